What follows belongs to an exercise in optimizing a design on an open flow for small area and a short achievable clock period; a production flow would make more cautious choices.
In this exercise RTL edits were held to simulation tests only and were not proved equivalent to the original.
The runs stand in the order in which they began. Some may have run side by side, so a run need not build on the results above it, and the first need not be the original design.
Some runs may be left out. An edit can pass the tests and still lose a function that they never use.
Power is estimated from default activity; no workload was simulated.

<file path="config.mk">
export PLATFORM = sky130hd
export DESIGN_NAME = riscCore
export DESIGN_NICKNAME = riscCore
export VERILOG_FILES = /design/flow/design.v
export SDC_FILE = /design/flow/constraint.sdc
export NUM_CORES = 4
export LEC_CHECK = 0
export CAP_MARGIN = 20
export CORE_MARGIN = 2
export CORE_UTILIZATION = 30
export PLACE_DENSITY = 0.45
export SLEW_MARGIN = 20
</file>
<file path="constraint.sdc">
create_clock -name core_clock -period 16.0 [get_ports {clk}]
set_input_delay 3.2000 -clock core_clock [delete_from_list [all_inputs] [get_ports {clk}]]
set_output_delay 3.2000 -clock core_clock [all_outputs]
set_load 0.01 [all_outputs]
</file>
<file path="design.v">
`default_nettype none
package corePkg;
	typedef logic [31:0] word_t;      
	typedef logic [23:0] pword_t;     
	localparam int IMEM_WORDS = 64;
	localparam int DMEM_WORDS = 64;
	localparam logic [6:0] OP_RTYPE  = 7'b0110011;  
	localparam logic [6:0] OP_ITYPE  = 7'b0010011;  
	localparam logic [6:0] OP_LOAD   = 7'b0000011;  
	localparam logic [6:0] OP_STORE  = 7'b0100011;  
	localparam logic [6:0] OP_BRANCH = 7'b1100011;  
	localparam logic [1:0] M_ADDI  = 2'b00;
	localparam logic [1:0] M_BEQ   = 2'b01;
	localparam logic [1:0] M_BGE   = 2'b10;
	localparam logic [1:0] M_OTHER = 2'b11;
	localparam logic [1:0] S_R    = 2'b00;
	localparam logic [1:0] S_LW   = 2'b01;
	localparam logic [1:0] S_SW   = 2'b10;
	localparam logic [1:0] S_SLLI = 2'b11;
endpackage
`default_nettype wire
`default_nettype none
module programCounter (
	input  wire              clk,
	input  wire              rst,
	input  wire              run,
	input  wire              taken,
	input  wire [11:0]       off,     
	output logic [31:0]      pc,
	output logic [5:0]       seqIdx,
	output logic [5:0]       tgtIdx,
	output logic [5:0]       runIdx
);
	logic [31:1] pcq;
	logic [31:1] seqPc, tgtPc;
	assign seqPc  = pcq + 31'd2;
	assign tgtPc  = pcq + {{19{off[11]}}, off};
	assign seqIdx = seqPc[7:2];
	assign tgtIdx = tgtPc[7:2];
	assign runIdx = taken ? tgtIdx : seqIdx;
	assign pc     = {pcq, 1'b0};
	always_ff @(posedge clk) begin
		if (rst) begin
			pcq <= '0;
		end else if (run) begin
			pcq <= taken ? tgtPc : seqPc;
		end
	end
endmodule
`default_nettype wire
`default_nettype none
module instrDecoder (
	input  wire corePkg::word_t  ins,
	output corePkg::pword_t      pw
);
	logic [6:0] op;
	logic [2:0] f3;
	logic [4:0] rd, rs1, rs2;
	assign op  = ins[6:0];
	assign f3  = ins[14:12];
	assign rd  = ins[11:7];
	assign rs1 = ins[19:15];
	assign rs2 = ins[24:20];
	always_comb begin
		pw = {corePkg::M_ADDI, 12'd0, 5'd0, rs1};  
		case (op)
			corePkg::OP_RTYPE: begin
				logic [1:0] rop;
				case ({ins[30], ins[25], f3})
					5'b10_000: rop = 2'b01;  
					5'b00_100: rop = 2'b10;  
					5'b01_000: rop = 2'b11;  
					default:   rop = 2'b00;  
				endcase
				pw = {corePkg::M_OTHER, corePkg::S_R, 3'd0, rop, rd, rs2, rs1};
			end
			corePkg::OP_ITYPE: begin
				if (f3 == 3'd1)
					pw = {corePkg::M_OTHER, corePkg::S_SLLI, 5'd0, ins[24:20], rd, rs1};
				else
					pw = {corePkg::M_ADDI, ins[31:20], rd, rs1};
			end
			corePkg::OP_LOAD:
				pw = {corePkg::M_OTHER, corePkg::S_LW, 2'd0, ins[27:20], rd, rs1};
			corePkg::OP_STORE:
				pw = {corePkg::M_OTHER, corePkg::S_SW, 2'd0, ins[27:25], ins[11:7], rs2, rs1};
			corePkg::OP_BRANCH: begin
				if (f3 == 3'd0)
					pw = {corePkg::M_BEQ, ins[31], ins[7], ins[30:25], ins[11:8], rs2, rs1};
				else if (f3 == 3'd5)
					pw = {corePkg::M_BGE, ins[31], ins[7], ins[30:25], ins[11:8], rs2, rs1};
			end
			default: ;
		endcase
	end
endmodule
`default_nettype wire
`default_nettype none
module regFile (
	input  wire                 clk,
	input  wire                 rst,
	input  wire                 we,      
	input  wire [4:0]           rd,
	input  wire corePkg::word_t wdata,
	input  wire [4:0]           ra,
	input  wire [4:0]           rb,
	output corePkg::word_t      aNext,
	output corePkg::word_t      bNext
);
	corePkg::word_t regs [1:31];
	corePkg::word_t d, pdata, aRaw, bRaw, aP, bP;
	logic [4:0]     prd;
	logic           pv;
	logic [31:0]    selA, selB;
	assign selA = 32'd1 << ra;
	assign selB = 32'd1 << rb;
	always_comb begin
		aRaw = '0;
		bRaw = '0;
		for (int i = 1; i < 32; i++) begin
			aRaw = aRaw | (regs[i] & {32{selA[i]}});
			bRaw = bRaw | (regs[i] & {32{selB[i]}});
		end
	end
	assign aP    = (pv && prd == ra) ? pdata : aRaw;
	assign bP    = (pv && prd == rb) ? pdata : bRaw;
	assign aNext = rst ? '0 : ((we && rd == ra) ? wdata : aP);
	assign bNext = rst ? '0 : ((we && rd == rb) ? wdata : bP);
	assign d = rst ? '0 : pdata;
	always_ff @(posedge clk) begin
		pv    <= we && !rst;
		prd   <= rd;
		pdata <= wdata;
		for (int i = 1; i < 32; i++) begin
			if (rst || (pv && prd == 5'(i))) begin
				regs[i] <= d;
			end
		end
	end
endmodule
`default_nettype wire
`default_nettype none
module aluUnit (
	input  wire corePkg::word_t  a,
	input  wire corePkg::word_t  b,
	input  wire corePkg::pword_t iw,
	input  wire corePkg::word_t  loadData,
	output corePkg::word_t       result,
	output logic                 taken
);
	logic [1:0]  m, s, rop;
	logic [11:0] y;
	logic        isR, isAddi, isLw, isSlli;
	corePkg::word_t opb, sum, prod, shl, other;
	assign m   = iw[23:22];
	assign y   = iw[21:10];
	assign s   = y[11:10];
	assign rop = y[6:5];
	assign isAddi = (m == corePkg::M_ADDI);
	assign isR    = (m == corePkg::M_OTHER) && (s == corePkg::S_R);
	assign isLw   = (m == corePkg::M_OTHER) && (s == corePkg::S_LW);
	assign isSlli = (m == corePkg::M_OTHER) && (s == corePkg::S_SLLI);
	assign opb  = isAddi ? {{20{y[11]}}, y} : ((isR && rop == 2'b01) ? ~b : b);
	assign sum  = a + opb + {31'd0, isR && rop == 2'b01};
	mulLo32 u_mul (.a(a), .b(b), .p(prod));
	assign shl  = a << y[4:0];
	always_comb begin
		if (isR && rop == 2'b10)   other = a ^ b;
		else if (isLw)             other = loadData;
		else if (isSlli)           other = shl;
		else                       other = sum;
	end
	assign result = (isR && rop == 2'b11) ? prod : other;
	assign taken = ((m == corePkg::M_BEQ) && (a == b)) ||
	               ((m == corePkg::M_BGE) && ($signed(a) >= $signed(b)));
endmodule
`default_nettype wire
`default_nettype none
module mulLo32 (
	input  wire [31:0] a,
	input  wire [31:0] b,
	output wire [31:0] p
);
	wire neg0 = b[1];
	wire one0 = b[0] ^ 1'b0;
	wire two0 = (b[1] & ~b[0] & ~1'b0) | (~b[1] & b[0] & 1'b0);
	wire p0_0 = ((one0 & a[0]) | (two0 & 1'b0)) ^ neg0;
	wire p0_1 = ((one0 & a[1]) | (two0 & a[0])) ^ neg0;
	wire p0_2 = ((one0 & a[2]) | (two0 & a[1])) ^ neg0;
	wire p0_3 = ((one0 & a[3]) | (two0 & a[2])) ^ neg0;
	wire p0_4 = ((one0 & a[4]) | (two0 & a[3])) ^ neg0;
	wire p0_5 = ((one0 & a[5]) | (two0 & a[4])) ^ neg0;
	wire p0_6 = ((one0 & a[6]) | (two0 & a[5])) ^ neg0;
	wire p0_7 = ((one0 & a[7]) | (two0 & a[6])) ^ neg0;
	wire p0_8 = ((one0 & a[8]) | (two0 & a[7])) ^ neg0;
	wire p0_9 = ((one0 & a[9]) | (two0 & a[8])) ^ neg0;
	wire p0_10 = ((one0 & a[10]) | (two0 & a[9])) ^ neg0;
	wire p0_11 = ((one0 & a[11]) | (two0 & a[10])) ^ neg0;
	wire p0_12 = ((one0 & a[12]) | (two0 & a[11])) ^ neg0;
	wire p0_13 = ((one0 & a[13]) | (two0 & a[12])) ^ neg0;
	wire p0_14 = ((one0 & a[14]) | (two0 & a[13])) ^ neg0;
	wire p0_15 = ((one0 & a[15]) | (two0 & a[14])) ^ neg0;
	wire p0_16 = ((one0 & a[16]) | (two0 & a[15])) ^ neg0;
	wire p0_17 = ((one0 & a[17]) | (two0 & a[16])) ^ neg0;
	wire p0_18 = ((one0 & a[18]) | (two0 & a[17])) ^ neg0;
	wire p0_19 = ((one0 & a[19]) | (two0 & a[18])) ^ neg0;
	wire p0_20 = ((one0 & a[20]) | (two0 & a[19])) ^ neg0;
	wire p0_21 = ((one0 & a[21]) | (two0 & a[20])) ^ neg0;
	wire p0_22 = ((one0 & a[22]) | (two0 & a[21])) ^ neg0;
	wire p0_23 = ((one0 & a[23]) | (two0 & a[22])) ^ neg0;
	wire p0_24 = ((one0 & a[24]) | (two0 & a[23])) ^ neg0;
	wire p0_25 = ((one0 & a[25]) | (two0 & a[24])) ^ neg0;
	wire p0_26 = ((one0 & a[26]) | (two0 & a[25])) ^ neg0;
	wire p0_27 = ((one0 & a[27]) | (two0 & a[26])) ^ neg0;
	wire p0_28 = ((one0 & a[28]) | (two0 & a[27])) ^ neg0;
	wire p0_29 = ((one0 & a[29]) | (two0 & a[28])) ^ neg0;
	wire p0_30 = ((one0 & a[30]) | (two0 & a[29])) ^ neg0;
	wire p0_31 = ((one0 & a[31]) | (two0 & a[30])) ^ neg0;
	wire neg1 = b[3];
	wire one1 = b[2] ^ b[1];
	wire two1 = (b[3] & ~b[2] & ~b[1]) | (~b[3] & b[2] & b[1]);
	wire p1_0 = ((one1 & a[0]) | (two1 & 1'b0)) ^ neg1;
	wire p1_1 = ((one1 & a[1]) | (two1 & a[0])) ^ neg1;
	wire p1_2 = ((one1 & a[2]) | (two1 & a[1])) ^ neg1;
	wire p1_3 = ((one1 & a[3]) | (two1 & a[2])) ^ neg1;
	wire p1_4 = ((one1 & a[4]) | (two1 & a[3])) ^ neg1;
	wire p1_5 = ((one1 & a[5]) | (two1 & a[4])) ^ neg1;
	wire p1_6 = ((one1 & a[6]) | (two1 & a[5])) ^ neg1;
	wire p1_7 = ((one1 & a[7]) | (two1 & a[6])) ^ neg1;
	wire p1_8 = ((one1 & a[8]) | (two1 & a[7])) ^ neg1;
	wire p1_9 = ((one1 & a[9]) | (two1 & a[8])) ^ neg1;
	wire p1_10 = ((one1 & a[10]) | (two1 & a[9])) ^ neg1;
	wire p1_11 = ((one1 & a[11]) | (two1 & a[10])) ^ neg1;
	wire p1_12 = ((one1 & a[12]) | (two1 & a[11])) ^ neg1;
	wire p1_13 = ((one1 & a[13]) | (two1 & a[12])) ^ neg1;
	wire p1_14 = ((one1 & a[14]) | (two1 & a[13])) ^ neg1;
	wire p1_15 = ((one1 & a[15]) | (two1 & a[14])) ^ neg1;
	wire p1_16 = ((one1 & a[16]) | (two1 & a[15])) ^ neg1;
	wire p1_17 = ((one1 & a[17]) | (two1 & a[16])) ^ neg1;
	wire p1_18 = ((one1 & a[18]) | (two1 & a[17])) ^ neg1;
	wire p1_19 = ((one1 & a[19]) | (two1 & a[18])) ^ neg1;
	wire p1_20 = ((one1 & a[20]) | (two1 & a[19])) ^ neg1;
	wire p1_21 = ((one1 & a[21]) | (two1 & a[20])) ^ neg1;
	wire p1_22 = ((one1 & a[22]) | (two1 & a[21])) ^ neg1;
	wire p1_23 = ((one1 & a[23]) | (two1 & a[22])) ^ neg1;
	wire p1_24 = ((one1 & a[24]) | (two1 & a[23])) ^ neg1;
	wire p1_25 = ((one1 & a[25]) | (two1 & a[24])) ^ neg1;
	wire p1_26 = ((one1 & a[26]) | (two1 & a[25])) ^ neg1;
	wire p1_27 = ((one1 & a[27]) | (two1 & a[26])) ^ neg1;
	wire p1_28 = ((one1 & a[28]) | (two1 & a[27])) ^ neg1;
	wire p1_29 = ((one1 & a[29]) | (two1 & a[28])) ^ neg1;
	wire neg2 = b[5];
	wire one2 = b[4] ^ b[3];
	wire two2 = (b[5] & ~b[4] & ~b[3]) | (~b[5] & b[4] & b[3]);
	wire p2_0 = ((one2 & a[0]) | (two2 & 1'b0)) ^ neg2;
	wire p2_1 = ((one2 & a[1]) | (two2 & a[0])) ^ neg2;
	wire p2_2 = ((one2 & a[2]) | (two2 & a[1])) ^ neg2;
	wire p2_3 = ((one2 & a[3]) | (two2 & a[2])) ^ neg2;
	wire p2_4 = ((one2 & a[4]) | (two2 & a[3])) ^ neg2;
	wire p2_5 = ((one2 & a[5]) | (two2 & a[4])) ^ neg2;
	wire p2_6 = ((one2 & a[6]) | (two2 & a[5])) ^ neg2;
	wire p2_7 = ((one2 & a[7]) | (two2 & a[6])) ^ neg2;
	wire p2_8 = ((one2 & a[8]) | (two2 & a[7])) ^ neg2;
	wire p2_9 = ((one2 & a[9]) | (two2 & a[8])) ^ neg2;
	wire p2_10 = ((one2 & a[10]) | (two2 & a[9])) ^ neg2;
	wire p2_11 = ((one2 & a[11]) | (two2 & a[10])) ^ neg2;
	wire p2_12 = ((one2 & a[12]) | (two2 & a[11])) ^ neg2;
	wire p2_13 = ((one2 & a[13]) | (two2 & a[12])) ^ neg2;
	wire p2_14 = ((one2 & a[14]) | (two2 & a[13])) ^ neg2;
	wire p2_15 = ((one2 & a[15]) | (two2 & a[14])) ^ neg2;
	wire p2_16 = ((one2 & a[16]) | (two2 & a[15])) ^ neg2;
	wire p2_17 = ((one2 & a[17]) | (two2 & a[16])) ^ neg2;
	wire p2_18 = ((one2 & a[18]) | (two2 & a[17])) ^ neg2;
	wire p2_19 = ((one2 & a[19]) | (two2 & a[18])) ^ neg2;
	wire p2_20 = ((one2 & a[20]) | (two2 & a[19])) ^ neg2;
	wire p2_21 = ((one2 & a[21]) | (two2 & a[20])) ^ neg2;
	wire p2_22 = ((one2 & a[22]) | (two2 & a[21])) ^ neg2;
	wire p2_23 = ((one2 & a[23]) | (two2 & a[22])) ^ neg2;
	wire p2_24 = ((one2 & a[24]) | (two2 & a[23])) ^ neg2;
	wire p2_25 = ((one2 & a[25]) | (two2 & a[24])) ^ neg2;
	wire p2_26 = ((one2 & a[26]) | (two2 & a[25])) ^ neg2;
	wire p2_27 = ((one2 & a[27]) | (two2 & a[26])) ^ neg2;
	wire neg3 = b[7];
	wire one3 = b[6] ^ b[5];
	wire two3 = (b[7] & ~b[6] & ~b[5]) | (~b[7] & b[6] & b[5]);
	wire p3_0 = ((one3 & a[0]) | (two3 & 1'b0)) ^ neg3;
	wire p3_1 = ((one3 & a[1]) | (two3 & a[0])) ^ neg3;
	wire p3_2 = ((one3 & a[2]) | (two3 & a[1])) ^ neg3;
	wire p3_3 = ((one3 & a[3]) | (two3 & a[2])) ^ neg3;
	wire p3_4 = ((one3 & a[4]) | (two3 & a[3])) ^ neg3;
	wire p3_5 = ((one3 & a[5]) | (two3 & a[4])) ^ neg3;
	wire p3_6 = ((one3 & a[6]) | (two3 & a[5])) ^ neg3;
	wire p3_7 = ((one3 & a[7]) | (two3 & a[6])) ^ neg3;
	wire p3_8 = ((one3 & a[8]) | (two3 & a[7])) ^ neg3;
	wire p3_9 = ((one3 & a[9]) | (two3 & a[8])) ^ neg3;
	wire p3_10 = ((one3 & a[10]) | (two3 & a[9])) ^ neg3;
	wire p3_11 = ((one3 & a[11]) | (two3 & a[10])) ^ neg3;
	wire p3_12 = ((one3 & a[12]) | (two3 & a[11])) ^ neg3;
	wire p3_13 = ((one3 & a[13]) | (two3 & a[12])) ^ neg3;
	wire p3_14 = ((one3 & a[14]) | (two3 & a[13])) ^ neg3;
	wire p3_15 = ((one3 & a[15]) | (two3 & a[14])) ^ neg3;
	wire p3_16 = ((one3 & a[16]) | (two3 & a[15])) ^ neg3;
	wire p3_17 = ((one3 & a[17]) | (two3 & a[16])) ^ neg3;
	wire p3_18 = ((one3 & a[18]) | (two3 & a[17])) ^ neg3;
	wire p3_19 = ((one3 & a[19]) | (two3 & a[18])) ^ neg3;
	wire p3_20 = ((one3 & a[20]) | (two3 & a[19])) ^ neg3;
	wire p3_21 = ((one3 & a[21]) | (two3 & a[20])) ^ neg3;
	wire p3_22 = ((one3 & a[22]) | (two3 & a[21])) ^ neg3;
	wire p3_23 = ((one3 & a[23]) | (two3 & a[22])) ^ neg3;
	wire p3_24 = ((one3 & a[24]) | (two3 & a[23])) ^ neg3;
	wire p3_25 = ((one3 & a[25]) | (two3 & a[24])) ^ neg3;
	wire neg4 = b[9];
	wire one4 = b[8] ^ b[7];
	wire two4 = (b[9] & ~b[8] & ~b[7]) | (~b[9] & b[8] & b[7]);
	wire p4_0 = ((one4 & a[0]) | (two4 & 1'b0)) ^ neg4;
	wire p4_1 = ((one4 & a[1]) | (two4 & a[0])) ^ neg4;
	wire p4_2 = ((one4 & a[2]) | (two4 & a[1])) ^ neg4;
	wire p4_3 = ((one4 & a[3]) | (two4 & a[2])) ^ neg4;
	wire p4_4 = ((one4 & a[4]) | (two4 & a[3])) ^ neg4;
	wire p4_5 = ((one4 & a[5]) | (two4 & a[4])) ^ neg4;
	wire p4_6 = ((one4 & a[6]) | (two4 & a[5])) ^ neg4;
	wire p4_7 = ((one4 & a[7]) | (two4 & a[6])) ^ neg4;
	wire p4_8 = ((one4 & a[8]) | (two4 & a[7])) ^ neg4;
	wire p4_9 = ((one4 & a[9]) | (two4 & a[8])) ^ neg4;
	wire p4_10 = ((one4 & a[10]) | (two4 & a[9])) ^ neg4;
	wire p4_11 = ((one4 & a[11]) | (two4 & a[10])) ^ neg4;
	wire p4_12 = ((one4 & a[12]) | (two4 & a[11])) ^ neg4;
	wire p4_13 = ((one4 & a[13]) | (two4 & a[12])) ^ neg4;
	wire p4_14 = ((one4 & a[14]) | (two4 & a[13])) ^ neg4;
	wire p4_15 = ((one4 & a[15]) | (two4 & a[14])) ^ neg4;
	wire p4_16 = ((one4 & a[16]) | (two4 & a[15])) ^ neg4;
	wire p4_17 = ((one4 & a[17]) | (two4 & a[16])) ^ neg4;
	wire p4_18 = ((one4 & a[18]) | (two4 & a[17])) ^ neg4;
	wire p4_19 = ((one4 & a[19]) | (two4 & a[18])) ^ neg4;
	wire p4_20 = ((one4 & a[20]) | (two4 & a[19])) ^ neg4;
	wire p4_21 = ((one4 & a[21]) | (two4 & a[20])) ^ neg4;
	wire p4_22 = ((one4 & a[22]) | (two4 & a[21])) ^ neg4;
	wire p4_23 = ((one4 & a[23]) | (two4 & a[22])) ^ neg4;
	wire neg5 = b[11];
	wire one5 = b[10] ^ b[9];
	wire two5 = (b[11] & ~b[10] & ~b[9]) | (~b[11] & b[10] & b[9]);
	wire p5_0 = ((one5 & a[0]) | (two5 & 1'b0)) ^ neg5;
	wire p5_1 = ((one5 & a[1]) | (two5 & a[0])) ^ neg5;
	wire p5_2 = ((one5 & a[2]) | (two5 & a[1])) ^ neg5;
	wire p5_3 = ((one5 & a[3]) | (two5 & a[2])) ^ neg5;
	wire p5_4 = ((one5 & a[4]) | (two5 & a[3])) ^ neg5;
	wire p5_5 = ((one5 & a[5]) | (two5 & a[4])) ^ neg5;
	wire p5_6 = ((one5 & a[6]) | (two5 & a[5])) ^ neg5;
	wire p5_7 = ((one5 & a[7]) | (two5 & a[6])) ^ neg5;
	wire p5_8 = ((one5 & a[8]) | (two5 & a[7])) ^ neg5;
	wire p5_9 = ((one5 & a[9]) | (two5 & a[8])) ^ neg5;
	wire p5_10 = ((one5 & a[10]) | (two5 & a[9])) ^ neg5;
	wire p5_11 = ((one5 & a[11]) | (two5 & a[10])) ^ neg5;
	wire p5_12 = ((one5 & a[12]) | (two5 & a[11])) ^ neg5;
	wire p5_13 = ((one5 & a[13]) | (two5 & a[12])) ^ neg5;
	wire p5_14 = ((one5 & a[14]) | (two5 & a[13])) ^ neg5;
	wire p5_15 = ((one5 & a[15]) | (two5 & a[14])) ^ neg5;
	wire p5_16 = ((one5 & a[16]) | (two5 & a[15])) ^ neg5;
	wire p5_17 = ((one5 & a[17]) | (two5 & a[16])) ^ neg5;
	wire p5_18 = ((one5 & a[18]) | (two5 & a[17])) ^ neg5;
	wire p5_19 = ((one5 & a[19]) | (two5 & a[18])) ^ neg5;
	wire p5_20 = ((one5 & a[20]) | (two5 & a[19])) ^ neg5;
	wire p5_21 = ((one5 & a[21]) | (two5 & a[20])) ^ neg5;
	wire neg6 = b[13];
	wire one6 = b[12] ^ b[11];
	wire two6 = (b[13] & ~b[12] & ~b[11]) | (~b[13] & b[12] & b[11]);
	wire p6_0 = ((one6 & a[0]) | (two6 & 1'b0)) ^ neg6;
	wire p6_1 = ((one6 & a[1]) | (two6 & a[0])) ^ neg6;
	wire p6_2 = ((one6 & a[2]) | (two6 & a[1])) ^ neg6;
	wire p6_3 = ((one6 & a[3]) | (two6 & a[2])) ^ neg6;
	wire p6_4 = ((one6 & a[4]) | (two6 & a[3])) ^ neg6;
	wire p6_5 = ((one6 & a[5]) | (two6 & a[4])) ^ neg6;
	wire p6_6 = ((one6 & a[6]) | (two6 & a[5])) ^ neg6;
	wire p6_7 = ((one6 & a[7]) | (two6 & a[6])) ^ neg6;
	wire p6_8 = ((one6 & a[8]) | (two6 & a[7])) ^ neg6;
	wire p6_9 = ((one6 & a[9]) | (two6 & a[8])) ^ neg6;
	wire p6_10 = ((one6 & a[10]) | (two6 & a[9])) ^ neg6;
	wire p6_11 = ((one6 & a[11]) | (two6 & a[10])) ^ neg6;
	wire p6_12 = ((one6 & a[12]) | (two6 & a[11])) ^ neg6;
	wire p6_13 = ((one6 & a[13]) | (two6 & a[12])) ^ neg6;
	wire p6_14 = ((one6 & a[14]) | (two6 & a[13])) ^ neg6;
	wire p6_15 = ((one6 & a[15]) | (two6 & a[14])) ^ neg6;
	wire p6_16 = ((one6 & a[16]) | (two6 & a[15])) ^ neg6;
	wire p6_17 = ((one6 & a[17]) | (two6 & a[16])) ^ neg6;
	wire p6_18 = ((one6 & a[18]) | (two6 & a[17])) ^ neg6;
	wire p6_19 = ((one6 & a[19]) | (two6 & a[18])) ^ neg6;
	wire neg7 = b[15];
	wire one7 = b[14] ^ b[13];
	wire two7 = (b[15] & ~b[14] & ~b[13]) | (~b[15] & b[14] & b[13]);
	wire p7_0 = ((one7 & a[0]) | (two7 & 1'b0)) ^ neg7;
	wire p7_1 = ((one7 & a[1]) | (two7 & a[0])) ^ neg7;
	wire p7_2 = ((one7 & a[2]) | (two7 & a[1])) ^ neg7;
	wire p7_3 = ((one7 & a[3]) | (two7 & a[2])) ^ neg7;
	wire p7_4 = ((one7 & a[4]) | (two7 & a[3])) ^ neg7;
	wire p7_5 = ((one7 & a[5]) | (two7 & a[4])) ^ neg7;
	wire p7_6 = ((one7 & a[6]) | (two7 & a[5])) ^ neg7;
	wire p7_7 = ((one7 & a[7]) | (two7 & a[6])) ^ neg7;
	wire p7_8 = ((one7 & a[8]) | (two7 & a[7])) ^ neg7;
	wire p7_9 = ((one7 & a[9]) | (two7 & a[8])) ^ neg7;
	wire p7_10 = ((one7 & a[10]) | (two7 & a[9])) ^ neg7;
	wire p7_11 = ((one7 & a[11]) | (two7 & a[10])) ^ neg7;
	wire p7_12 = ((one7 & a[12]) | (two7 & a[11])) ^ neg7;
	wire p7_13 = ((one7 & a[13]) | (two7 & a[12])) ^ neg7;
	wire p7_14 = ((one7 & a[14]) | (two7 & a[13])) ^ neg7;
	wire p7_15 = ((one7 & a[15]) | (two7 & a[14])) ^ neg7;
	wire p7_16 = ((one7 & a[16]) | (two7 & a[15])) ^ neg7;
	wire p7_17 = ((one7 & a[17]) | (two7 & a[16])) ^ neg7;
	wire neg8 = b[17];
	wire one8 = b[16] ^ b[15];
	wire two8 = (b[17] & ~b[16] & ~b[15]) | (~b[17] & b[16] & b[15]);
	wire p8_0 = ((one8 & a[0]) | (two8 & 1'b0)) ^ neg8;
	wire p8_1 = ((one8 & a[1]) | (two8 & a[0])) ^ neg8;
	wire p8_2 = ((one8 & a[2]) | (two8 & a[1])) ^ neg8;
	wire p8_3 = ((one8 & a[3]) | (two8 & a[2])) ^ neg8;
	wire p8_4 = ((one8 & a[4]) | (two8 & a[3])) ^ neg8;
	wire p8_5 = ((one8 & a[5]) | (two8 & a[4])) ^ neg8;
	wire p8_6 = ((one8 & a[6]) | (two8 & a[5])) ^ neg8;
	wire p8_7 = ((one8 & a[7]) | (two8 & a[6])) ^ neg8;
	wire p8_8 = ((one8 & a[8]) | (two8 & a[7])) ^ neg8;
	wire p8_9 = ((one8 & a[9]) | (two8 & a[8])) ^ neg8;
	wire p8_10 = ((one8 & a[10]) | (two8 & a[9])) ^ neg8;
	wire p8_11 = ((one8 & a[11]) | (two8 & a[10])) ^ neg8;
	wire p8_12 = ((one8 & a[12]) | (two8 & a[11])) ^ neg8;
	wire p8_13 = ((one8 & a[13]) | (two8 & a[12])) ^ neg8;
	wire p8_14 = ((one8 & a[14]) | (two8 & a[13])) ^ neg8;
	wire p8_15 = ((one8 & a[15]) | (two8 & a[14])) ^ neg8;
	wire neg9 = b[19];
	wire one9 = b[18] ^ b[17];
	wire two9 = (b[19] & ~b[18] & ~b[17]) | (~b[19] & b[18] & b[17]);
	wire p9_0 = ((one9 & a[0]) | (two9 & 1'b0)) ^ neg9;
	wire p9_1 = ((one9 & a[1]) | (two9 & a[0])) ^ neg9;
	wire p9_2 = ((one9 & a[2]) | (two9 & a[1])) ^ neg9;
	wire p9_3 = ((one9 & a[3]) | (two9 & a[2])) ^ neg9;
	wire p9_4 = ((one9 & a[4]) | (two9 & a[3])) ^ neg9;
	wire p9_5 = ((one9 & a[5]) | (two9 & a[4])) ^ neg9;
	wire p9_6 = ((one9 & a[6]) | (two9 & a[5])) ^ neg9;
	wire p9_7 = ((one9 & a[7]) | (two9 & a[6])) ^ neg9;
	wire p9_8 = ((one9 & a[8]) | (two9 & a[7])) ^ neg9;
	wire p9_9 = ((one9 & a[9]) | (two9 & a[8])) ^ neg9;
	wire p9_10 = ((one9 & a[10]) | (two9 & a[9])) ^ neg9;
	wire p9_11 = ((one9 & a[11]) | (two9 & a[10])) ^ neg9;
	wire p9_12 = ((one9 & a[12]) | (two9 & a[11])) ^ neg9;
	wire p9_13 = ((one9 & a[13]) | (two9 & a[12])) ^ neg9;
	wire neg10 = b[21];
	wire one10 = b[20] ^ b[19];
	wire two10 = (b[21] & ~b[20] & ~b[19]) | (~b[21] & b[20] & b[19]);
	wire p10_0 = ((one10 & a[0]) | (two10 & 1'b0)) ^ neg10;
	wire p10_1 = ((one10 & a[1]) | (two10 & a[0])) ^ neg10;
	wire p10_2 = ((one10 & a[2]) | (two10 & a[1])) ^ neg10;
	wire p10_3 = ((one10 & a[3]) | (two10 & a[2])) ^ neg10;
	wire p10_4 = ((one10 & a[4]) | (two10 & a[3])) ^ neg10;
	wire p10_5 = ((one10 & a[5]) | (two10 & a[4])) ^ neg10;
	wire p10_6 = ((one10 & a[6]) | (two10 & a[5])) ^ neg10;
	wire p10_7 = ((one10 & a[7]) | (two10 & a[6])) ^ neg10;
	wire p10_8 = ((one10 & a[8]) | (two10 & a[7])) ^ neg10;
	wire p10_9 = ((one10 & a[9]) | (two10 & a[8])) ^ neg10;
	wire p10_10 = ((one10 & a[10]) | (two10 & a[9])) ^ neg10;
	wire p10_11 = ((one10 & a[11]) | (two10 & a[10])) ^ neg10;
	wire neg11 = b[23];
	wire one11 = b[22] ^ b[21];
	wire two11 = (b[23] & ~b[22] & ~b[21]) | (~b[23] & b[22] & b[21]);
	wire p11_0 = ((one11 & a[0]) | (two11 & 1'b0)) ^ neg11;
	wire p11_1 = ((one11 & a[1]) | (two11 & a[0])) ^ neg11;
	wire p11_2 = ((one11 & a[2]) | (two11 & a[1])) ^ neg11;
	wire p11_3 = ((one11 & a[3]) | (two11 & a[2])) ^ neg11;
	wire p11_4 = ((one11 & a[4]) | (two11 & a[3])) ^ neg11;
	wire p11_5 = ((one11 & a[5]) | (two11 & a[4])) ^ neg11;
	wire p11_6 = ((one11 & a[6]) | (two11 & a[5])) ^ neg11;
	wire p11_7 = ((one11 & a[7]) | (two11 & a[6])) ^ neg11;
	wire p11_8 = ((one11 & a[8]) | (two11 & a[7])) ^ neg11;
	wire p11_9 = ((one11 & a[9]) | (two11 & a[8])) ^ neg11;
	wire neg12 = b[25];
	wire one12 = b[24] ^ b[23];
	wire two12 = (b[25] & ~b[24] & ~b[23]) | (~b[25] & b[24] & b[23]);
	wire p12_0 = ((one12 & a[0]) | (two12 & 1'b0)) ^ neg12;
	wire p12_1 = ((one12 & a[1]) | (two12 & a[0])) ^ neg12;
	wire p12_2 = ((one12 & a[2]) | (two12 & a[1])) ^ neg12;
	wire p12_3 = ((one12 & a[3]) | (two12 & a[2])) ^ neg12;
	wire p12_4 = ((one12 & a[4]) | (two12 & a[3])) ^ neg12;
	wire p12_5 = ((one12 & a[5]) | (two12 & a[4])) ^ neg12;
	wire p12_6 = ((one12 & a[6]) | (two12 & a[5])) ^ neg12;
	wire p12_7 = ((one12 & a[7]) | (two12 & a[6])) ^ neg12;
	wire neg13 = b[27];
	wire one13 = b[26] ^ b[25];
	wire two13 = (b[27] & ~b[26] & ~b[25]) | (~b[27] & b[26] & b[25]);
	wire p13_0 = ((one13 & a[0]) | (two13 & 1'b0)) ^ neg13;
	wire p13_1 = ((one13 & a[1]) | (two13 & a[0])) ^ neg13;
	wire p13_2 = ((one13 & a[2]) | (two13 & a[1])) ^ neg13;
	wire p13_3 = ((one13 & a[3]) | (two13 & a[2])) ^ neg13;
	wire p13_4 = ((one13 & a[4]) | (two13 & a[3])) ^ neg13;
	wire p13_5 = ((one13 & a[5]) | (two13 & a[4])) ^ neg13;
	wire neg14 = b[29];
	wire one14 = b[28] ^ b[27];
	wire two14 = (b[29] & ~b[28] & ~b[27]) | (~b[29] & b[28] & b[27]);
	wire p14_0 = ((one14 & a[0]) | (two14 & 1'b0)) ^ neg14;
	wire p14_1 = ((one14 & a[1]) | (two14 & a[0])) ^ neg14;
	wire p14_2 = ((one14 & a[2]) | (two14 & a[1])) ^ neg14;
	wire p14_3 = ((one14 & a[3]) | (two14 & a[2])) ^ neg14;
	wire neg15 = b[31];
	wire one15 = b[30] ^ b[29];
	wire two15 = (b[31] & ~b[30] & ~b[29]) | (~b[31] & b[30] & b[29]);
	wire p15_0 = ((one15 & a[0]) | (two15 & 1'b0)) ^ neg15;
	wire p15_1 = ((one15 & a[1]) | (two15 & a[0])) ^ neg15;
	wire s0 = p0_24 ^ p1_22;
	wire c0 = p0_24 & p1_22;
	wire s1 = p0_25 ^ p1_23;
	wire c1 = p0_25 & p1_23;
	wire s2 = p0_26 ^ p1_24 ^ p2_22;
	wire c2 = (p0_26 & p1_24) | (p0_26 & p2_22) | (p1_24 & p2_22);
	wire s3 = p3_20 ^ p4_18;
	wire c3 = p3_20 & p4_18;
	wire s4 = p0_27 ^ p1_25 ^ p2_23;
	wire c4 = (p0_27 & p1_25) | (p0_27 & p2_23) | (p1_25 & p2_23);
	wire s5 = p3_21 ^ p4_19;
	wire c5 = p3_21 & p4_19;
	wire s6 = p0_28 ^ p1_26 ^ p2_24;
	wire c6 = (p0_28 & p1_26) | (p0_28 & p2_24) | (p1_26 & p2_24);
	wire s7 = p3_22 ^ p4_20 ^ p5_18;
	wire c7 = (p3_22 & p4_20) | (p3_22 & p5_18) | (p4_20 & p5_18);
	wire s8 = p6_16 ^ p7_14;
	wire c8 = p6_16 & p7_14;
	wire s9 = p0_29 ^ p1_27 ^ p2_25;
	wire c9 = (p0_29 & p1_27) | (p0_29 & p2_25) | (p1_27 & p2_25);
	wire s10 = p3_23 ^ p4_21 ^ p5_19;
	wire c10 = (p3_23 & p4_21) | (p3_23 & p5_19) | (p4_21 & p5_19);
	wire s11 = p6_17 ^ p7_15;
	wire c11 = p6_17 & p7_15;
	wire s12 = p0_30 ^ p1_28 ^ p2_26;
	wire c12 = (p0_30 & p1_28) | (p0_30 & p2_26) | (p1_28 & p2_26);
	wire s13 = p3_24 ^ p4_22 ^ p5_20;
	wire c13 = (p3_24 & p4_22) | (p3_24 & p5_20) | (p4_22 & p5_20);
	wire s14 = p6_18 ^ p7_16 ^ p8_14;
	wire c14 = (p6_18 & p7_16) | (p6_18 & p8_14) | (p7_16 & p8_14);
	wire s15 = p9_12 ^ p10_10;
	wire c15 = p9_12 & p10_10;
	wire s16 = p0_31 ^ p1_29 ^ p2_27;
	wire c16 = (p0_31 & p1_29) | (p0_31 & p2_27) | (p1_29 & p2_27);
	wire s17 = p3_25 ^ p4_23 ^ p5_21;
	wire c17 = (p3_25 & p4_23) | (p3_25 & p5_21) | (p4_23 & p5_21);
	wire s18 = p6_19 ^ p7_17 ^ p8_15;
	wire c18 = (p6_19 & p7_17) | (p6_19 & p8_15) | (p7_17 & p8_15);
	wire s19 = p9_13 ^ p10_11;
	wire c19 = p9_13 & p10_11;
	wire s20 = p0_16 ^ p1_14;
	wire c20 = p0_16 & p1_14;
	wire s21 = p0_17 ^ p1_15;
	wire c21 = p0_17 & p1_15;
	wire s22 = p0_18 ^ p1_16 ^ p2_14;
	wire c22 = (p0_18 & p1_16) | (p0_18 & p2_14) | (p1_16 & p2_14);
	wire s23 = p3_12 ^ p4_10;
	wire c23 = p3_12 & p4_10;
	wire s24 = p0_19 ^ p1_17 ^ p2_15;
	wire c24 = (p0_19 & p1_17) | (p0_19 & p2_15) | (p1_17 & p2_15);
	wire s25 = p3_13 ^ p4_11;
	wire c25 = p3_13 & p4_11;
	wire s26 = p0_20 ^ p1_18 ^ p2_16;
	wire c26 = (p0_20 & p1_18) | (p0_20 & p2_16) | (p1_18 & p2_16);
	wire s27 = p3_14 ^ p4_12 ^ p5_10;
	wire c27 = (p3_14 & p4_12) | (p3_14 & p5_10) | (p4_12 & p5_10);
	wire s28 = p6_8 ^ p7_6;
	wire c28 = p6_8 & p7_6;
	wire s29 = p0_21 ^ p1_19 ^ p2_17;
	wire c29 = (p0_21 & p1_19) | (p0_21 & p2_17) | (p1_19 & p2_17);
	wire s30 = p3_15 ^ p4_13 ^ p5_11;
	wire c30 = (p3_15 & p4_13) | (p3_15 & p5_11) | (p4_13 & p5_11);
	wire s31 = p6_9 ^ p7_7;
	wire c31 = p6_9 & p7_7;
	wire s32 = p0_22 ^ p1_20 ^ p2_18;
	wire c32 = (p0_22 & p1_20) | (p0_22 & p2_18) | (p1_20 & p2_18);
	wire s33 = p3_16 ^ p4_14 ^ p5_12;
	wire c33 = (p3_16 & p4_14) | (p3_16 & p5_12) | (p4_14 & p5_12);
	wire s34 = p6_10 ^ p7_8 ^ p8_6;
	wire c34 = (p6_10 & p7_8) | (p6_10 & p8_6) | (p7_8 & p8_6);
	wire s35 = p9_4 ^ p10_2;
	wire c35 = p9_4 & p10_2;
	wire s36 = p0_23 ^ p1_21 ^ p2_19;
	wire c36 = (p0_23 & p1_21) | (p0_23 & p2_19) | (p1_21 & p2_19);
	wire s37 = p3_17 ^ p4_15 ^ p5_13;
	wire c37 = (p3_17 & p4_15) | (p3_17 & p5_13) | (p4_15 & p5_13);
	wire s38 = p6_11 ^ p7_9 ^ p8_7;
	wire c38 = (p6_11 & p7_9) | (p6_11 & p8_7) | (p7_9 & p8_7);
	wire s39 = p9_5 ^ p10_3;
	wire c39 = p9_5 & p10_3;
	wire s40 = s0 ^ p2_20 ^ p3_18;
	wire c40 = (s0 & p2_20) | (s0 & p3_18) | (p2_20 & p3_18);
	wire s41 = p4_16 ^ p5_14 ^ p6_12;
	wire c41 = (p4_16 & p5_14) | (p4_16 & p6_12) | (p5_14 & p6_12);
	wire s42 = p7_10 ^ p8_8 ^ p9_6;
	wire c42 = (p7_10 & p8_8) | (p7_10 & p9_6) | (p8_8 & p9_6);
	wire s43 = p10_4 ^ p11_2 ^ p12_0;
	wire c43 = (p10_4 & p11_2) | (p10_4 & p12_0) | (p11_2 & p12_0);
	wire s44 = c0 ^ s1 ^ p2_21;
	wire c44 = (c0 & s1) | (c0 & p2_21) | (s1 & p2_21);
	wire s45 = p3_19 ^ p4_17 ^ p5_15;
	wire c45 = (p3_19 & p4_17) | (p3_19 & p5_15) | (p4_17 & p5_15);
	wire s46 = p6_13 ^ p7_11 ^ p8_9;
	wire c46 = (p6_13 & p7_11) | (p6_13 & p8_9) | (p7_11 & p8_9);
	wire s47 = p9_7 ^ p10_5 ^ p11_3;
	wire c47 = (p9_7 & p10_5) | (p9_7 & p11_3) | (p10_5 & p11_3);
	wire s48 = c1 ^ s2 ^ s3;
	wire c48 = (c1 & s2) | (c1 & s3) | (s2 & s3);
	wire s49 = p5_16 ^ p6_14 ^ p7_12;
	wire c49 = (p5_16 & p6_14) | (p5_16 & p7_12) | (p6_14 & p7_12);
	wire s50 = p8_10 ^ p9_8 ^ p10_6;
	wire c50 = (p8_10 & p9_8) | (p8_10 & p10_6) | (p9_8 & p10_6);
	wire s51 = p11_4 ^ p12_2 ^ p13_0;
	wire c51 = (p11_4 & p12_2) | (p11_4 & p13_0) | (p12_2 & p13_0);
	wire s52 = c2 ^ c3 ^ s4;
	wire c52 = (c2 & c3) | (c2 & s4) | (c3 & s4);
	wire s53 = s5 ^ p5_17 ^ p6_15;
	wire c53 = (s5 & p5_17) | (s5 & p6_15) | (p5_17 & p6_15);
	wire s54 = p7_13 ^ p8_11 ^ p9_9;
	wire c54 = (p7_13 & p8_11) | (p7_13 & p9_9) | (p8_11 & p9_9);
	wire s55 = p10_7 ^ p11_5 ^ p12_3;
	wire c55 = (p10_7 & p11_5) | (p10_7 & p12_3) | (p11_5 & p12_3);
	wire s56 = c4 ^ c5 ^ s6;
	wire c56 = (c4 & c5) | (c4 & s6) | (c5 & s6);
	wire s57 = s7 ^ s8 ^ p8_12;
	wire c57 = (s7 & s8) | (s7 & p8_12) | (s8 & p8_12);
	wire s58 = p9_10 ^ p10_8 ^ p11_6;
	wire c58 = (p9_10 & p10_8) | (p9_10 & p11_6) | (p10_8 & p11_6);
	wire s59 = p12_4 ^ p13_2 ^ p14_0;
	wire c59 = (p12_4 & p13_2) | (p12_4 & p14_0) | (p13_2 & p14_0);
	wire s60 = c6 ^ c7 ^ c8;
	wire c60 = (c6 & c7) | (c6 & c8) | (c7 & c8);
	wire s61 = s9 ^ s10 ^ s11;
	wire c61 = (s9 & s10) | (s9 & s11) | (s10 & s11);
	wire s62 = p8_13 ^ p9_11 ^ p10_9;
	wire c62 = (p8_13 & p9_11) | (p8_13 & p10_9) | (p9_11 & p10_9);
	wire s63 = p11_7 ^ p12_5 ^ p13_3;
	wire c63 = (p11_7 & p12_5) | (p11_7 & p13_3) | (p12_5 & p13_3);
	wire s64 = c9 ^ c10 ^ c11;
	wire c64 = (c9 & c10) | (c9 & c11) | (c10 & c11);
	wire s65 = s12 ^ s13 ^ s14;
	wire c65 = (s12 & s13) | (s12 & s14) | (s13 & s14);
	wire s66 = s15 ^ p11_8 ^ p12_6;
	wire c66 = (s15 & p11_8) | (s15 & p12_6) | (p11_8 & p12_6);
	wire s67 = p13_4 ^ p14_2 ^ p15_0;
	wire c67 = (p13_4 & p14_2) | (p13_4 & p15_0) | (p14_2 & p15_0);
	wire s68 = c12 ^ c13 ^ c14;
	wire c68 = (c12 & c13) | (c12 & c14) | (c13 & c14);
	wire s69 = c15 ^ s16 ^ s17;
	wire c69 = (c15 & s16) | (c15 & s17) | (s16 & s17);
	wire s70 = s18 ^ s19 ^ p11_9;
	wire c70 = (s18 & s19) | (s18 & p11_9) | (s19 & p11_9);
	wire s71 = p12_7 ^ p13_5 ^ p14_3;
	wire c71 = (p12_7 & p13_5) | (p12_7 & p14_3) | (p13_5 & p14_3);
	wire s72 = p0_10 ^ p1_8;
	wire c72 = p0_10 & p1_8;
	wire s73 = p0_11 ^ p1_9;
	wire c73 = p0_11 & p1_9;
	wire s74 = p0_12 ^ p1_10 ^ p2_8;
	wire c74 = (p0_12 & p1_10) | (p0_12 & p2_8) | (p1_10 & p2_8);
	wire s75 = p3_6 ^ p4_4;
	wire c75 = p3_6 & p4_4;
	wire s76 = p0_13 ^ p1_11 ^ p2_9;
	wire c76 = (p0_13 & p1_11) | (p0_13 & p2_9) | (p1_11 & p2_9);
	wire s77 = p3_7 ^ p4_5;
	wire c77 = p3_7 & p4_5;
	wire s78 = p0_14 ^ p1_12 ^ p2_10;
	wire c78 = (p0_14 & p1_12) | (p0_14 & p2_10) | (p1_12 & p2_10);
	wire s79 = p3_8 ^ p4_6 ^ p5_4;
	wire c79 = (p3_8 & p4_6) | (p3_8 & p5_4) | (p4_6 & p5_4);
	wire s80 = p6_2 ^ p7_0;
	wire c80 = p6_2 & p7_0;
	wire s81 = p0_15 ^ p1_13 ^ p2_11;
	wire c81 = (p0_15 & p1_13) | (p0_15 & p2_11) | (p1_13 & p2_11);
	wire s82 = p3_9 ^ p4_7 ^ p5_5;
	wire c82 = (p3_9 & p4_7) | (p3_9 & p5_5) | (p4_7 & p5_5);
	wire s83 = p6_3 ^ p7_1;
	wire c83 = p6_3 & p7_1;
	wire s84 = s20 ^ p2_12 ^ p3_10;
	wire c84 = (s20 & p2_12) | (s20 & p3_10) | (p2_12 & p3_10);
	wire s85 = p4_8 ^ p5_6 ^ p6_4;
	wire c85 = (p4_8 & p5_6) | (p4_8 & p6_4) | (p5_6 & p6_4);
	wire s86 = p7_2 ^ p8_0 ^ neg8;
	wire c86 = (p7_2 & p8_0) | (p7_2 & neg8) | (p8_0 & neg8);
	wire s87 = c20 ^ s21 ^ p2_13;
	wire c87 = (c20 & s21) | (c20 & p2_13) | (s21 & p2_13);
	wire s88 = p3_11 ^ p4_9 ^ p5_7;
	wire c88 = (p3_11 & p4_9) | (p3_11 & p5_7) | (p4_9 & p5_7);
	wire s89 = p6_5 ^ p7_3 ^ p8_1;
	wire c89 = (p6_5 & p7_3) | (p6_5 & p8_1) | (p7_3 & p8_1);
	wire s90 = c21 ^ s22 ^ s23;
	wire c90 = (c21 & s22) | (c21 & s23) | (s22 & s23);
	wire s91 = p5_8 ^ p6_6 ^ p7_4;
	wire c91 = (p5_8 & p6_6) | (p5_8 & p7_4) | (p6_6 & p7_4);
	wire s92 = p8_2 ^ p9_0 ^ neg9;
	wire c92 = (p8_2 & p9_0) | (p8_2 & neg9) | (p9_0 & neg9);
	wire s93 = c22 ^ c23 ^ s24;
	wire c93 = (c22 & c23) | (c22 & s24) | (c23 & s24);
	wire s94 = s25 ^ p5_9 ^ p6_7;
	wire c94 = (s25 & p5_9) | (s25 & p6_7) | (p5_9 & p6_7);
	wire s95 = p7_5 ^ p8_3 ^ p9_1;
	wire c95 = (p7_5 & p8_3) | (p7_5 & p9_1) | (p8_3 & p9_1);
	wire s96 = c24 ^ c25 ^ s26;
	wire c96 = (c24 & c25) | (c24 & s26) | (c25 & s26);
	wire s97 = s27 ^ s28 ^ p8_4;
	wire c97 = (s27 & s28) | (s27 & p8_4) | (s28 & p8_4);
	wire s98 = p9_2 ^ p10_0 ^ neg10;
	wire c98 = (p9_2 & p10_0) | (p9_2 & neg10) | (p10_0 & neg10);
	wire s99 = c26 ^ c27 ^ c28;
	wire c99 = (c26 & c27) | (c26 & c28) | (c27 & c28);
	wire s100 = s29 ^ s30 ^ s31;
	wire c100 = (s29 & s30) | (s29 & s31) | (s30 & s31);
	wire s101 = p8_5 ^ p9_3 ^ p10_1;
	wire c101 = (p8_5 & p9_3) | (p8_5 & p10_1) | (p9_3 & p10_1);
	wire s102 = c29 ^ c30 ^ c31;
	wire c102 = (c29 & c30) | (c29 & c31) | (c30 & c31);
	wire s103 = s32 ^ s33 ^ s34;
	wire c103 = (s32 & s33) | (s32 & s34) | (s33 & s34);
	wire s104 = s35 ^ p11_0 ^ neg11;
	wire c104 = (s35 & p11_0) | (s35 & neg11) | (p11_0 & neg11);
	wire s105 = c32 ^ c33 ^ c34;
	wire c105 = (c32 & c33) | (c32 & c34) | (c33 & c34);
	wire s106 = c35 ^ s36 ^ s37;
	wire c106 = (c35 & s36) | (c35 & s37) | (s36 & s37);
	wire s107 = s38 ^ s39 ^ p11_1;
	wire c107 = (s38 & s39) | (s38 & p11_1) | (s39 & p11_1);
	wire s108 = c36 ^ c37 ^ c38;
	wire c108 = (c36 & c37) | (c36 & c38) | (c37 & c38);
	wire s109 = c39 ^ s40 ^ s41;
	wire c109 = (c39 & s40) | (c39 & s41) | (s40 & s41);
	wire s110 = s42 ^ s43 ^ neg12;
	wire c110 = (s42 & s43) | (s42 & neg12) | (s43 & neg12);
	wire s111 = c40 ^ c41 ^ c42;
	wire c111 = (c40 & c41) | (c40 & c42) | (c41 & c42);
	wire s112 = c43 ^ s44 ^ s45;
	wire c112 = (c43 & s44) | (c43 & s45) | (s44 & s45);
	wire s113 = s46 ^ s47 ^ p12_1;
	wire c113 = (s46 & s47) | (s46 & p12_1) | (s47 & p12_1);
	wire s114 = c44 ^ c45 ^ c46;
	wire c114 = (c44 & c45) | (c44 & c46) | (c45 & c46);
	wire s115 = c47 ^ s48 ^ s49;
	wire c115 = (c47 & s48) | (c47 & s49) | (s48 & s49);
	wire s116 = s50 ^ s51 ^ neg13;
	wire c116 = (s50 & s51) | (s50 & neg13) | (s51 & neg13);
	wire s117 = c48 ^ c49 ^ c50;
	wire c117 = (c48 & c49) | (c48 & c50) | (c49 & c50);
	wire s118 = c51 ^ s52 ^ s53;
	wire c118 = (c51 & s52) | (c51 & s53) | (s52 & s53);
	wire s119 = s54 ^ s55 ^ p13_1;
	wire c119 = (s54 & s55) | (s54 & p13_1) | (s55 & p13_1);
	wire s120 = c52 ^ c53 ^ c54;
	wire c120 = (c52 & c53) | (c52 & c54) | (c53 & c54);
	wire s121 = c55 ^ s56 ^ s57;
	wire c121 = (c55 & s56) | (c55 & s57) | (s56 & s57);
	wire s122 = s58 ^ s59 ^ neg14;
	wire c122 = (s58 & s59) | (s58 & neg14) | (s59 & neg14);
	wire s123 = c56 ^ c57 ^ c58;
	wire c123 = (c56 & c57) | (c56 & c58) | (c57 & c58);
	wire s124 = c59 ^ s60 ^ s61;
	wire c124 = (c59 & s60) | (c59 & s61) | (s60 & s61);
	wire s125 = s62 ^ s63 ^ p14_1;
	wire c125 = (s62 & s63) | (s62 & p14_1) | (s63 & p14_1);
	wire s126 = c60 ^ c61 ^ c62;
	wire c126 = (c60 & c61) | (c60 & c62) | (c61 & c62);
	wire s127 = c63 ^ s64 ^ s65;
	wire c127 = (c63 & s64) | (c63 & s65) | (s64 & s65);
	wire s128 = s66 ^ s67 ^ neg15;
	wire c128 = (s66 & s67) | (s66 & neg15) | (s67 & neg15);
	wire s129 = c64 ^ c65 ^ c66;
	wire c129 = (c64 & c65) | (c64 & c66) | (c65 & c66);
	wire s130 = c67 ^ s68 ^ s69;
	wire c130 = (c67 & s68) | (c67 & s69) | (s68 & s69);
	wire s131 = s70 ^ s71 ^ p15_1;
	wire c131 = (s70 & s71) | (s70 & p15_1) | (s71 & p15_1);
	wire s132 = p0_6 ^ p1_4;
	wire c132 = p0_6 & p1_4;
	wire s133 = p0_7 ^ p1_5;
	wire c133 = p0_7 & p1_5;
	wire s134 = p0_8 ^ p1_6 ^ p2_4;
	wire c134 = (p0_8 & p1_6) | (p0_8 & p2_4) | (p1_6 & p2_4);
	wire s135 = p3_2 ^ p4_0;
	wire c135 = p3_2 & p4_0;
	wire s136 = p0_9 ^ p1_7 ^ p2_5;
	wire c136 = (p0_9 & p1_7) | (p0_9 & p2_5) | (p1_7 & p2_5);
	wire s137 = p3_3 ^ p4_1;
	wire c137 = p3_3 & p4_1;
	wire s138 = s72 ^ p2_6 ^ p3_4;
	wire c138 = (s72 & p2_6) | (s72 & p3_4) | (p2_6 & p3_4);
	wire s139 = p4_2 ^ p5_0 ^ neg5;
	wire c139 = (p4_2 & p5_0) | (p4_2 & neg5) | (p5_0 & neg5);
	wire s140 = c72 ^ s73 ^ p2_7;
	wire c140 = (c72 & s73) | (c72 & p2_7) | (s73 & p2_7);
	wire s141 = p3_5 ^ p4_3 ^ p5_1;
	wire c141 = (p3_5 & p4_3) | (p3_5 & p5_1) | (p4_3 & p5_1);
	wire s142 = c73 ^ s74 ^ s75;
	wire c142 = (c73 & s74) | (c73 & s75) | (s74 & s75);
	wire s143 = p5_2 ^ p6_0 ^ neg6;
	wire c143 = (p5_2 & p6_0) | (p5_2 & neg6) | (p6_0 & neg6);
	wire s144 = c74 ^ c75 ^ s76;
	wire c144 = (c74 & c75) | (c74 & s76) | (c75 & s76);
	wire s145 = s77 ^ p5_3 ^ p6_1;
	wire c145 = (s77 & p5_3) | (s77 & p6_1) | (p5_3 & p6_1);
	wire s146 = c76 ^ c77 ^ s78;
	wire c146 = (c76 & c77) | (c76 & s78) | (c77 & s78);
	wire s147 = s79 ^ s80 ^ neg7;
	wire c147 = (s79 & s80) | (s79 & neg7) | (s80 & neg7);
	wire s148 = c78 ^ c79 ^ c80;
	wire c148 = (c78 & c79) | (c78 & c80) | (c79 & c80);
	wire s149 = s81 ^ s82 ^ s83;
	wire c149 = (s81 & s82) | (s81 & s83) | (s82 & s83);
	wire s150 = c81 ^ c82 ^ c83;
	wire c150 = (c81 & c82) | (c81 & c83) | (c82 & c83);
	wire s151 = s84 ^ s85 ^ s86;
	wire c151 = (s84 & s85) | (s84 & s86) | (s85 & s86);
	wire s152 = c84 ^ c85 ^ c86;
	wire c152 = (c84 & c85) | (c84 & c86) | (c85 & c86);
	wire s153 = s87 ^ s88 ^ s89;
	wire c153 = (s87 & s88) | (s87 & s89) | (s88 & s89);
	wire s154 = c87 ^ c88 ^ c89;
	wire c154 = (c87 & c88) | (c87 & c89) | (c88 & c89);
	wire s155 = s90 ^ s91 ^ s92;
	wire c155 = (s90 & s91) | (s90 & s92) | (s91 & s92);
	wire s156 = c90 ^ c91 ^ c92;
	wire c156 = (c90 & c91) | (c90 & c92) | (c91 & c92);
	wire s157 = s93 ^ s94 ^ s95;
	wire c157 = (s93 & s94) | (s93 & s95) | (s94 & s95);
	wire s158 = c93 ^ c94 ^ c95;
	wire c158 = (c93 & c94) | (c93 & c95) | (c94 & c95);
	wire s159 = s96 ^ s97 ^ s98;
	wire c159 = (s96 & s97) | (s96 & s98) | (s97 & s98);
	wire s160 = c96 ^ c97 ^ c98;
	wire c160 = (c96 & c97) | (c96 & c98) | (c97 & c98);
	wire s161 = s99 ^ s100 ^ s101;
	wire c161 = (s99 & s100) | (s99 & s101) | (s100 & s101);
	wire s162 = c99 ^ c100 ^ c101;
	wire c162 = (c99 & c100) | (c99 & c101) | (c100 & c101);
	wire s163 = s102 ^ s103 ^ s104;
	wire c163 = (s102 & s103) | (s102 & s104) | (s103 & s104);
	wire s164 = c102 ^ c103 ^ c104;
	wire c164 = (c102 & c103) | (c102 & c104) | (c103 & c104);
	wire s165 = s105 ^ s106 ^ s107;
	wire c165 = (s105 & s106) | (s105 & s107) | (s106 & s107);
	wire s166 = c105 ^ c106 ^ c107;
	wire c166 = (c105 & c106) | (c105 & c107) | (c106 & c107);
	wire s167 = s108 ^ s109 ^ s110;
	wire c167 = (s108 & s109) | (s108 & s110) | (s109 & s110);
	wire s168 = c108 ^ c109 ^ c110;
	wire c168 = (c108 & c109) | (c108 & c110) | (c109 & c110);
	wire s169 = s111 ^ s112 ^ s113;
	wire c169 = (s111 & s112) | (s111 & s113) | (s112 & s113);
	wire s170 = c111 ^ c112 ^ c113;
	wire c170 = (c111 & c112) | (c111 & c113) | (c112 & c113);
	wire s171 = s114 ^ s115 ^ s116;
	wire c171 = (s114 & s115) | (s114 & s116) | (s115 & s116);
	wire s172 = c114 ^ c115 ^ c116;
	wire c172 = (c114 & c115) | (c114 & c116) | (c115 & c116);
	wire s173 = s117 ^ s118 ^ s119;
	wire c173 = (s117 & s118) | (s117 & s119) | (s118 & s119);
	wire s174 = c117 ^ c118 ^ c119;
	wire c174 = (c117 & c118) | (c117 & c119) | (c118 & c119);
	wire s175 = s120 ^ s121 ^ s122;
	wire c175 = (s120 & s121) | (s120 & s122) | (s121 & s122);
	wire s176 = c120 ^ c121 ^ c122;
	wire c176 = (c120 & c121) | (c120 & c122) | (c121 & c122);
	wire s177 = s123 ^ s124 ^ s125;
	wire c177 = (s123 & s124) | (s123 & s125) | (s124 & s125);
	wire s178 = c123 ^ c124 ^ c125;
	wire c178 = (c123 & c124) | (c123 & c125) | (c124 & c125);
	wire s179 = s126 ^ s127 ^ s128;
	wire c179 = (s126 & s127) | (s126 & s128) | (s127 & s128);
	wire s180 = c126 ^ c127 ^ c128;
	wire c180 = (c126 & c127) | (c126 & c128) | (c127 & c128);
	wire s181 = s129 ^ s130 ^ s131;
	wire c181 = (s129 & s130) | (s129 & s131) | (s130 & s131);
	wire s182 = p0_4 ^ p1_2;
	wire c182 = p0_4 & p1_2;
	wire s183 = p0_5 ^ p1_3;
	wire c183 = p0_5 & p1_3;
	wire s184 = s132 ^ p2_2 ^ p3_0;
	wire c184 = (s132 & p2_2) | (s132 & p3_0) | (p2_2 & p3_0);
	wire s185 = c132 ^ s133 ^ p2_3;
	wire c185 = (c132 & s133) | (c132 & p2_3) | (s133 & p2_3);
	wire s186 = c133 ^ s134 ^ s135;
	wire c186 = (c133 & s134) | (c133 & s135) | (s134 & s135);
	wire s187 = c134 ^ c135 ^ s136;
	wire c187 = (c134 & c135) | (c134 & s136) | (c135 & s136);
	wire s188 = c136 ^ c137 ^ s138;
	wire c188 = (c136 & c137) | (c136 & s138) | (c137 & s138);
	wire s189 = c138 ^ c139 ^ s140;
	wire c189 = (c138 & c139) | (c138 & s140) | (c139 & s140);
	wire s190 = c140 ^ c141 ^ s142;
	wire c190 = (c140 & c141) | (c140 & s142) | (c141 & s142);
	wire s191 = c142 ^ c143 ^ s144;
	wire c191 = (c142 & c143) | (c142 & s144) | (c143 & s144);
	wire s192 = c144 ^ c145 ^ s146;
	wire c192 = (c144 & c145) | (c144 & s146) | (c145 & s146);
	wire s193 = c146 ^ c147 ^ s148;
	wire c193 = (c146 & c147) | (c146 & s148) | (c147 & s148);
	wire s194 = c148 ^ c149 ^ s150;
	wire c194 = (c148 & c149) | (c148 & s150) | (c149 & s150);
	wire s195 = c150 ^ c151 ^ s152;
	wire c195 = (c150 & c151) | (c150 & s152) | (c151 & s152);
	wire s196 = c152 ^ c153 ^ s154;
	wire c196 = (c152 & c153) | (c152 & s154) | (c153 & s154);
	wire s197 = c154 ^ c155 ^ s156;
	wire c197 = (c154 & c155) | (c154 & s156) | (c155 & s156);
	wire s198 = c156 ^ c157 ^ s158;
	wire c198 = (c156 & c157) | (c156 & s158) | (c157 & s158);
	wire s199 = c158 ^ c159 ^ s160;
	wire c199 = (c158 & c159) | (c158 & s160) | (c159 & s160);
	wire s200 = c160 ^ c161 ^ s162;
	wire c200 = (c160 & c161) | (c160 & s162) | (c161 & s162);
	wire s201 = c162 ^ c163 ^ s164;
	wire c201 = (c162 & c163) | (c162 & s164) | (c163 & s164);
	wire s202 = c164 ^ c165 ^ s166;
	wire c202 = (c164 & c165) | (c164 & s166) | (c165 & s166);
	wire s203 = c166 ^ c167 ^ s168;
	wire c203 = (c166 & c167) | (c166 & s168) | (c167 & s168);
	wire s204 = c168 ^ c169 ^ s170;
	wire c204 = (c168 & c169) | (c168 & s170) | (c169 & s170);
	wire s205 = c170 ^ c171 ^ s172;
	wire c205 = (c170 & c171) | (c170 & s172) | (c171 & s172);
	wire s206 = c172 ^ c173 ^ s174;
	wire c206 = (c172 & c173) | (c172 & s174) | (c173 & s174);
	wire s207 = c174 ^ c175 ^ s176;
	wire c207 = (c174 & c175) | (c174 & s176) | (c175 & s176);
	wire s208 = c176 ^ c177 ^ s178;
	wire c208 = (c176 & c177) | (c176 & s178) | (c177 & s178);
	wire s209 = c178 ^ c179 ^ s180;
	wire c209 = (c178 & c179) | (c178 & s180) | (c179 & s180);
	wire s210 = p0_2 ^ p1_0;
	wire c210 = p0_2 & p1_0;
	wire s211 = p0_3 ^ p1_1;
	wire c211 = p0_3 & p1_1;
	wire s212 = s182 ^ p2_0 ^ neg2;
	wire c212 = (s182 & p2_0) | (s182 & neg2) | (p2_0 & neg2);
	wire s213 = c182 ^ s183 ^ p2_1;
	wire c213 = (c182 & s183) | (c182 & p2_1) | (s183 & p2_1);
	wire s214 = c183 ^ s184 ^ neg3;
	wire c214 = (c183 & s184) | (c183 & neg3) | (s184 & neg3);
	wire s215 = c184 ^ s185 ^ p3_1;
	wire c215 = (c184 & s185) | (c184 & p3_1) | (s185 & p3_1);
	wire s216 = c185 ^ s186 ^ neg4;
	wire c216 = (c185 & s186) | (c185 & neg4) | (s186 & neg4);
	wire s217 = c186 ^ s187 ^ s137;
	wire c217 = (c186 & s187) | (c186 & s137) | (s187 & s137);
	wire s218 = c187 ^ s188 ^ s139;
	wire c218 = (c187 & s188) | (c187 & s139) | (s188 & s139);
	wire s219 = c188 ^ s189 ^ s141;
	wire c219 = (c188 & s189) | (c188 & s141) | (s189 & s141);
	wire s220 = c189 ^ s190 ^ s143;
	wire c220 = (c189 & s190) | (c189 & s143) | (s190 & s143);
	wire s221 = c190 ^ s191 ^ s145;
	wire c221 = (c190 & s191) | (c190 & s145) | (s191 & s145);
	wire s222 = c191 ^ s192 ^ s147;
	wire c222 = (c191 & s192) | (c191 & s147) | (s192 & s147);
	wire s223 = c192 ^ s193 ^ s149;
	wire c223 = (c192 & s193) | (c192 & s149) | (s193 & s149);
	wire s224 = c193 ^ s194 ^ s151;
	wire c224 = (c193 & s194) | (c193 & s151) | (s194 & s151);
	wire s225 = c194 ^ s195 ^ s153;
	wire c225 = (c194 & s195) | (c194 & s153) | (s195 & s153);
	wire s226 = c195 ^ s196 ^ s155;
	wire c226 = (c195 & s196) | (c195 & s155) | (s196 & s155);
	wire s227 = c196 ^ s197 ^ s157;
	wire c227 = (c196 & s197) | (c196 & s157) | (s197 & s157);
	wire s228 = c197 ^ s198 ^ s159;
	wire c228 = (c197 & s198) | (c197 & s159) | (s198 & s159);
	wire s229 = c198 ^ s199 ^ s161;
	wire c229 = (c198 & s199) | (c198 & s161) | (s199 & s161);
	wire s230 = c199 ^ s200 ^ s163;
	wire c230 = (c199 & s200) | (c199 & s163) | (s200 & s163);
	wire s231 = c200 ^ s201 ^ s165;
	wire c231 = (c200 & s201) | (c200 & s165) | (s201 & s165);
	wire s232 = c201 ^ s202 ^ s167;
	wire c232 = (c201 & s202) | (c201 & s167) | (s202 & s167);
	wire s233 = c202 ^ s203 ^ s169;
	wire c233 = (c202 & s203) | (c202 & s169) | (s203 & s169);
	wire s234 = c203 ^ s204 ^ s171;
	wire c234 = (c203 & s204) | (c203 & s171) | (s204 & s171);
	wire s235 = c204 ^ s205 ^ s173;
	wire c235 = (c204 & s205) | (c204 & s173) | (s205 & s173);
	wire s236 = c205 ^ s206 ^ s175;
	wire c236 = (c205 & s206) | (c205 & s175) | (s206 & s175);
	wire s237 = c206 ^ s207 ^ s177;
	wire c237 = (c206 & s207) | (c206 & s177) | (s207 & s177);
	wire s238 = c207 ^ s208 ^ s179;
	wire c238 = (c207 & s208) | (c207 & s179) | (s208 & s179);
	wire s239 = c208 ^ s209 ^ s181;
	wire c239 = (c208 & s209) | (c208 & s181) | (s209 & s181);
	wire [31:0] ra = {c238, c237, c236, c235, c234, c233, c232, c231, c230, c229, c228, c227, c226, c225, c224, c223, c222, c221, c220, c219, c218, c217, c216, c215, c214, c213, c212, c211, c210, s210, p0_1, p0_0};
	wire [31:0] rb = {s239, s238, s237, s236, s235, s234, s233, s232, s231, s230, s229, s228, s227, s226, s225, s224, s223, s222, s221, s220, s219, s218, s217, s216, s215, s214, s213, s212, s211, neg1, 1'b0, neg0};
	assign p = ra + rb;
endmodule
`default_nettype wire
`default_nettype none
module instrMem (
	input  wire                  clk,
	input  wire                  we,
	input  wire [5:0]            waddr,
	input  wire corePkg::pword_t wdata,
	input  wire [5:0]            rIdx,
	output corePkg::pword_t      rWord,
	output corePkg::pword_t      zeroWord
);
	corePkg::pword_t mem [corePkg::IMEM_WORDS];
	corePkg::pword_t rd;
	logic [63:0]     sel;
	assign sel = 64'd1 << rIdx;
	always_comb begin
		rd = '0;
		for (int i = 0; i < corePkg::IMEM_WORDS; i++) begin
			rd = rd | (mem[i] & {24{sel[i]}});
		end
	end
	assign rWord    = rd;
	assign zeroWord = (we && waddr == 6'd0) ? wdata : mem[0];
	always_ff @(posedge clk) begin
		for (int i = 0; i < corePkg::IMEM_WORDS; i++) begin
			if (we && waddr == 6'(i)) begin
				mem[i] <= wdata;
			end
		end
	end
endmodule
`default_nettype wire
`default_nettype none
module dataMem (
	input  wire                 clk,
	input  wire                 rst,
	input  wire                 we,
	input  wire [5:0]           index,
	input  wire corePkg::word_t wdata,
	output corePkg::word_t      rdata
);
	corePkg::word_t mem [corePkg::DMEM_WORDS];
	corePkg::word_t d;
	logic [63:0]    sel;
	assign sel = 64'd1 << index;
	assign d   = rst ? '0 : wdata;
	always_comb begin  
		rdata = '0;
		for (int i = 0; i < corePkg::DMEM_WORDS; i++) begin
			rdata = rdata | (mem[i] & {32{sel[i]}});
		end
	end
	always_ff @(posedge clk) begin
		for (int i = 0; i < corePkg::DMEM_WORDS; i++) begin
			if (rst || (we && sel[i])) begin
				mem[i] <= d;
			end
		end
	end
endmodule
`default_nettype wire
`default_nettype none
module riscCore (
	input  wire        clk,
	input  wire        rst,
	input  wire        run,
	input  wire        prog_we,
	input  wire [5:0]  prog_addr,
	input  wire [31:0] prog_data,
	output wire [31:0] pc,
	output wire        store_valid,
	output wire [5:0]  store_addr,
	output wire [31:0] store_data
);
	corePkg::pword_t iw;           
	corePkg::word_t  a, b;         
	corePkg::pword_t progWord, memWord, runWord, zeroWord, holdWord, nextWord;
	corePkg::word_t  result, loadData, aNext, bNext;
	logic [5:0]      seqIdx, tgtIdx, runIdx, memIdx;
	logic [7:0]      memAddr;
	logic [4:0]      rd, ra, rb;
	logic            taken, isSw, writes, regWe, holdHit, seqHit, tgtHit, runHit;
	assign isSw    = (iw[23:22] == corePkg::M_OTHER) && (iw[21:20] == corePkg::S_SW);
	assign writes  = (iw[23:22] == corePkg::M_ADDI) ||
	                 ((iw[23:22] == corePkg::M_OTHER) && (iw[21:20] != corePkg::S_SW));
	assign rd      = ((iw[23:22] == corePkg::M_OTHER) && (iw[21:20] == corePkg::S_R)) ? iw[14:10] : iw[9:5];
	assign regWe   = run && writes && (rd != 5'd0);
	assign memAddr = a[7:0] + iw[17:10];
	assign memIdx  = memAddr[7:2];
	assign store_valid = run && isSw;
	assign store_addr  = memIdx;
	assign store_data  = b;
	instrDecoder u_dec (.ins(prog_data), .pw(progWord));
	programCounter u_pc (
		.clk(clk), .rst(rst), .run(run), .taken(taken), .off(iw[21:10]),
		.pc(pc), .seqIdx(seqIdx), .tgtIdx(tgtIdx), .runIdx(runIdx)
	);
	instrMem u_imem (
		.clk(clk), .we(prog_we), .waddr(prog_addr), .wdata(progWord),
		.rIdx(runIdx), .rWord(memWord), .zeroWord(zeroWord)
	);
	aluUnit u_alu (
		.a(a), .b(b), .iw(iw), .loadData(loadData),
		.result(result), .taken(taken)
	);
	dataMem u_dmem (
		.clk(clk), .rst(rst), .we(run && isSw), .index(memIdx),
		.wdata(b), .rdata(loadData)
	);
	assign holdHit  = prog_we && (prog_addr == pc[7:2]);
	assign seqHit   = prog_we && (prog_addr == seqIdx);
	assign tgtHit   = prog_we && (prog_addr == tgtIdx);
	assign runHit   = taken ? tgtHit : seqHit;
	assign runWord  = runHit ? progWord : memWord;
	assign holdWord = holdHit ? progWord : iw;
	assign nextWord = rst ? zeroWord : (run ? runWord : holdWord);
	assign ra = run ? runWord[4:0] : holdWord[4:0];
	assign rb = run ? runWord[9:5] : holdWord[9:5];
	regFile u_regs (
		.clk(clk), .rst(rst), .we(regWe), .rd(rd), .wdata(result),
		.ra(ra), .rb(rb), .aNext(aNext), .bNext(bNext)
	);
	always_ff @(posedge clk) begin
		iw <= nextWord;
		a  <= aNext;
		b  <= bNext;
	end
endmodule
`default_nettype wire
</file>
<file path="flow/run.sh">
#!/bin/bash
set -euo pipefail
bash standard.sh SETUP_SLACK_MARGIN=8.9 finish > flow_make.log 2>&1
</file>
<file path="standard.sh">
#!/bin/bash
# synth_recipe.tcl (not shown) runs the flow's synth.tcl, then flattens the netlist and writes it again
# the make line also repeats each setting of config.mk as NAME=value (left out here)
make -C /OpenROAD-flow-scripts/flow DESIGN_CONFIG=/design/flow/config.mk WORK_HOME=/design/flow/orfs CLKGATE_MAP_FILE= SYNTH_SCRIPT=/design/flow/synth_recipe.tcl "${@:-finish}"
</file>
==> results of run 1 <==
## sequential cells by signal, summed over array words and instances (netlist names)
| name | count |
|---|---|
| u_dmem.mem | 2048 |
| u_pc.pcq | 31 |
| iw | 24 |
| u_regs.pv | 1 |
| u_regs.pdata | 32 |
| b | 32 |
| u_regs.prd | 5 |
| u_regs.regs | 992 |
| u_imem.mem | 1536 |
| a | 32 |
## routing by layer
layer,global-route usage,part of all wire,vias up
met1,0.407,0.38,84800
met2,0.457,0.43,14000
met3,0.0782,0.13,3130
met4,0.149,0.066,42
li1,-,-,61600
met5,0,0.00034,-
## cell type report
cell class	count	area, um2	share of cell area
clock inverter	257	2380	0.00933
inverter	337	1430	0.00561
antenna	42	105	0.000412
sequential	4733	141000	0.552
timing repair buffer	1591	17900	0.0701
timing repair inverter	2	13.8	0.0000540
clock buffer	691	14200	0.0557
tap	9180	11500	0.0451
multi-input combinational	8515	66800	0.262
## kinds of logic (layout without fill, tap and decap cells)
logic type,count (synthesis),after routing
other cells,1,43
fa+ha+maj,440,440
simple gates,3208,3215
compound gates,4281,4284
buf+inv,1405,2878
flops,4733,4733
xor+xnor,218,218
mux,357,357
## critical path, delay by kind of cell (launching register included)
family,cells,cell delay (ps)
buffers and inverters,14,2280
flip-flops,1,360
multiplexers,1,360
adder cells (fa/ha/maj),1,270
AO/OA/AOI/OAI,7,1210
AND/OR/NAND/NOR,10,2540
## what timing repair did
item | in CTS | in global routing
gates resized for setup | 1065 | 591
endpoints found under the hold margin | 0 | 0
gates cloned | 58 | 31
setup buffers | 413 | 211
pin swaps | 166 | 251
setup endpoints to repair | 183 | 79
## where the power goes
group / switching (W) / internal (W) / total [W]
Combinational: 0.0176 / 0.0100 / 0.0276
Sequential: 0.000813 / 0.0152 / 0.0161
Clock: 0.00529 / 0.00673 / 0.0120
## placed cells by master (no fill, tap or decap), drive strengths merged, types with 39 or more instances in the layout
cell type	n
edfxtp	4566
buf	1422
a22oi	1369
nand2	1171
clkbuf	725
nor2	594
a221oi	592
a22o	532
a21oi	434
o21ai	413
nand3	405
nand4	392
inv	342
mux2i	262
clkinv	196
fa	192
nor3	176
o22ai	167
dfxtp	167
ha	160
xnor2	158
a222oi	152
nor4	139
nor2b	131
a211oi	113
clkdlybuf4s50	91
maj3	88
and3	74
a2111oi	68
mux2	67
xor2	60
o211ai	60
o311a	56
a31oi	52
o31ai	46
diode	42
o221ai	41
bufbuf	39
## how the worst min path moves through the flow
stage	startpoint	endpoint	slack, ps
final	u_imem.mem[0][20]	u_imem.mem[0][20]	510
after global placement	u_imem.mem[0][15]	u_imem.mem[0][15]	480
after floorplan	u_imem.mem[0][8]	u_imem.mem[0][8]	460
after CTS	u_imem.mem[0][20]	u_imem.mem[0][20]	510
after global routing	u_imem.mem[0][15]	u_imem.mem[0][15]	520
after detailed placement	u_imem.mem[0][20]	u_imem.mem[0][20]	490
## Yosys cell counts (60+ instances only)
master	instances	area, um2
edfxtp_1	4566	137000
a22oi_1	1367	10300
nand2_1	1166	4380
clkbuf_1	729	2740
a221oi_1	592	5180
nor2_1	589	2210
a22o_1	532	4660
a21oi_1	432	2160
nand3_1	402	2010
nand4_1	392	2450
o21ai_0	389	1950
inv_1	319	1200
mux2i_1	262	2620
fa_1	192	3840
nor3_1	171	856
dfxtp_1	167	3340
o22ai_1	167	1040
buf_1	166	623
ha_1	160	2000
xnor2_1	158	1380
a222oi_1	152	1520
buf_2	134	671
nor2b_1	131	820
nor4_1	117	732
a211oi_1	112	841
maj3_1	88	881
and3_1	74	463
a2111oi_0	67	587
mux2_2	67	754
xor2_1	60	526
## per-stage QoR
| stage | instances | instance area [um2] | total power (W) | hold slack (ps) | utilization |
|---|---|---|---|---|---|
| after floorplan | 14600 | 206000 | 0.0285 | 458 | - |
| after global placement | 23600 | 223000 | 0.0379 | 482 | 0.326 |
| after detailed placement | 23600 | 223000 | 0.0378 | 491 | 0.326 |
| after CTS | 25100 | 250000 | 0.0523 | 506 | 0.364 |
| after global routing | 25300 | 255000 | 0.0572 | 520 | 0.372 |
| final | 25300 | 255000 | 0.0557 | 508 | 0.372 |
==> out/metrics.yaml, run 1 <==
netlist_instances: 14600
fin_skew_ps: 108
rsz0062_at_grt: "yes"
portBuffers: 111
grt_max_degree: 69
drt_iter0_markers: 32300
initial_core_util: 0.301
synthFlopType: "edfxtp_1"
nets: 16100
fillCellCount: 64600
drc: 0
end_kind: "flop"
drtAntennaViolNets: 0
die_y_um: 833
rows: 304
finalCriticalPeriod_ps: 7380
cpMaxStageDelayCell: "or4_4"
slowest_delay_ps: 630
numClockSinks: 4733
clock_path_buffers: 4
setup_slack_ps: 8620
async_reset_ff_frac: 0
tightestPinTransition_ps: 1310
crit_end: "a[11]"
dieArea_mm2: 0.694
drive_gt1_frac: 0.210
synth_cell_types: 99
place_ws_ps: 4800
grt_pass1_wl_um: 1430000
setup_viol: 0
power_density_mw_per_mm2: 219
path_max_fanout: 32
drt_wl_total_um: 1110000
netlist_area_mm2: 0.206
status: "complete, no violations"
drv_cap: 0
r2r_start: "b[18]"
yosys.area_share.adder: 0.0326
synth_compound_area_frac: 0.156
hold_depth: 1
htreeDepth: 6
wl_per_cell_um: 44.0
yosysSeqAreaShare: 0.682
synthXorXnorAreaFrac: 0.00927
cellLeakagePower_nw: 83.4
cp_data_required_time_ps: 16990
numCtsBuffers: 530
synth.area.mux_share: 0.0194
synth_edf_count: 4566
core_area_mm2: 0.685
finalSetupTns_ps: 0
synth_comb_area_leader: "compound AO/OA/AOI/OAI gates"
cts-root-buf: "clkbuf_16"
synthToLayoutAreaGrowth_pct: 23.7
place.gp.congestion: 0.934
drtPass1Iterations: 12
final_max_slew_viol_count: 0
fin_crit_sh: 0.461
slew_headroom: 0.127
ctsHoldBuffers: 0
startpoint: "b[18]"
io_pins: 113
syn_avg_cell_area_um2: 14.1
antenna_found_initial: 71
peakVddDrop_v: 0.000983
r2r-end: "a[11]"
ff2ff_path_depth: 33
synth_warnings: 10
first_global_vias: 148000
synth-simple-area-share: 0.0739
hpwl_um: 618000
r2r_slack_ps: 8620
overflow: 0
timing.fmax_ghz: 0.136
worst_path_most_repeated_cell: "buf_12"
vias: 163000
hold_violations: 0
startpoint_type: "flop"
vias_per_cell: 6.45
critPathKind: "reg2reg"
insertion_delay_ps: 1170
ys_ff_latch: 4733
critPathArrivalTime_ps: 8370
die_w_um: 833
grtUsageTotal: 0.303
path_clk_slew_ps: 60
hold_path.class: "reg2reg"
tritoncts: "done"
syn_nets: 15000
==> run 2, diff against run 1 <==
--- a/design.v
+++ b/design.v
@@ -1061,4 +1061,5 @@
 );
 	corePkg::pword_t iw;           
+	logic            iwSw;         
 	corePkg::word_t  a, b;         
 	corePkg::pword_t progWord, memWord, runWord, zeroWord, holdWord, nextWord;
@@ -1068,5 +1069,5 @@
 	logic [4:0]      rd, ra, rb;
 	logic            taken, isSw, writes, regWe, holdHit, seqHit, tgtHit, runHit;
-	assign isSw    = (iw[23:22] == corePkg::M_OTHER) && (iw[21:20] == corePkg::S_SW);
+	assign isSw    = iwSw;
 	assign writes  = (iw[23:22] == corePkg::M_ADDI) ||
 	                 ((iw[23:22] == corePkg::M_OTHER) && (iw[21:20] != corePkg::S_SW));
@@ -1110,4 +1111,5 @@
 	always_ff @(posedge clk) begin
 		iw <= nextWord;
+		iwSw <= (nextWord[23:22] == corePkg::M_OTHER) && (nextWord[21:20] == corePkg::S_SW);
 		a  <= aNext;
 		b  <= bNext;
==> flow/run.sh (replaced) <==
#!/bin/bash
# The standard layout, with two changes to how it is made:
#  - ORFS's timing repair (floorplan, CTS and global-route steps) aims for a
#    setup slack margin of 9.05 ns at the design's clock, so that it works on
#    the paths down to about 6.95 ns;
#  - flow/fastroute.tcl sets the global router's layer capacities.
# make's full output goes to flow_make.log; ORFS keeps each step's log
# under orfs/logs/.
set -euo pipefail
bash standard.sh SETUP_SLACK_MARGIN=9.05 FASTROUTE_TCL="$PWD/flow/fastroute.tcl" finish > flow_make.log 2>&1
==> flow/fastroute.tcl (new file) <==
# Global-routing layer capacities: met1 and met2, which the cells' pins and
# power rails crowd, get larger reductions than the platform's flat 0.2, so
# the global router sends more wiring to met3 and met4.
set_global_routing_layer_adjustment met1 0.6
set_global_routing_layer_adjustment met2 0.4
set_global_routing_layer_adjustment met3-met5 0.2

set_routing_layers -clock $::env(MIN_CLK_ROUTING_LAYER)-$::env(MAX_ROUTING_LAYER)
set_routing_layers -signal $::env(MIN_ROUTING_LAYER)-$::env(MAX_ROUTING_LAYER)
--- a/config.mk
+++ b/config.mk
@@ -9,4 +9,6 @@
 export CORE_MARGIN = 2
 export CORE_UTILIZATION = 30
+export CTS_CLUSTER_DIAMETER = 60
+export CTS_CLUSTER_SIZE = 20
 export PLACE_DENSITY = 0.45
 export SLEW_MARGIN = 20
==> out/metrics.yaml, run 2 <==
status: "did not finish"
netlist_area_mm2: 0.207
syn_nets: 15200
synthTopCellsByCount: "4562 x edfxtp_1, 1260 x a22oi_1, 1075 x nand2_1, 828 x clkbuf_1, 664 x a221oi_1"
synthFlopType: "edfxtp_1"
initial_core_util: 0.300
post_dp_cell_area_mm2: 0.224
rows: 305
io_pins: 113
synth_cell_types: 96
die_y_um: 834
yosysMostFrequentCell: "edfxtp_1"
synth_warnings: 10
numClockSinks: 4734
place_ws_ps: 4910
syn_avg_cell_area_um2: 14.0
synth_edf_count: 4562
htreeDepth: 5
ys_ff_latch: 4734
portBuffers: 111
ctsHoldBuffers: 0
hpwl_um: 634000
yosysSeqAreaShare: 0.679
async_reset_ff_frac: 0
haltStage: "global routing"
grt_max_degree: 74
die_w_um: 834
yosys.area.top_type: "edfxtp_1"
grtUsageTotal: 0.424
yosysTopAreaCellShare: 0.662
clock_path_buffers: 4
overflow: 1
numCtsBuffers: 399
cts-root-buf: "clkbuf_16"
netlist_instances: 14800
place.gp.congestion: 1.02
stop_error: "[ERROR GRT-0232] Routing congestion too high. Check the congestion heatmap in the GUI."
synthTopCellsByArea: "edfxtp_1 66%, a22oi_1 4.6%, a221oi_1 2.8%, a22o_1 2.6%, nand2_1 2.0%"
[run 2: how the worst max path moves through the flow]
stage	from	to
floorplan	prog_data[1]	iw[12]
global placement	b[14]	b[7]
detailed placement	b[14]	a[17]
CTS	b[27]	b[19]
[run 2: per-stage QoR]
| step | utilization | instances |
|---|---|---|
| 4_1_cts | 0.362 | 25000 |
| 3_5_place_dp | 0.325 | 23700 |
| 3_3_place_gp | 0.325 | 23700 |
| 2_1_floorplan | - | 14800 |
[run 2: timing repair]
action | CTS
setup buffers | 443
endpoints found under the setup margin | 1496
cloned | 87
pin swaps | 247
resized for setup | 1182
hold endpoints to repair | 0
[run 2: logic make-up after synthesis]
group                      share of synthesized area
AOI/OAI and AO/OA                              0.156
xor gates and xnor gates                     0.00965
adders and majority gates                     0.0325
buffers and inverters                         0.0284
DFF                                            0.679
muxes                                         0.0208
other                                      0.0000181
and+or+nand+nor                               0.0738
[run 2: power by group through the flow]
stage / clock (W) / combinational, W / sequential (W)
detailed placement: 0 / 0.0231 / 0.0163
global placement: 0 / 0.0230 / 0.0163
CTS: 0.0108 / 0.0287 / 0.0160
floorplan: 0 / 0.0129 / 0.0159
[run 2: metal layers]
metal | GRT overflow | track usage
met1 | 0 | 0.532
met2 | 1 | 0.535
met3 | 0 | 0.343
met4 | 0 | 0.322
met5 | 0 | 0.127

afterwards: timing with drivers on the ports:
The flow's constraints put no driver on any port. The routed layout listed below was extracted and timed again, unchanged, in two steps. Step 1 assumes that a clkbuf_16 drives the clock port and a buf_2 every other input. Step 2 times the ports against the registers' clock, not the clock port: input delays grow and output delays shrink by t, the midpoint of the rising clock arrivals with the driver on. a / b / c = ideal / step 1 / step 2; a / b = the first two.
run: run 1
shift t [ns]: 1.264
slack for setup (ns): 8.621 / 8.621 / 7.376
worst setup path after step 2: input to register
worst register clock-pin slew, ns: 0.08 / 0.08
After both steps run 1 still meets setup and hold. For run 1, drivers alone change the setup slack by 0.000 ns; drivers and shift together by -1.245 ns.
